From an optimization exercise on the open Yosys and OpenROAD flow, aimed at small area, a short achievable clock period and few clock cycles per item; shortcuts taken in it are not production practice. Function was checked by simulation only, so behaviour that the tests miss may differ from the original. Runs are listed by start time; runs that overlapped did not see each other's results, and the first one shown may already differ from the original design. Not every run is shown, and edits may drop behaviour that the tests do not exercise. No activity file was given, so power comes from the tool's default toggle rates.

### flow/config.mk
export PLATFORM = sky130hd
export DESIGN_NAME = buffer_pool_ratio_fit_cache_top
export DESIGN_NICKNAME = buffer_pool_ratio_fit_cache_top
export VERILOG_FILES = /design/flow/design.v
export SDC_FILE = /design/flow/constraint.sdc
export NUM_CORES = 4
export LEC_CHECK = 0
export CAP_MARGIN = 20
export CORE_MARGIN = 2
export CORE_UTILIZATION = 25
export PLACE_DENSITY = 0.32
export SLEW_MARGIN = 20
### flow/constraint.sdc
create_clock -name core_clock -period 13.0 [get_ports {clk}]
set_input_delay 2.6000 -clock core_clock [delete_from_list [all_inputs] [get_ports {clk}]]
set_output_delay 2.6000 -clock core_clock [all_outputs]
set_load 0.01 [all_outputs]
### flow/design.v
package bpc_pkg;
  localparam int TBL_DEPTH  = 16;
  localparam int FREE_DEPTH = TBL_DEPTH;
  localparam int USED_DEPTH = TBL_DEPTH;
  localparam int SIZE_W     = 32;
  localparam int HANDLE_W   = 48;
  localparam int IDX_W      = (TBL_DEPTH > 1) ? $clog2(TBL_DEPTH) : 1;
  localparam int CNT_W      = $clog2(TBL_DEPTH + 1);
  localparam int RATIO_W    = 9;
  localparam int THR_W      = 5;
  localparam int PROD_W     = SIZE_W + RATIO_W;
  localparam logic [RATIO_W-1:0] RATIO_ONE  = RATIO_W'(256);
  localparam logic [RATIO_W-1:0] RATIO_RST  = '0;
  localparam logic [THR_W-1:0]   THR_RST    = THR_W'(10);
  localparam logic [1:0] ACT_ALLOC   = 2'd0;
  localparam logic [1:0] ACT_BIND    = 2'd1;
  localparam logic [1:0] ACT_RELEASE = 2'd2;
  localparam logic [1:0] ACT_NONE    = 2'd3;
  localparam logic [2:0] STS_REUSED    = 3'd0;
  localparam logic [2:0] STS_NEED      = 3'd1;
  localparam logic [2:0] STS_BOUND     = 3'd2;
  localparam logic [2:0] STS_POOLED    = 3'd3;
  localparam logic [2:0] STS_WILD      = 3'd4;
  localparam logic [2:0] STS_POOL_FULL = 3'd5;
  localparam logic [2:0] STS_USED_FULL = 3'd6;
  localparam logic CFG_RATIO  = 1'b0;
  localparam logic CFG_THRESH = 1'b1;
  typedef enum logic [1:0] {ST_IDLE, ST_SCAN, ST_FIN} state_t;
  typedef struct packed {
    logic load;
    logic shift;
  } cell_ctl_t;
  typedef struct packed {
    logic                append;
    logic [SIZE_W-1:0]   app_size;
    logic [HANDLE_W-1:0] app_handle;
    logic                remove;
    logic [IDX_W-1:0]    rm_idx;
  } tbl_cmd_t;
  function automatic logic [PROD_W-1:0] scaled_size(input logic [SIZE_W-1:0] s,
                                                    input logic [RATIO_W-1:0] r);
    logic [PROD_W-1:0] p;
    p = s * r;
    scaled_size = p >> 8;
  endfunction
endpackage
import bpc_pkg::*;
module bpc_cell (
  input  logic                clk,
  input  bpc_pkg::cell_ctl_t           ctl,
  input  logic [SIZE_W-1:0]   app_size,
  input  logic [HANDLE_W-1:0] app_handle,
  input  logic [SIZE_W-1:0]   nbr_size,
  input  logic [HANDLE_W-1:0] nbr_handle,
  output logic [SIZE_W-1:0]   size,
  output logic [HANDLE_W-1:0] handle
);
  always_ff @(posedge clk) begin
    if (ctl.load) begin
      size   <= app_size;
      handle <= app_handle;
    end else if (ctl.shift) begin
      size   <= nbr_size;
      handle <= nbr_handle;
    end
  end
endmodule
import bpc_pkg::*;
module bpc_table (
  input  logic                clk,
  input  logic                rst,
  input  bpc_pkg::tbl_cmd_t            cmd,
  input  logic [IDX_W-1:0]    rd_idx,
  output logic [SIZE_W-1:0]   rd_size,
  output logic [HANDLE_W-1:0] rd_handle,
  output logic [CNT_W-1:0]    count
);
  logic [SIZE_W-1:0]   sizes   [TBL_DEPTH];
  logic [HANDLE_W-1:0] handles [TBL_DEPTH];
  logic [CNT_W-1:0]    count_next;
  for (genvar k = 0; k < TBL_DEPTH; k++) begin : g_cell
    logic                ld, sh;
    logic [SIZE_W-1:0]   nsz;
    logic [HANDLE_W-1:0] nhd;
    assign ld = cmd.append && (count == CNT_W'(k));
    assign sh = cmd.remove && (CNT_W'(k) >= {1'b0, cmd.rm_idx});
    if (k == TBL_DEPTH - 1) begin : g_last
      assign nsz = sizes[k];
      assign nhd = handles[k];
    end else begin : g_mid
      assign nsz = sizes[k+1];
      assign nhd = handles[k+1];
    end
    bpc_cell u_cell (
      .clk        (clk),
      .ctl        ({ld, sh}),
      .app_size   (cmd.app_size),
      .app_handle (cmd.app_handle),
      .nbr_size   (nsz),
      .nbr_handle (nhd),
      .size       (sizes[k]),
      .handle     (handles[k])
    );
  end
  assign rd_size   = sizes[rd_idx];
  assign rd_handle = handles[rd_idx];
  always_comb begin
    count_next = count;
    if (cmd.append) count_next = count_next + CNT_W'(1);
    if (cmd.remove) count_next = count_next - CNT_W'(1);
  end
  always_ff @(posedge clk) begin
    if (rst) begin
      count <= '0;
    end else begin
      count <= count_next;
    end
  end
endmodule
import bpc_pkg::*;
module buffer_pool_ratio_fit_cache_top (
  input  logic               clk,
  input  logic               rst,
  input  logic               s_tvalid,
  output logic               s_tready,
  input  logic [87:0]        s_tdata,    
  output logic               m_tvalid,
  input  logic               m_tready,
  output logic [135:0]       m_tdata,    
  input  logic               cfg_we,
  input  logic               cfg_index,
  input  logic [RATIO_W-1:0] cfg_data
);
  logic [RATIO_W-1:0] compare_ratio;
  logic [THR_W-1:0]   drop_threshold;
  logic [RATIO_W-1:0] ratio;
  always_ff @(posedge clk) begin
    if (rst) begin
      compare_ratio  <= RATIO_RST;
      drop_threshold <= THR_RST;
    end else if (cfg_we) begin
      unique case (cfg_index)
        CFG_RATIO:  compare_ratio  <= cfg_data;
        CFG_THRESH: drop_threshold <= cfg_data[THR_W-1:0];
        default:    ;
      endcase
    end
  end
  assign ratio = (compare_ratio > RATIO_ONE) ? RATIO_ONE : compare_ratio;
  bpc_pkg::state_t              state, state_next;
  logic [1:0]          act, act_next;
  logic [SIZE_W-1:0]   rsize, rsize_next;
  logic [HANDLE_W-1:0] rhandle, rhandle_next;
  logic [CNT_W-1:0]    idx, idx_next;
  logic                hit, hit_next;
  logic [IDX_W-1:0]    sel_idx, sel_idx_next;
  logic [SIZE_W-1:0]   sel_size, sel_size_next;
  logic [HANDLE_W-1:0] sel_handle, sel_handle_next;
  logic [IDX_W-1:0]    min_idx, min_idx_next, max_idx, max_idx_next;
  logic [SIZE_W-1:0]   min_size, min_size_next, max_size, max_size_next;
  logic [HANDLE_W-1:0] min_handle, min_handle_next, max_handle, max_handle_next;
  logic                o_valid, o_valid_next;
  logic [2:0]          o_status, o_status_next;
  logic [HANDLE_W-1:0] o_handle, o_handle_next;
  logic [SIZE_W-1:0]   o_size, o_size_next;
  logic                o_ev, o_ev_next;
  logic [HANDLE_W-1:0] o_eh, o_eh_next;
  bpc_pkg::tbl_cmd_t            free_cmd, used_cmd;
  logic [SIZE_W-1:0]   free_rd_size, used_rd_size;
  logic [HANDLE_W-1:0] free_rd_handle, used_rd_handle;
  logic [CNT_W-1:0]    free_count, used_count;
  logic [IDX_W-1:0]    rd_idx;
  assign rd_idx = idx[IDX_W-1:0];
  bpc_table u_free (
    .clk (clk), .rst (rst), .cmd (free_cmd), .rd_idx (rd_idx),
    .rd_size (free_rd_size), .rd_handle (free_rd_handle), .count (free_count)
  );
  bpc_table u_used (
    .clk (clk), .rst (rst), .cmd (used_cmd), .rd_idx (rd_idx),
    .rd_size (used_rd_size), .rd_handle (used_rd_handle), .count (used_count)
  );
  logic s_fire, out_free, used_full, free_full, fit, first, evict_ok;
  logic [CNT_W-1:0] limit;
  assign s_tready  = (state == ST_IDLE);
  assign s_fire    = s_tvalid && s_tready;
  assign out_free  = !o_valid || m_tready;
  assign used_full = (used_count >= CNT_W'(USED_DEPTH));
  assign free_full = (free_count >= CNT_W'(FREE_DEPTH));
  assign limit     = (act == ACT_ALLOC) ? free_count : used_count;
  assign first     = (idx == '0);
  logic [PROD_W-1:0] fit_prod;
  assign fit_prod  = PROD_W'(free_rd_size) * PROD_W'(ratio);
  assign fit       = (free_rd_size >= rsize) &&
                     ((fit_prod >> 8) <= PROD_W'(rsize));
  assign evict_ok  = (free_count != '0) && (CNT_W'(free_count) >= CNT_W'(drop_threshold));
  always_comb begin
    state_next      = state;
    act_next        = act;
    rsize_next      = rsize;
    rhandle_next    = rhandle;
    idx_next        = idx;
    hit_next        = hit;
    sel_idx_next    = sel_idx;
    sel_size_next   = sel_size;
    sel_handle_next = sel_handle;
    min_idx_next    = min_idx;
    max_idx_next    = max_idx;
    min_size_next   = min_size;
    max_size_next   = max_size;
    min_handle_next = min_handle;
    max_handle_next = max_handle;
    o_valid_next    = o_valid && !m_tready;
    o_status_next   = o_status;
    o_handle_next   = o_handle;
    o_size_next     = o_size;
    o_ev_next       = o_ev;
    o_eh_next       = o_eh;
    free_cmd        = '0;
    used_cmd        = '0;
    unique case (state)
      ST_IDLE: begin
        if (s_fire) begin
          act_next     = s_tdata[1:0];
          rsize_next   = s_tdata[33:2];
          rhandle_next = s_tdata[81:34];
          idx_next     = '0;
          hit_next     = 1'b0;
          priority case (s_tdata[1:0])
            ACT_NONE: state_next = ST_IDLE;
            ACT_BIND: state_next = ST_FIN;
            default:  state_next = ST_SCAN;
          endcase
        end
      end
      ST_SCAN: begin
        if ((act == ACT_ALLOC && used_full) || idx == limit) begin
          state_next = ST_FIN;
        end else if (act == ACT_ALLOC) begin
          if (fit) begin
            hit_next        = 1'b1;
            sel_idx_next    = rd_idx;
            sel_size_next   = free_rd_size;
            sel_handle_next = free_rd_handle;
            state_next      = ST_FIN;
          end else begin
            if (first || free_rd_size < min_size) begin
              min_idx_next    = rd_idx;
              min_size_next   = free_rd_size;
              min_handle_next = free_rd_handle;
            end
            if (first || free_rd_size > max_size) begin
              max_idx_next    = rd_idx;
              max_size_next   = free_rd_size;
              max_handle_next = free_rd_handle;
            end
            idx_next = idx + CNT_W'(1);
          end
        end else begin
          if (used_rd_handle == rhandle) begin
            hit_next      = 1'b1;
            sel_idx_next  = rd_idx;
            sel_size_next = used_rd_size;
            state_next    = ST_FIN;
          end else begin
            idx_next = idx + CNT_W'(1);
          end
        end
      end
      ST_FIN: begin
        if (out_free) begin
          state_next    = ST_IDLE;
          o_valid_next  = 1'b1;
          o_handle_next = '0;
          o_size_next   = '0;
          o_ev_next     = 1'b0;
          o_eh_next     = '0;
          priority case (act)
            ACT_ALLOC: begin
              if (used_full) begin
                o_status_next = STS_USED_FULL;
              end else if (hit) begin
                o_status_next       = STS_REUSED;
                o_handle_next       = sel_handle;
                o_size_next         = sel_size;
                free_cmd.remove     = 1'b1;
                free_cmd.rm_idx     = sel_idx;
                used_cmd.append     = 1'b1;
                used_cmd.app_size   = sel_size;
                used_cmd.app_handle = sel_handle;
              end else begin
                o_status_next = STS_NEED;
                if (evict_ok && max_size < rsize) begin
                  o_ev_next       = 1'b1;
                  o_eh_next       = min_handle;
                  free_cmd.remove = 1'b1;
                  free_cmd.rm_idx = min_idx;
                end else if (evict_ok && min_size > rsize) begin
                  o_ev_next       = 1'b1;
                  o_eh_next       = max_handle;
                  free_cmd.remove = 1'b1;
                  free_cmd.rm_idx = max_idx;
                end
              end
            end
            ACT_BIND: begin
              if (used_full) begin
                o_status_next = STS_USED_FULL;
                o_ev_next     = 1'b1;
                o_eh_next     = rhandle;
              end else begin
                o_status_next       = STS_BOUND;
                used_cmd.append     = 1'b1;
                used_cmd.app_size   = rsize;
                used_cmd.app_handle = rhandle;
              end
            end
            default: begin
              if (!hit) begin
                o_status_next = STS_WILD;
                o_ev_next     = 1'b1;
                o_eh_next     = rhandle;
              end else begin
                used_cmd.remove = 1'b1;
                used_cmd.rm_idx = sel_idx;
                if (free_full) begin
                  o_status_next = STS_POOL_FULL;
                  o_ev_next     = 1'b1;
                  o_eh_next     = rhandle;
                end else begin
                  o_status_next       = STS_POOLED;
                  free_cmd.append     = 1'b1;
                  free_cmd.app_size   = sel_size;
                  free_cmd.app_handle = rhandle;
                end
              end
            end
          endcase
        end
      end
      default: state_next = ST_IDLE;
    endcase
  end
  always_ff @(posedge clk) begin
    if (rst) begin
      state   <= ST_IDLE;
      o_valid <= 1'b0;
    end else begin
      state   <= state_next;
      o_valid <= o_valid_next;
    end
  end
  always_ff @(posedge clk) begin
    act        <= act_next;
    rsize      <= rsize_next;
    rhandle    <= rhandle_next;
    idx        <= idx_next;
    hit        <= hit_next;
    sel_idx    <= sel_idx_next;
    sel_size   <= sel_size_next;
    sel_handle <= sel_handle_next;
    min_idx    <= min_idx_next;
    max_idx    <= max_idx_next;
    min_size   <= min_size_next;
    max_size   <= max_size_next;
    min_handle <= min_handle_next;
    max_handle <= max_handle_next;
    o_status   <= o_status_next;
    o_handle   <= o_handle_next;
    o_size     <= o_size_next;
    o_ev       <= o_ev_next;
    o_eh       <= o_eh_next;
  end
  assign m_tvalid = o_valid;
  assign m_tdata  = {4'b0, o_eh, o_ev, o_size, o_handle, o_status};
endmodule
### flow/run.sh
#!/bin/bash
# synth_recipe.tcl (not shown) runs the flow's synth.tcl, then flattens the netlist and writes it again
# the make line also repeats each setting of config.mk as NAME=value (left out here)
make -C /OpenROAD-flow-scripts/flow DESIGN_CONFIG=/design/flow/config.mk WORK_HOME=/design/flow/orfs CLKGATE_MAP_FILE= SYNTH_SCRIPT=/design/flow/synth_recipe.tcl finish
==> flow_summary.toml, run 1 <==
[sta]
fmax_ghz = 0.0843
slew_headroom_pct = 19.4
finalSetupViolations = 0
worst_pin_slew_ns = 1.21
layout_worst_path_cycle_share_pct = 91.2
hold_viol = 0
finalCriticalPeriod_ns = 11.86
rsz0062_at_grt = "no"
finClkSkew_ns = 0.0941
drv_slew = 0
final.setup.tns_ns = 0

[placement]
placed_cell_area_mm2 = 0.166
dpl.cell_count = 20200
port_buffers = 230
dp_hpwl_um = 455000
gp_congestion = 0.806

[synthesis]
synth_edf_count = 3032
synth.cells.most_frequent = "edfxtp_1, nand2_1, o21ai_0"
synth.cell_area_mm2 = 0.153
syn-mean-instance-area_um2 = 12.2
synth_top_cell_by_area = "edfxtp_1"
postSynthCellCount = 12500
synth_cell_types = 81
ys.flop_type = "edfxtp_1"
yosysTopAreaCellShare_pct = 59.7
netlist_top_cells_area = "edfxtp_1, mux2_2, o21ai_0"
ys_seq_area_share_pct = 60.0
synth_seq_cells = 3059
synth_async_sr_flop_share_pct = 0
yosys_warnings = 5
yosysMostFrequentCell = "edfxtp_1"

[floorplanning]
row_count = 286
die_h_um = 785
fp.dieArea_mm2 = 0.616
coreArea_mm2 = 0.607
design.portCount = 241
start_util_pct = 25.1
die_x_um = 785

[worst_setup_path]
required_ns = 13.63
critPathLaunchType = "register"
critical_path.max_stage_delay_ns = 0.95
r2r_setup_slack_ns = 1.14
worstSetupPathType = "register to register"
path_buf_inv = 6
critical-path-slowest-cell = "and3b_4"
critPathArrivalTime_ns = 12.49
crit_top_cell = "a21o_1"
end_kind = "register"
cp_top_family = "simple AND/OR/NAND/NOR gates"
crit_fanout = 42

[clock_tree]
cts_tree = "done"
h-tree-depth = 5
cts-root-buf = "clkbuf_16"
cts.sinks = 3059
hold_buffers = 0
post-cts-setup-buffers = 0
clk_pin_slew_ns = 0.06
cts.path.max_buffers = 4
cts_inserted_buffers = 391
cts_resized = 0
clk_latency_ns = 1.03

[route]
drc_errors = 0
num_vias = 114000
dr.pass1.iters = 8
drt_wl_total_um = 786000
ant_nets = 0
routed-wl-met2_um = 368000
drtIter0Drc = 12400
routedWlPerCell_um = 37.5
avgViaCountPerCell = 5.42
routed.top_layer = "met5"
met3_length_um = 43500
drt-met1-wl_um = 351000

[job]
cap_viol_max_count = 0

[global_route]
grt_start_max_net_pins = 137
first_global_vias = 114000
antenna_found_initial = 54
track_usage_pct = 24.7
grt_first_pass_wirelength_um = 1050000
overflow = 0

[layout]
layout.nets = 13100
fin_area_mm2 = 0.179
syn_to_final_growth_pct = 17.1
stdcell_count = 20900
fillCellCount = 61600
drive_gt1_share_pct = 17.8

[power_and_ir_drop]
p_leak_nw = 64.3
max-vdd-ir-drop_mv = 0.104
power.density_mw_per_mm2 = 159

[hold_path]
holdCritPathClass = "register to register"

[outcome]
status = "timing/DRC/antenna clean"
routing by layer:
metal / up-vias / GRT usage, %
met5: - / 0
met4: 2 / 6.76
met3: 934 / 3.02
met2: 4565 / 41.0
met1: 60900 / 33.9
li1: 47200 / -
layout by cell type (no fill, tap or decap), drive strengths merged, types with 97 or more instances in the layout:
cell type	count
fa	210
buf	487
ha	268
a222oi	111
clkinv	180
clkbuf	491
mux2i	103
clkdlybuf4s50	229
nand3	276
a22o	151
a22oi	550
mux2	1100
and3	251
nand2	1700
a221oi	197
o21ai	1601
inv	477
a21oi	230
nor3	97
nor2	299
nand4	104
edfxtp	3032
cell families after synthesis:
logic type / share of synthesized area, %
multiplexers: 8.93
XOR/XNOR: 0.488
other: 0.00246
buffers and inverters: 3.90
flip-flops: 60.0
AND/OR/NAND/NOR: 8.45
adder cells (fa/ha/maj): 4.95
AO/OA/AOI/OAI: 13.2
worst min-delay path, stage by stage (launching register included):
cell     delay, ns
dfxtp_1       0.30
nand2_1       0.05
a21oi_1       0.06
final timing paths:
path                                       start               end  cells after the start
worst max register to register            idx[0]    min_handle[17]                     37
worst max-delay path                      idx[0]    min_handle[17]                     37
worst min-delay path            compare_ratio[1]  compare_ratio[1]                      2
worst min register to register  compare_ratio[1]  compare_ratio[1]                      2
sequential cells by signal, summed over array words and instances (netlist names), 9 cells and up:
register and flops:
u_free.g_cell.u_cell.handle 768, u_used.g_cell.u_cell.handle 768, u_free.g_cell.u_cell.size 512, u_used.g_cell.u_cell.size 512, max_handle 48, min_handle 48
o_eh 48, o_handle 48, rhandle 48, sel_handle 48, max_size 32, min_size 32
o_size 32, rsize 32, sel_size 32, compare_ratio 9
area by class of cell:
cell class	count	area, um^2	share of cell area (%)
diodes	22	55.1	0.0308
clock buffers	490	10200	5.73
clock inverters	230	2130	1.19
inverters	466	1760	0.987
multi-input cells	7894	56000	31.4
flip-flops and latches	3059	91600	51.3
well taps	8064	10100	5.65
repair buffers	717	6710	3.76
power breakdown:
part	leakage (nW)	internal [mW]	switching, mW
clock	6.00	6.16	4.74
sequential	27.6	11.2	0.163
combinational	30.7	1.70	4.49
per-stage QoR:
step	worst slack, ns	power, mW	hold slack (ns)	utilization [%]
2_1_floorplan	0.0692	14.4	0.432	-
3_3_place_gp	0.963	17.8	0.452	27.3
3_5_place_dp	1.04	17.8	0.449	27.3
4_1_cts	1.03	28.8	0.464	29.4
5_1_grt	0.676	29.4	0.482	29.4
6_report	1.14	28.5	0.460	29.4
Testbench counts, summed over its fixed seeds: cycles 89,455, items 12,000.
==> run 2, diff against run 1 <==
==> flow/design.v (replaced) <==
package bpc_pkg;
  localparam int TBL_DEPTH  = 16;
  localparam int FREE_DEPTH = TBL_DEPTH;
  localparam int USED_DEPTH = TBL_DEPTH;
  localparam int SIZE_W     = 32;
  localparam int HANDLE_W   = 48;
  localparam int IDX_W      = (TBL_DEPTH > 1) ? $clog2(TBL_DEPTH) : 1;
  localparam int CNT_W      = $clog2(TBL_DEPTH + 1);
  localparam int RATIO_W    = 9;
  localparam int THR_W      = 5;
  localparam int PROD_W     = SIZE_W + RATIO_W;
  localparam logic [RATIO_W-1:0] RATIO_ONE  = RATIO_W'(256);
  localparam logic [RATIO_W-1:0] RATIO_RST  = '0;
  localparam logic [THR_W-1:0]   THR_RST    = THR_W'(10);
  localparam logic [1:0] ACT_ALLOC   = 2'd0;
  localparam logic [1:0] ACT_BIND    = 2'd1;
  localparam logic [1:0] ACT_RELEASE = 2'd2;
  localparam logic [1:0] ACT_NONE    = 2'd3;
  localparam logic [2:0] STS_REUSED    = 3'd0;
  localparam logic [2:0] STS_NEED      = 3'd1;
  localparam logic [2:0] STS_BOUND     = 3'd2;
  localparam logic [2:0] STS_POOLED    = 3'd3;
  localparam logic [2:0] STS_WILD      = 3'd4;
  localparam logic [2:0] STS_POOL_FULL = 3'd5;
  localparam logic [2:0] STS_USED_FULL = 3'd6;
  localparam logic CFG_RATIO  = 1'b0;
  localparam logic CFG_THRESH = 1'b1;
  typedef enum logic [1:0] {ST_IDLE, ST_SCAN, ST_FIN} state_t;
  typedef struct packed {
    logic load;
    logic shift;
  } cell_ctl_t;
  typedef struct packed {
    logic                append;
    logic [SIZE_W-1:0]   app_size;
    logic [HANDLE_W-1:0] app_handle;
    logic                remove;
    logic [IDX_W-1:0]    rm_idx;
  } tbl_cmd_t;
  function automatic logic [PROD_W-1:0] scaled_size(input logic [SIZE_W-1:0] s,
                                                    input logic [RATIO_W-1:0] r);
    logic [PROD_W-1:0] p;
    p = s * r;
    scaled_size = p >> 8;
  endfunction
endpackage
module bpc_cmp #(parameter int W = 32) (
  input  logic [W-1:0] a,
  input  logic [W-1:0] b,
  output logic         gt,
  output logic         eq
);
  localparam int L = $clog2(W);
  localparam int P = 1 << L;
  logic [L:0][P-1:0] g, e;
  always_comb begin
    g = '0;
    e = '0;
    for (int k = 0; k < P; k++) begin
      if (k < W) begin
        g[0][k] = a[k] & ~b[k];
        e[0][k] = ~(a[k] ^ b[k]);
      end else begin
        g[0][k] = 1'b0;
        e[0][k] = 1'b1;
      end
    end
    for (int l = 0; l < L; l++)
      for (int k = 0; k < (P >> (l + 1)); k++) begin
        g[l+1][k] = g[l][2*k+1] | (e[l][2*k+1] & g[l][2*k]);
        e[l+1][k] = e[l][2*k+1] & e[l][2*k];
      end
  end
  assign gt = g[L][0];
  assign eq = e[L][0];
endmodule
import bpc_pkg::*;
module buffer_pool_ratio_fit_cache_top (
  input  logic               clk,
  input  logic               rst,
  input  logic               s_tvalid,
  output logic               s_tready,
  input  logic [87:0]        s_tdata,    
  output logic               m_tvalid,
  input  logic               m_tready,
  output logic [135:0]       m_tdata,    
  input  logic               cfg_we,
  input  logic               cfg_index,
  input  logic [RATIO_W-1:0] cfg_data
);
  localparam int N = TBL_DEPTH;
  logic [RATIO_W-1:0] ratio;
  logic [THR_W-1:0]   drop_threshold;
  logic       busy;
  logic [4:0] ptr;    
  logic [N-1:0] rc;
  logic        a_valid, b_valid;
  logic [81:0] a_data, b_data;
  logic [1:0]          act;
  logic [SIZE_W-1:0]   rsize;
  logic [HANDLE_W-1:0] rhandle;
  assign act     = a_data[1:0];
  assign rsize   = a_data[33:2];
  assign rhandle = a_data[81:34];
  logic                o_valid;
  logic [2:0]          o_status;
  logic [HANDLE_W-1:0] o_h;
  logic [SIZE_W-1:0]   o_s;
  logic                o_ev, o_hsel;
  logic [N-1:0]               f_valid;
  logic [N-1:0][SIZE_W-1:0]   f_size, f_scaled;
  logic [N-1:0][HANDLE_W-1:0] f_handle;
  logic [CNT_W-1:0]           f_count;
  logic [N-1:0][N-1:0]        f_older, f_gt;    
  logic [N-1:0]               pend;     
  logic [N-1:0]               gpend;    
  logic [SIZE_W-1:0]          p_size;
  logic                       gfix;     
  logic [N-1:0]               u_valid;
  logic [N-1:0][SIZE_W-1:0]   u_size;
  logic [N-1:0][HANDLE_W-1:0] u_handle;
  logic [CNT_W-1:0]           u_count;
  logic [N-1:0][N-1:0]        u_older;
  logic used_full, free_full, evict_ok, alloc_go, rel_go;
  assign used_full = u_count[CNT_W-1];
  assign free_full = f_count[CNT_W-1];
  assign alloc_go  = a_valid && !busy && !gfix && (act == ACT_ALLOC) && !used_full;
  assign rel_go    = a_valid && !busy && (act == ACT_RELEASE);
  assign evict_ok  = (f_count != '0) && (f_count >= CNT_W'(drop_threshold));
  for (genvar i = 0; i < N; i++) begin : g_rc
    assign rc[i] = busy && (ptr == 5'(i));
  end
  logic [N-1:0] u_match, u_first;
  logic         found;
  logic [SIZE_W-1:0] u_rd_size;
  always_comb begin
    for (int i = 0; i < N; i++)
      u_match[i] = rel_go && u_valid[i] && (u_handle[i] == rhandle);
    for (int i = 0; i < N; i++) begin
      u_first[i] = u_match[i];
      for (int j = 0; j < N; j++)
        if (j != i && u_match[j] && u_older[j][i]) u_first[i] = 1'b0;
    end
    found = |u_match;
    u_rd_size = '0;
    for (int i = 0; i < N; i++)
      if (u_first[i]) u_rd_size = u_rd_size | u_size[i];
  end
  logic [SIZE_W-1:0] cmp_x;
  logic [N-1:0] r_gt, r_eq, s_gt, s_eq;
  assign cmp_x = alloc_go ? rsize : p_size;
  for (genvar i = 0; i < N; i++) begin : g_cmp
    bpc_cmp u_r (.a(f_size[i]),   .b(cmp_x), .gt(r_gt[i]), .eq(r_eq[i]));   
    bpc_cmp u_s (.a(f_scaled[i]), .b(rsize), .gt(s_gt[i]), .eq(s_eq[i]));   
  end
  logic [N-1:0] ge, fit, f_first, ev_min, ev_max, f_sel;
  logic hit, ev_less, ev_more, all_less, all_more, ge_p, gpv, stall, stall_g;
  logic [SIZE_W-1:0]   f_rd_size;
  logic [HANDLE_W-1:0] f_rd_handle;
  always_comb begin
    for (int i = 0; i < N; i++) begin
      ge[i]  = r_gt[i] || r_eq[i];
      fit[i] = alloc_go && f_valid[i] && !pend[i] && ge[i] && !s_gt[i];
    end
    for (int i = 0; i < N; i++) begin
      f_first[i] = fit[i];
      for (int j = 0; j < N; j++)
        if (j != i && fit[j] && f_older[j][i]) f_first[i] = 1'b0;
    end
    for (int i = 0; i < N; i++) begin
      ev_min[i] = f_valid[i];
      ev_max[i] = f_valid[i];
      for (int j = 0; j < N; j++) begin
        if (j != i && f_valid[j]) begin
          if (!(f_gt[j][i] || (!f_gt[i][j] && f_older[i][j]))) ev_min[i] = 1'b0;
          if (!(f_gt[i][j] || (!f_gt[j][i] && f_older[i][j]))) ev_max[i] = 1'b0;
        end
      end
    end
    hit      = |fit;
    all_less = ~|(f_valid & ge);
    all_more = &(~f_valid | r_gt);
    ev_less  = alloc_go && evict_ok && all_less;
    ev_more  = alloc_go && evict_ok && all_more && !hit;
    gpv      = |(gpend & f_valid);
    ge_p     = |(pend & f_valid & ge);
    stall_g  = alloc_go && !hit && gpv && evict_ok && (all_less || all_more);
    stall    = stall_g || (alloc_go && !hit && ge_p);
    for (int i = 0; i < N; i++)
      f_sel[i] = f_first[i] || (ev_less && ev_min[i]) || (ev_more && ev_max[i]) || rc[i];
    f_rd_size   = '0;
    f_rd_handle = '0;
    for (int i = 0; i < N; i++)
      if (f_sel[i]) begin
        f_rd_size   = f_rd_size | f_size[i];
        f_rd_handle = f_rd_handle | f_handle[i];
      end
  end
  logic [SIZE_W-1:0]   m_out;
  logic [SIZE_W+7:0]   m_prod;
  assign m_prod = p_size * ratio[7:0];
  assign m_out  = ratio[8] ? p_size : m_prod[SIZE_W+7:8];
  logic go, proceed, u_wen, u_clr, f_wen, f_clr;
  logic [N-1:0] u_slot, f_slot, u_wr, f_wr;
  always_comb begin
    go      = a_valid && !busy && !gfix && (!o_valid || m_tready);
    proceed = go && !stall;
    u_wen = go && !used_full && ((act == ACT_ALLOC && hit) || act == ACT_BIND);
    u_clr = go && (act == ACT_RELEASE) && found;
    f_wen = u_clr && !free_full;
    f_clr = go && (act == ACT_ALLOC) && (hit || ((ev_less || ev_more) && !gpv));
    for (int i = 0; i < N; i++) begin
      u_slot[i] = !u_valid[i];
      f_slot[i] = !f_valid[i];
      for (int j = 0; j < i; j++) begin
        if (!u_valid[j]) u_slot[i] = 1'b0;
        if (!f_valid[j]) f_slot[i] = 1'b0;
      end
    end
    u_wr = u_wen ? u_slot : '0;
    f_wr = f_wen ? f_slot : '0;
  end
  logic [SIZE_W-1:0]   u_wsize;
  logic [HANDLE_W-1:0] u_whandle;
  assign u_wsize   = (act == ACT_BIND) ? rsize : f_rd_size;
  assign u_whandle = (act == ACT_BIND) ? rhandle : f_rd_handle;
  always_ff @(posedge clk) begin
    if (rst) begin
      u_valid <= '0;
      f_valid <= '0;
      u_count <= '0;
      f_count <= '0;
      pend    <= '0;
      gpend   <= '0;
      gfix    <= 1'b0;
    end else begin
      u_valid <= (u_valid | u_wr) & ~(u_clr ? u_first : '0);
      f_valid <= (f_valid | f_wr) & ~(f_clr ? f_sel : '0);
      u_count <= u_count + CNT_W'(u_wen) - CNT_W'(u_clr);
      f_count <= f_count + CNT_W'(f_wen) - CNT_W'(f_clr);
      pend    <= f_wr | rc;
      gpend   <= f_wr | (alloc_go ? gpend : '0);
      gfix    <= stall_g;
    end
  end
  always_ff @(posedge clk) if (rel_go || busy) p_size <= u_rd_size | f_rd_size;
  for (genvar i = 0; i < N; i++) begin : g_slot
    always_ff @(posedge clk) begin
      if (u_wr[i]) begin
        u_size[i]   <= u_wsize;
        u_handle[i] <= u_whandle;
      end
      if (f_wr[i]) begin
        f_size[i]   <= u_rd_size;
        f_handle[i] <= rhandle;
      end
      if (pend[i]) f_scaled[i] <= m_out;
    end
    for (genvar j = 0; j < N; j++) begin : g_pair
      if (i < j) begin : g_age
        logic u_old, f_old;    
        always_ff @(posedge clk) begin
          if (u_wr[j])      u_old <= 1'b1;
          else if (u_wr[i]) u_old <= 1'b0;
          if (f_wr[j])      f_old <= 1'b1;
          else if (f_wr[i]) f_old <= 1'b0;
        end
        assign u_older[i][j] = u_old;
        assign u_older[j][i] = !u_old;
        assign f_older[i][j] = f_old;
        assign f_older[j][i] = !f_old;
      end else if (i == j) begin : g_diag
        assign u_older[i][j] = 1'b0;
        assign f_older[i][j] = 1'b0;
        assign f_gt[i][j]    = 1'b0;
      end
      if (i != j) begin : g_size
        logic gt;              
        always_ff @(posedge clk) begin
          if (!alloc_go) begin
            if (gpend[i])      gt <= !r_gt[j] && !r_eq[j];
            else if (gpend[j]) gt <= r_gt[i];
          end
        end
        assign f_gt[i][j] = gt;
      end
    end
  end
  always_ff @(posedge clk) begin
    if (rst) begin
      ratio          <= RATIO_RST;
      drop_threshold <= THR_RST;
      busy           <= 1'b0;
      ptr            <= '0;
    end else begin
      if (busy) begin
        ptr <= ptr + 5'd1;
        if (ptr == 5'd16) busy <= 1'b0;
      end
      if (cfg_we) begin
        if (cfg_index == CFG_RATIO) begin
          ratio <= (cfg_data > RATIO_ONE) ? RATIO_ONE : cfg_data;
          busy  <= (f_count != '0);
          ptr   <= '0;
        end else begin
          drop_threshold <= cfg_data[THR_W-1:0];
        end
      end
    end
  end
  logic take, a_free;
  assign s_tready = !b_valid;
  assign take     = s_tvalid && !b_valid && (s_tdata[1:0] != ACT_NONE);
  assign a_free   = !a_valid || proceed;
  always_ff @(posedge clk) begin
    if (rst) begin
      a_valid <= 1'b0;
      b_valid <= 1'b0;
    end else begin
      if (a_free) begin
        a_valid <= b_valid || take;
        b_valid <= 1'b0;
      end else if (take) begin
        b_valid <= 1'b1;
      end
    end
  end
  always_ff @(posedge clk) begin
    if (a_free) a_data <= b_valid ? b_data : s_tdata[81:0];
    if (!a_free && take) b_data <= s_tdata[81:0];
  end
  logic [2:0] r_status;
  logic       r_ev;
  always_comb begin
    unique case (act)
      ACT_ALLOC: begin
        r_status = used_full ? STS_USED_FULL : (hit ? STS_REUSED : STS_NEED);
        r_ev     = ev_less || ev_more;
      end
      ACT_BIND: begin
        r_status = used_full ? STS_USED_FULL : STS_BOUND;
        r_ev     = used_full;
      end
      default: begin
        r_status = !found ? STS_WILD : (free_full ? STS_POOL_FULL : STS_POOLED);
        r_ev     = !found || free_full;
      end
    endcase
  end
  always_ff @(posedge clk) begin
    if (rst) begin
      o_valid <= 1'b0;
    end else begin
      o_valid <= proceed || (o_valid && !m_tready);
    end
  end
  always_ff @(posedge clk) begin
    if (proceed) begin
      o_status <= r_status;
      o_h      <= (act == ACT_ALLOC) ? f_rd_handle : rhandle;
      o_s      <= f_rd_size;
      o_ev     <= r_ev;
      o_hsel   <= hit;
    end
  end
  assign m_tvalid = o_valid;
  assign m_tdata  = {4'b0, o_ev ? o_h : '0, o_ev, o_hsel ? o_s : '0, o_hsel ? o_h : '0,
                     o_status};
endmodule
--- a/flow/config.mk
+++ b/flow/config.mk
@@ -7,6 +7,6 @@
 export LEC_CHECK = 0
 export CAP_MARGIN = 20
 export CORE_MARGIN = 2
-export CORE_UTILIZATION = 25
-export PLACE_DENSITY = 0.32
+export CORE_UTILIZATION = 45
+export PLACE_DENSITY = 0.55
 export SLEW_MARGIN = 20
==> run 2 against run 1 <==
Maximum frequency is 6.3% higher. Largest power group unchanged. Power up 0.51%. Wire length is 4.8% higher. Final area up 20%. Setup slack improved by 0.70 ns.
==> flow_summary.toml, run 2 <==
[synthesis]
synth_top_cell_by_area = "edfxtp_1"
synth-simple-area-share_pct = 8.88
ys_seq_area_share_pct = 61.1
ys.flop_type = "edfxtp_1"
synth_cell_types = 117
synth.cell_area_mm2 = 0.188
yosys_warnings = 2
syn-mean-instance-area_um2 = 13.2
synth.cells.most_frequent = "edfxtp_1, ha_1, inv_1"
postSynthCellCount = 14200
synth_edf_count = 3593
synth.area.mux_share_pct = 0.521
synth_comb_area_leader = "compound AO/OA/AOI/OAI gates"
yosysTopAreaCellShare_pct = 57.5
synth_async_sr_flop_share_pct = 0
netlist_top_cells_area = "edfxtp_1, ha_1, dfxtp_1"
synth_compound_area_share_pct = 13.8
yosysMostFrequentCell = "edfxtp_1"
synth_fa_ha_area_share_pct = 8.96
synth_seq_cells = 3931
synth_xor_xnor_area_share_pct = 3.43

[power_and_ir_drop]
p_switching_mw = 7.11
pwr-share-comb_pct = 8.4
power_frac_seq_pct = 49.4
finalPower_mw = 28.6
p_int_mw = 21.5
pwr-share-clk_pct = 42.2
power.density_mw_per_mm2 = 133
max-vdd-ir-drop_mv = 0.146
power.share.switching_pct = 24.9
p_leak_nw = 80.0

[sta]
hold_viol = 0
worst_pin_slew_ns = 1.39
finalCriticalPeriod_ns = 11.16
rsz0062_at_grt = "no"
slew_headroom_pct = 6.73
finClkSkew_ns = 0.0962
final.setup.tns_ns = 0
finalSetupViolations = 0
layout_worst_path_cycle_share_pct = 85.9
fmax_ghz = 0.0896
drv_slew = 0

[placement]
gp_congestion = 1.01
port_buffers = 230
dp_hpwl_um = 567000

[clock_tree]
hold_buffers = 0
cts_tree = "done"
cts.sinks = 3931
clk_pin_slew_ns = 0.06
post-cts-setup-buffers = 0
cts-root-buf = "clkbuf_16"
h-tree-depth = 5
cts_resized = 0
cts.path.max_buffers = 4
clk_latency_ns = 1.05
cts_inserted_buffers = 428

[global_route]
track_usage_pct = 38.1
grt_start_max_net_pins = 87
antenna_found_initial = 64
overflow = 0
grt_first_pass_wirelength_um = 1110000
first_global_vias = 131000

[hold_path]
whs_path_depth = 2
holdPathEnd = "g_slot[5].g_pair[9].g_age.u_old"
min-delay-start = "g_slot[5].g_pair[9].g_age.u_old"
holdCritPathClass = "register to register"

[route]
drc_errors = 0
drt_wl_total_um = 823000
routedWlPerCell_um = 39.8
avgViaCountPerCell = 6.54
num_vias = 135000
ant_nets = 0
dr.pass1.iters = 8
drtIter0Drc = 17700

[job]
cap_viol_max_count = 0

[floorplanning]
die_x_um = 650
start_util_pct = 45.1
design.portCount = 241
row_count = 237
die_h_um = 650
coreArea_mm2 = 0.416
fp.dieArea_mm2 = 0.422

[worst_setup_path]
reg2reg_depth = 23
critPathLaunchType = "register"
worstSetupPathType = "register to register"
reg2reg_from = "a_valid"
r2r_setup_slack_ns = 1.84
crit_fanout = 43
reg2reg_to = "o_s[21]"
worstSetupStartpoint = "a_valid"
end_kind = "register"
required_ns = 13.49
critPathArrivalTime_ns = 11.65

[layout]
layout.nets = 16100
syn_to_final_growth_pct = 14.5
drive_gt1_share_pct = 11.7
fillCellCount = 35200
final_cell_mix = "edfxtp_1, ha_1, inv_1"
layout_commonest_cell = "edfxtp_1"
seqCellArea_mm2 = 0.115
top_regs = "f_handle (768), u_handle (768)"
multi_input_area_mm2 = 0.0688

[outcome]
status = "timing/DRC/antenna clean"
## run 2: power groups by stage
stage,logic (mW),registers (mW),clock network [mW]
after floorplan,1.13,14.3,0
after global placement,2.33,14.4,0
after detailed placement,2.38,14.4,0
after CTS,2.39,14.1,12.2
after global routing,2.53,14.1,12.6
final,2.41,14.1,12.1
## run 2: layer usage
| metal | up-vias | global-route usage, % | part of all wire [%] | routed length, um |
|---|---|---|---|---|
| li1 | 56300 | - | - | - |
| met2 | 7595 | 59.7 | 45 | 371000 |
| met4 | 24 | 26.7 | 8.5 | 70300 |
| met3 | 1919 | 7.23 | 8.5 | 69900 |
| met1 | 69600 | 47.7 | 38 | 312000 |
| met5 | - | 0 | 0.021 | 176 |
## run 2: how the worst max path moves through the flow
stage                          to  depth (start not counted)
finish                    o_s[21]                         23
floorplan               b_data[0]                         23
global placement    u_handle[153]                         20
detailed placement  u_handle[153]                         25
global route          u_size[183]                         23
CTS                       o_s[21]                         23
## run 2: cell type report
| type | instances | share of cell area [%] |
|---|---|---|
| Inverter | 855 | 1.52 |
| Tap cell | 5497 | 3.20 |
| Antenna cell | 38 | 0.0442 |
| Clock buffer | 557 | 5.34 |
| Clock inverter | 224 | 0.980 |
| Multi-Input combinational cell | 8714 | 32.0 |
| Timing Repair Buffer | 880 | 3.53 |
| Sequential cell | 3931 | 53.4 |
## run 2: logic make-up after synthesis
logic type | after synthesis
AO/OA/AOI/OAI | 3478
XOR/XNOR | 734
adder cells (fa/ha/maj) | 1235
buffers and inverters | 1578
flip-flops | 3931
multiplexers | 87
other | 1
AND/OR/NAND/NOR | 3176
## run 2: per-stage QoR
step | cell area [um^2] | utilization [%] | hold slack, ns | cells | setup slack (ns)
after global routing | 215000 | 51.7 | 0.477 | 20700 | 2.02
after CTS | 215000 | 51.6 | 0.460 | 20700 | 2.29
after floorplan | 188000 | - | 0.428 | 14200 | 0.00985
final | 215000 | 51.7 | 0.457 | 20700 | 1.84
after detailed placement | 201000 | 48.4 | 0.449 | 19900 | 2.37
after global placement | 201000 | 48.4 | 0.444 | 19900 | 2.42
## run 2: worst max-delay path, stage by stage, from the launching register on
cell and delay [ns]:
dfxtp_1 0.65, nor3b_4 0.34, nand2_4 0.49, buf_4 0.49
nor2_1 0.23, a21oi_4 0.10, buf_4 0.27, ha_1 0.33
nand4_1 0.32, or4_1 0.98, a2111o_1 0.50, or3_1 0.43
o211ai_1 0.23, buf_4 0.43, and3_1 0.47, or3_1 0.87
nor2_4 0.10, inv_2 0.42, nor4_2 0.17, or3_4 0.64
buf_12 0.33, a22o_1 0.23, nor4_2 0.57, nand3_1 0.78
Testbench counts for the RTL of run 2, summed over its fixed seeds: cycles 12,659, items 12,000.
==> run 3, diff against run 2 <==
--- a/flow/config.mk
+++ b/flow/config.mk
@@ -5,8 +5,10 @@
 export SDC_FILE = /design/flow/constraint.sdc
 export NUM_CORES = 4
 export LEC_CHECK = 0
+export ABC_CLOCK_PERIOD_IN_PS = 6000
 export CAP_MARGIN = 20
 export CORE_MARGIN = 2
 export CORE_UTILIZATION = 45
 export PLACE_DENSITY = 0.55
+export SETUP_SLACK_MARGIN = 5
 export SLEW_MARGIN = 20
==> run 3 against run 2 <==
Still clean on timing, DRC and antenna. Final area increased by 2.8%. Maximum frequency rose by 36%. Register-to-register slack better by 3.0 ns. Power increased by 2.0%. Synthesized area unchanged. Sequential power hardly changed. Core utilization up 1.5 points. Clock power up 3%. Non-clock buffer count increased by 299. Highest routed layer unchanged.
==> flow_summary.toml, run 3 <==
[synthesis]
synth_edf_count = 3593
yosysTopAreaCellShare_pct = 57.5
synth_seq_cells = 3931
synth_async_sr_flop_share_pct = 0
postSynthCellCount = 14200
synth.cell_area_mm2 = 0.188
synth.cells.most_frequent = "edfxtp_1, ha_1, inv_1"
synth_top_cell_by_area = "edfxtp_1"
yosys_warnings = 2
syn-mean-instance-area_um2 = 13.2
ys.flop_type = "edfxtp_1"
synth_cell_types = 117
yosysMostFrequentCell = "edfxtp_1"
netlist_top_cells_area = "edfxtp_1, ha_1, dfxtp_1"
ys_seq_area_share_pct = 61.1

[route]
routedWlPerCell_um = 40.2
ant_nets = 0
drt_wl_total_um = 844000
avgViaCountPerCell = 6.59
drtIter0Drc = 17700
dr.pass1.iters = 8
num_vias = 139000
drc_errors = 0

[outcome]
status = "timing/DRC/antenna clean"

[worst_setup_path]
critical-path-slowest-cell = "nand3_1"
r2r_setup_slack_ns = 4.81
worstSetupStartpoint = "a_data[0]"
end_kind = "register"
cp_cell_sequence = "buf_4 > nor4bb_4 > buf_4 > nand3_1 > a2111oi_2 > nand4_1 > or4_4 > nor4bb_1 > nand4_1 > nor4b_4 > buf_4 > and4bb_4 > nand4_2 > nor2_2 > nand3_1 > inv_4 > buf_12"
crit_top_cell = "buf_4"
worstSetupPathType = "register to register"
reg2reg_to = "f_handle[650]"
reg2reg_from = "a_data[0]"
critPathArrivalTime_ns = 8.82
critical_path.max_stage_delay_ns = 0.79
reg2reg_depth = 17
crit_fanout = 81
critPathLaunchType = "register"
required_ns = 13.63

[sta]
hold_viol = 0
rsz0062_at_grt = "yes"
hold_ws_ns = 0.463
slew_headroom_pct = 13.8
worst_pin_slew_ns = 1.29
finClkSkew_ns = 0.115
final.setup.tns_ns = 0
finalCriticalPeriod_ns = 8.19
fmax_ghz = 0.122
layout_worst_path_cycle_share_pct = 63.0
finalSetupViolations = 0
drv_slew = 0

[global_route]
track_usage_pct = 39.0
overflow = 0
antenna_found_initial = 92
first_global_vias = 134000
grt_first_pass_wirelength_um = 1130000
grt_start_max_net_pins = 94

[floorplanning]
fp.dieArea_mm2 = 0.422
start_util_pct = 45.1
die_x_um = 650
die_h_um = 650
coreArea_mm2 = 0.416
row_count = 237
design.portCount = 241

[layout]
top_regs = "f_handle (768), u_handle (768)"
stdcell_count = 21000
layout.nets = 16500
final_cell_mix = "edfxtp_1, ha_1, inv_1"
syn_to_final_growth_pct = 17.8
layout_commonest_cell = "edfxtp_1"
drive_gt1_share_pct = 15.1
fin_area_mm2 = 0.221

[placement]
gp_congestion = 1.02
dp_hpwl_um = 563000
dpl.cell_count = 19900
port_buffers = 230
placed_cell_area_mm2 = 0.201

[clock_tree]
cts_tree = "done"
cts_inserted_buffers = 429
cts-root-buf = "clkbuf_16"
h-tree-depth = 5
clk_pin_slew_ns = 0.06
hold_buffers = 0
clk_latency_ns = 1.09
cts.path.max_buffers = 4
cts.sinks = 3931

[power_and_ir_drop]
power.density_mw_per_mm2 = 132
finalPower_mw = 29.2
max-vdd-ir-drop_mv = 0.122
p_leak_nw = 82.8

[hold_path]
holdPathEnd = "g_slot[0].g_pair[5].g_age.u_old"
min-delay-start = "g_slot[0].g_pair[5].g_age.u_old"
holdCritPathClass = "register to register"
whs_path_depth = 2

[job]
cap_viol_max_count = 0
## run 3: cell counts after synthesis
No cell type changed its count.
## run 3: cell type report
cell class                      count  area, um^2
Fill cell                       34600      195000
Sequential cell                  3931      115000
Multi-Input combinational cell   8727       71100
Clock buffer                      543       11400
Timing Repair Buffer             1179       10800
Tap cell                         5497        6880
Inverter                          855        3320
Clock inverter                    253        2700
Antenna cell                       35        87.6
## run 3: metrics by stage
step	setup WS, ns	util, %
after floorplan	0.0565	-
after global placement	1.82	48.4
after detailed placement	1.85	48.4
after CTS	5.00	52.8
after global routing	4.92	53.1
final	4.81	53.1
## run 3: kinds of logic after synthesis
logic type                 after synthesis  synth area share, %
and+or+nand+nor                       3176                 8.88
muxes                                   87                0.521
buffers and inverters                 1578                 3.34
xor gates and xnor gates               734                 3.43
other                                    1              0.00200
AOI/OAI and AO/OA                     3478                 13.8
adders and majority gates             1235                 8.96
DFF                                   3931                 61.1
## run 3: where the power goes
group	switching [mW]	internal (mW)
sequential	0.110	14.0
clock	5.33	7.17
combinational	1.79	0.766
total	7.22	21.9
## run 3: metal layers
| layer | track usage, % | routed length, um |
|---|---|---|
| met1 | 47.9 | 313000 |
| met3 | 9.16 | 79700 |
| met5 | 0 | 634 |
| met4 | 27.4 | 73600 |
| met2 | 60.7 | 377000 |
## run 3: worst max path at each step
stage               slack [ns]            end  cells after the start
floorplan                 0.06      b_data[0]                     23
global placement          1.82    u_size[479]                     24
detailed placement        1.85    u_size[191]                     24
CTS                       5.00    u_size[153]                     29
global route              4.92  f_scaled[127]                     19
finish                    4.81  f_handle[650]                     17
## run 3: critical path: cells and delay by family (launching register included)
family                 cells  cell delay (ns)
DFF                        1             0.54
buffers and inverters      5             1.60
AOI/OAI and AO/OA          1             0.65
and+or+nand+nor           11             4.38
## run 3: timing repair
action	in CTS	in global routing
resized for setup	324	133
setup endpoints to repair	3741	2219
cloned	12	2
setup buffers	224	65
pin swaps	129	44
==> run 4, diff against run 3 <==
==> flow/design.v (replaced) <==
package bpc_pkg;
  localparam int TBL_DEPTH  = 16;
  localparam int FREE_DEPTH = TBL_DEPTH;
  localparam int USED_DEPTH = TBL_DEPTH;
  localparam int SIZE_W     = 32;
  localparam int HANDLE_W   = 48;
  localparam int IDX_W      = (TBL_DEPTH > 1) ? $clog2(TBL_DEPTH) : 1;
  localparam int CNT_W      = $clog2(TBL_DEPTH + 1);
  localparam int RATIO_W    = 9;
  localparam int THR_W      = 5;
  localparam int PROD_W     = SIZE_W + RATIO_W;
  localparam logic [RATIO_W-1:0] RATIO_ONE  = RATIO_W'(256);
  localparam logic [RATIO_W-1:0] RATIO_RST  = '0;
  localparam logic [THR_W-1:0]   THR_RST    = THR_W'(10);
  localparam logic [1:0] ACT_ALLOC   = 2'd0;
  localparam logic [1:0] ACT_BIND    = 2'd1;
  localparam logic [1:0] ACT_RELEASE = 2'd2;
  localparam logic [1:0] ACT_NONE    = 2'd3;
  localparam logic [2:0] STS_REUSED    = 3'd0;
  localparam logic [2:0] STS_NEED      = 3'd1;
  localparam logic [2:0] STS_BOUND     = 3'd2;
  localparam logic [2:0] STS_POOLED    = 3'd3;
  localparam logic [2:0] STS_WILD      = 3'd4;
  localparam logic [2:0] STS_POOL_FULL = 3'd5;
  localparam logic [2:0] STS_USED_FULL = 3'd6;
  localparam logic CFG_RATIO  = 1'b0;
  localparam logic CFG_THRESH = 1'b1;
  typedef enum logic [1:0] {ST_IDLE, ST_SCAN, ST_FIN} state_t;
  typedef struct packed {
    logic load;
    logic shift;
  } cell_ctl_t;
  typedef struct packed {
    logic                append;
    logic [SIZE_W-1:0]   app_size;
    logic [HANDLE_W-1:0] app_handle;
    logic                remove;
    logic [IDX_W-1:0]    rm_idx;
  } tbl_cmd_t;
  function automatic logic [PROD_W-1:0] scaled_size(input logic [SIZE_W-1:0] s,
                                                    input logic [RATIO_W-1:0] r);
    logic [PROD_W-1:0] p;
    p = s * r;
    scaled_size = p >> 8;
  endfunction
endpackage
module bpc_cmp #(parameter int W = 32) (
  input  logic [W-1:0] a,
  input  logic [W-1:0] b,
  output logic         gt,
  output logic         eq
);
  localparam int L = $clog2(W);
  localparam int P = 1 << L;
  logic [L:0][P-1:0] g, e;
  always_comb begin
    g = '0;
    e = '0;
    for (int k = 0; k < P; k++) begin
      if (k < W) begin
        g[0][k] = a[k] & ~b[k];
        e[0][k] = ~(a[k] ^ b[k]);
      end else begin
        g[0][k] = 1'b0;
        e[0][k] = 1'b1;
      end
    end
    for (int l = 0; l < L; l++)
      for (int k = 0; k < (P >> (l + 1)); k++) begin
        g[l+1][k] = g[l][2*k+1] | (e[l][2*k+1] & g[l][2*k]);
        e[l+1][k] = e[l][2*k+1] & e[l][2*k];
      end
  end
  assign gt = g[L][0];
  assign eq = e[L][0];
endmodule
module bpc_scale_csa (
  input  logic [31:0] a,
  input  logic [7:0]  r,
  output logic [39:0] x0,
  output logic [39:0] x1,
  output logic [39:0] x2
);
  logic [7:0][39:0] pp;
  logic [39:0] s1, c1, s2, c2, s3, c3, s4, c4;
  always_comb begin
    for (int k = 0; k < 8; k++) pp[k] = {8'b0, a & {32{r[k]}}} << k;
  end
  assign s1 = pp[0] ^ pp[1] ^ pp[2];
  assign c1 = ((pp[0] & pp[1]) | (pp[0] & pp[2]) | (pp[1] & pp[2])) << 1;
  assign s2 = pp[3] ^ pp[4] ^ pp[5];
  assign c2 = ((pp[3] & pp[4]) | (pp[3] & pp[5]) | (pp[4] & pp[5])) << 1;
  assign s3 = s1 ^ c1 ^ s2;
  assign c3 = ((s1 & c1) | (s1 & s2) | (c1 & s2)) << 1;
  assign s4 = c2 ^ pp[6] ^ pp[7];
  assign c4 = ((c2 & pp[6]) | (c2 & pp[7]) | (pp[6] & pp[7])) << 1;
  assign x0 = s3 ^ c3 ^ s4;
  assign x1 = ((s3 & c3) | (s3 & s4) | (c3 & s4)) << 1;
  assign x2 = c4;
endmodule
module bpc_scale_add (
  input  logic [39:0] x0,
  input  logic [39:0] x1,
  input  logic [39:0] x2,
  input  logic [31:0] a,
  input  logic        full,    
  output logic [31:0] y
);
  logic [39:0] s, c, p;
  assign s = x0 ^ x1 ^ x2;
  assign c = ((x0 & x1) | (x0 & x2) | (x1 & x2)) << 1;
  assign p = s + c;
  assign y = full ? a : p[39:8];
endmodule
import bpc_pkg::*;
module buffer_pool_ratio_fit_cache_top (
  input  logic               clk,
  input  logic               rst,
  input  logic               s_tvalid,
  output logic               s_tready,
  input  logic [87:0]        s_tdata,    
  output logic               m_tvalid,
  input  logic               m_tready,
  output logic [135:0]       m_tdata,    
  input  logic               cfg_we,
  input  logic               cfg_index,
  input  logic [RATIO_W-1:0] cfg_data
);
  localparam int N = TBL_DEPTH;
  logic [RATIO_W-1:0] ratio;
  logic [THR_W-1:0]   drop_threshold;
  logic         busy;
  logic [4:0]   ptr;
  logic [N-1:0] rc, rp;
  logic        a_valid, b_valid;
  logic [81:0] a_data, b_data;
  logic [1:0]          act;
  logic [SIZE_W-1:0]   rsize;
  logic [HANDLE_W-1:0] rhandle;
  assign act     = a_data[1:0];
  assign rsize   = a_data[33:2];
  assign rhandle = a_data[81:34];
  logic                w_valid;
  logic [1:0]          w_act;
  logic [SIZE_W-1:0]   w_rsize;
  logic [HANDLE_W-1:0] w_rhandle;
  logic [N-1:0]        w_fsel;      
  logic                w_fclr;      
  logic                w_hit;       
  logic                w_uwen;      
  logic [N-1:0]        w_ufirst;    
  logic                w_uclr;
  logic                w_fwen;      
  logic [SIZE_W-1:0]   w_usize;     
  logic [39:0]         w_m0, w_m1, w_m2;    
  logic [2:0]          w_status;
  logic                w_ev;
  logic                o_valid;
  logic [2:0]          o_status;
  logic [HANDLE_W-1:0] o_h;
  logic [SIZE_W-1:0]   o_s;
  logic                o_ev, o_hsel;
  logic [N-1:0]               f_valid;
  logic [N-1:0][SIZE_W-1:0]   f_size, f_scaled;
  logic [N-1:0][HANDLE_W-1:0] f_handle;
  logic [CNT_W-1:0]           f_count;
  logic [N-1:0][N-1:0]        f_older, f_gt;    
  logic [N-1:0]               u_valid;
  logic [N-1:0][SIZE_W-1:0]   u_size;
  logic [N-1:0][HANDLE_W-1:0] u_handle;
  logic [CNT_W-1:0]           u_count;
  logic [N-1:0][N-1:0]        u_older;
  for (genvar i = 0; i < N; i++) begin : g_rc
    assign rc[i] = busy && (ptr == 5'(i));
  end
  logic w_go, w_app;
  assign w_go  = w_valid && (!o_valid || m_tready);
  assign w_app = w_valid && w_fwen;
  logic [N-1:0]        fsel_w;
  logic [SIZE_W-1:0]   f_rd_size;
  logic [HANDLE_W-1:0] f_rd_handle;
  always_comb begin
    fsel_w      = (w_valid ? w_fsel : '0) | rc;
    f_rd_size   = '0;
    f_rd_handle = '0;
    for (int i = 0; i < N; i++)
      if (fsel_w[i]) begin
        f_rd_size   = f_rd_size | f_size[i];
        f_rd_handle = f_rd_handle | f_handle[i];
      end
  end
  logic [SIZE_W-1:0]   u_wsize;
  logic [HANDLE_W-1:0] u_whandle;
  assign u_wsize   = (w_act == ACT_BIND) ? w_rsize : f_rd_size;
  assign u_whandle = (w_act == ACT_BIND) ? w_rhandle : f_rd_handle;
  logic [SIZE_W-1:0] m_out;
  bpc_scale_add u_scale_add (.x0(w_m0), .x1(w_m1), .x2(w_m2), .a(w_usize), .full(ratio[8]),
                             .y(m_out));
  logic [N-1:0] g_gt, g_eq;
  for (genvar i = 0; i < N; i++) begin : g_gcmp
    bpc_cmp u_g (.a(f_size[i]), .b(w_usize), .gt(g_gt[i]), .eq(g_eq[i]));
  end
  logic [N-1:0] u_slot, f_slot, u_wr, f_wr;
  always_comb begin
    for (int i = 0; i < N; i++) begin
      u_slot[i] = !u_valid[i];
      f_slot[i] = !f_valid[i];
      for (int j = 0; j < i; j++) begin
        if (!u_valid[j]) u_slot[i] = 1'b0;
        if (!f_valid[j]) f_slot[i] = 1'b0;
      end
    end
    u_wr = (w_go && w_uwen) ? u_slot : '0;
    f_wr = (w_go && w_fwen) ? f_slot : '0;
  end
  logic cmp_go, alloc_go, rel_go, used_full, free_full, evict_ok;
  logic [CNT_W-1:0] u_cnt_e, f_cnt_e;
  assign u_cnt_e   = u_count + CNT_W'(w_valid && w_uwen) - CNT_W'(w_valid && w_uclr);
  assign f_cnt_e   = f_count + CNT_W'(w_valid && w_fwen) - CNT_W'(w_valid && w_fclr);
  assign used_full = u_cnt_e[CNT_W-1];
  assign free_full = f_cnt_e[CNT_W-1];
  assign cmp_go    = a_valid && !busy;
  assign alloc_go  = cmp_go && (act == ACT_ALLOC) && !used_full;
  assign rel_go    = cmp_go && (act == ACT_RELEASE);
  assign evict_ok  = (f_cnt_e != '0) && (f_cnt_e >= CNT_W'(drop_threshold));
  logic [N-1:0] f_live, u_live;
  assign f_live = f_valid & ~((w_valid && w_fclr) ? w_fsel : '0);
  assign u_live = u_valid & ~((w_valid && w_uclr) ? w_ufirst : '0);
  logic [N-1:0] u_match, u_first, u_sel, dup_first;
  logic         found, multi, dup;
  logic [SIZE_W-1:0] u_rd_size;
  always_comb begin
    for (int i = 0; i < N; i++)
      u_match[i] = rel_go && u_live[i] && (u_handle[i] == rhandle);
    for (int i = 0; i < N; i++) begin
      u_first[i] = u_match[i];
      for (int j = 0; j < N; j++)
        if (j != i && u_match[j] && u_older[j][i]) u_first[i] = 1'b0;
    end
    found = |u_match;
    multi = |(u_match & ~u_first);
    u_sel = dup ? dup_first : u_match;
    u_rd_size = '0;
    for (int i = 0; i < N; i++)
      if (u_sel[i]) u_rd_size = u_rd_size | u_size[i];
  end
  logic [N-1:0] r_gt, r_eq, s_gt, s_eq;
  for (genvar i = 0; i < N; i++) begin : g_cmp
    bpc_cmp u_r (.a(f_size[i]),   .b(rsize), .gt(r_gt[i]), .eq(r_eq[i]));   
    bpc_cmp u_s (.a(f_scaled[i]), .b(rsize), .gt(s_gt[i]), .eq(s_eq[i]));   
  end
  logic n_gt, n_eq;
  bpc_cmp u_n (.a(w_usize), .b(rsize), .gt(n_gt), .eq(n_eq));
  logic [N-1:0] ge, fit, f_first, ev_min, ev_max, f_sel;
  logic hit, hit_o, fit_n, known_n, min_n, max_n, ev_less, ev_more, all_less, all_more, ge_n;
  logic stall_f, stall_u, stall;
  always_comb begin
    for (int i = 0; i < N; i++) begin
      ge[i]  = r_gt[i] || r_eq[i];
      fit[i] = alloc_go && f_live[i] && ge[i] && !s_gt[i];
    end
    for (int i = 0; i < N; i++) begin
      f_first[i] = fit[i];
      for (int j = 0; j < N; j++)
        if (j != i && fit[j] && f_older[j][i]) f_first[i] = 1'b0;
    end
    for (int i = 0; i < N; i++) begin
      ev_min[i] = f_live[i];
      ev_max[i] = f_live[i];
      for (int j = 0; j < N; j++) begin
        if (j != i && f_live[j]) begin
          if (!(f_gt[j][i] || (!f_gt[i][j] && f_older[i][j]))) ev_min[i] = 1'b0;
          if (!(f_gt[i][j] || (!f_gt[j][i] && f_older[i][j]))) ev_max[i] = 1'b0;
        end
      end
    end
    ge_n     = n_gt || n_eq;
    known_n  = (ratio == '0) || ratio[8];
    fit_n    = alloc_go && w_app && ((ratio == '0) ? ge_n : (ratio[8] && n_eq));
    hit_o    = |fit;
    hit      = hit_o || fit_n;
    min_n    = w_app && &(~f_live | g_gt);
    max_n    = w_app && &(~f_live | (~g_gt & ~g_eq));
    for (int i = 0; i < N; i++) begin
      if (w_app && g_gt[i]) ev_min[i] = 1'b0;
      if (w_app && !g_gt[i] && !g_eq[i]) ev_max[i] = 1'b0;
    end
    all_less = ~|(f_live & ge) && !(w_app && ge_n);
    all_more = &(~f_live | r_gt) && !(w_app && !n_gt);
    ev_less  = alloc_go && evict_ok && all_less;
    ev_more  = alloc_go && evict_ok && all_more && !hit;
    for (int i = 0; i < N; i++)
      f_sel[i] = f_first[i] || (!hit_o && fit_n && f_slot[i]) ||
                 (ev_less && (min_n ? f_slot[i] : ev_min[i])) ||
                 (ev_more && (max_n ? f_slot[i] : ev_max[i]));
    stall_f = alloc_go && !hit_o && w_app && ge_n && !known_n;
    stall_u = rel_go && !found && w_valid && w_uwen && (u_whandle == rhandle);
    stall   = stall_f || stall_u || (multi && !dup);
  end
  logic [SIZE_W-1:0] m_in;
  logic [39:0]       m_x0, m_x1, m_x2;
  assign m_in = busy ? f_rd_size : u_rd_size;
  bpc_scale_csa u_scale_csa (.a(m_in), .r(ratio[7:0]), .x0(m_x0), .x1(m_x1), .x2(m_x2));
  logic e_go;
  assign e_go = cmp_go && (!w_valid || w_go) && !stall;    
  logic [2:0] r_status;
  logic       r_ev;
  always_comb begin
    unique case (act)
      ACT_ALLOC: begin
        r_status = used_full ? STS_USED_FULL : (hit ? STS_REUSED : STS_NEED);
        r_ev     = ev_less || ev_more;
      end
      ACT_BIND: begin
        r_status = used_full ? STS_USED_FULL : STS_BOUND;
        r_ev     = used_full;
      end
      default: begin
        r_status = !found ? STS_WILD : (free_full ? STS_POOL_FULL : STS_POOLED);
        r_ev     = !found || free_full;
      end
    endcase
  end
  logic e_uwen, e_uclr, e_fwen, e_fclr;
  assign e_uwen = !used_full && ((act == ACT_ALLOC && hit) || act == ACT_BIND);
  assign e_uclr = (act == ACT_RELEASE) && found;
  assign e_fwen = e_uclr && !free_full;
  assign e_fclr = hit || ev_less || ev_more;
  always_ff @(posedge clk) begin
    if (rst) dup <= 1'b0;
    else     dup <= rel_go && multi && (!dup || !e_go);
    dup_first <= u_first;
  end
  always_ff @(posedge clk) begin
    if (rst) begin
      w_valid <= 1'b0;
      u_count <= '0;
      f_count <= '0;
    end else begin
      w_valid <= e_go || (w_valid && !w_go);
      u_count <= u_count + CNT_W'(w_go && w_uwen) - CNT_W'(w_go && w_uclr);
      f_count <= f_count + CNT_W'(w_go && w_fwen) - CNT_W'(w_go && w_fclr);
    end
  end
  logic w_free;
  assign w_free = !w_valid || w_go;
  always_ff @(posedge clk) begin
    if (w_free) begin
      w_act     <= act;
      w_rsize   <= rsize;
      w_rhandle <= rhandle;
      w_fsel    <= f_sel;
      w_fclr    <= e_fclr;
      w_hit     <= hit;
      w_uwen    <= e_uwen;
      w_ufirst  <= u_sel;
      w_uclr    <= e_uclr;
      w_fwen    <= e_fwen;
      w_status  <= r_status;
      w_ev      <= r_ev;
    end
    if (w_free) begin
      w_usize <= m_in;
      w_m0    <= m_x0;
      w_m1    <= m_x1;
      w_m2    <= m_x2;
    end
  end
  always_ff @(posedge clk) begin
    if (rst) begin
      u_valid <= '0;
      f_valid <= '0;
      rp      <= '0;
    end else begin
      u_valid <= (u_valid | u_wr) & ~((w_go && w_uclr) ? w_ufirst : '0);
      f_valid <= (f_valid | f_wr) & ~((w_go && w_fclr) ? w_fsel : '0);
      rp      <= rc;
    end
  end
  for (genvar i = 0; i < N; i++) begin : g_slot
    always_ff @(posedge clk) begin
      if (u_wr[i]) begin
        u_size[i]   <= u_wsize;
        u_handle[i] <= u_whandle;
      end
      if (f_wr[i]) begin
        f_size[i]   <= w_usize;
        f_handle[i] <= w_rhandle;
      end
      if (f_wr[i] || rp[i]) f_scaled[i] <= m_out;
    end
    for (genvar j = 0; j < N; j++) begin : g_pair
      if (i < j) begin : g_age
        logic u_old, f_old;    
        always_ff @(posedge clk) begin
          if (u_wr[j])      u_old <= 1'b1;
          else if (u_wr[i]) u_old <= 1'b0;
          if (f_wr[j])      f_old <= 1'b1;
          else if (f_wr[i]) f_old <= 1'b0;
        end
        assign u_older[i][j] = u_old;
        assign u_older[j][i] = !u_old;
        assign f_older[i][j] = f_old;
        assign f_older[j][i] = !f_old;
      end else if (i == j) begin : g_diag
        assign u_older[i][j] = 1'b0;
        assign f_older[i][j] = 1'b0;
        assign f_gt[i][j]    = 1'b0;
      end
      if (i != j) begin : g_size
        logic gt;              
        always_ff @(posedge clk) begin
          if (f_wr[i])      gt <= !g_gt[j] && !g_eq[j];
          else if (f_wr[j]) gt <= g_gt[i];
        end
        assign f_gt[i][j] = gt;
      end
    end
  end
  always_ff @(posedge clk) begin
    if (rst) begin
      ratio          <= RATIO_RST;
      drop_threshold <= THR_RST;
      busy           <= 1'b0;
      ptr            <= '0;
    end else begin
      if (busy) begin
        ptr <= ptr + 5'd1;
        if (ptr == 5'd16) busy <= 1'b0;
      end
      if (cfg_we) begin
        if (cfg_index == CFG_RATIO) begin
          ratio <= (cfg_data > RATIO_ONE) ? RATIO_ONE : cfg_data;
          busy  <= (f_count != '0);
          ptr   <= '0;
        end else begin
          drop_threshold <= cfg_data[THR_W-1:0];
        end
      end
    end
  end
  logic take, a_free;
  assign s_tready = !b_valid;
  assign take     = s_tvalid && !b_valid && (s_tdata[1:0] != ACT_NONE);
  assign a_free   = !a_valid || e_go;
  always_ff @(posedge clk) begin
    if (rst) begin
      a_valid <= 1'b0;
      b_valid <= 1'b0;
    end else begin
      if (a_free) begin
        a_valid <= b_valid || take;
        b_valid <= 1'b0;
      end else if (take) begin
        b_valid <= 1'b1;
      end
    end
  end
  always_ff @(posedge clk) begin
    if (a_free) a_data <= b_valid ? b_data : s_tdata[81:0];
    if (!b_valid) b_data <= s_tdata[81:0];
  end
  always_ff @(posedge clk) begin
    if (rst) begin
      o_valid <= 1'b0;
    end else begin
      o_valid <= w_go || (o_valid && !m_tready);
    end
  end
  always_ff @(posedge clk) begin
    if (w_go) begin
      o_status <= w_status;
      o_h      <= (w_act == ACT_ALLOC) ? f_rd_handle : w_rhandle;
      o_s      <= f_rd_size;
      o_ev     <= w_ev;
      o_hsel   <= w_hit;
    end
  end
  assign m_tvalid = o_valid;
  assign m_tdata  = {4'b0, o_ev ? o_h : '0, o_ev, o_hsel ? o_s : '0, o_hsel ? o_h : '0,
                     o_status};
endmodule
==> flow/flow/run.sh (new file) <==
#!/bin/bash
set -euo pipefail
bash standard.sh SETUP_SLACK_MARGIN=7.5 finish > make.log 2>&1
==> flow/standard.sh (new file) <==
#!/bin/bash
# synth_recipe.tcl (not shown) runs the flow's synth.tcl, then flattens the netlist and writes it again
# the make line also repeats each setting of config.mk as NAME=value (left out here)
make -C /OpenROAD-flow-scripts/flow DESIGN_CONFIG=/design/flow/config.mk WORK_HOME=/design/flow/orfs CLKGATE_MAP_FILE= SYNTH_SCRIPT=/design/flow/synth_recipe.tcl "${@:-finish}"
==> flow/config.mk (replaced) <==
export PLATFORM = sky130hd
export DESIGN_NAME = buffer_pool_ratio_fit_cache_top
export DESIGN_NICKNAME = buffer_pool_ratio_fit_cache_top
export VERILOG_FILES = /design/flow/design.v
export SDC_FILE = /design/flow/constraint.sdc
export NUM_CORES = 4
export LEC_CHECK = 0
export CAP_MARGIN = 35
export CORE_MARGIN = 2
export CORE_UTILIZATION = 40
export PLACE_DENSITY = 0.5
export SLEW_MARGIN = 35
removed: flow/run.sh
==> run 4 against run 3 <==
Still clean on timing, DRC and antenna. Maximum frequency grew 42%. Critical path depth grew 1. Sequential share of layout area shrank 3.2 points. Hold slack lost 0.039 ns. Combinational power grew 45%. Sequential cell count grew 225. Sequential power grew 6%. Clock power grew 9.6%.
==> flow_summary.toml, run 4 <==
[floorplanning]
start_util_pct = 40.2
design.portCount = 241
row_count = 264
die_x_um = 725
fp.dieArea_mm2 = 0.526
die_h_um = 725
coreArea_mm2 = 0.517

[layout]
multi_input_area_mm2 = 0.0862
drive_gt1_share_pct = 14.0
syn_to_final_growth_pct = 19.1
layout_commonest_cell = "edfxtp_1"
final_cell_mix = "edfxtp_1, ha_1, nand2_1"
fin_util_pct = 47.9
fillCellCount = 46300
top_regs = "f_handle (768), u_handle (768)"
layout.nets = 19500
seqCellArea_mm2 = 0.121

[sta]
worst_pin_slew_ns = 1.20
slew_headroom_pct = 19.1
hold_viol = 0
finClkSkew_ns = 0.146
finalCriticalPeriod_ns = 5.77
final.setup.tns_ns = 0
drv_slew = 0
rsz0062_at_grt = "yes"
layout_worst_path_cycle_share_pct = 44.4
fmax_ghz = 0.173
finalSetupViolations = 0

[synthesis]
yosysMostFrequentCell = "edfxtp_1"
synth_async_sr_flop_share_pct = 0
synth.cell_area_mm2 = 0.208
yosys_warnings = 3
synth.cells.most_frequent = "edfxtp_1, ha_1, nand2_1"
yosysTopAreaCellShare_pct = 53.9
synth_edf_count = 3735
netlist_top_cells_area = "edfxtp_1, ha_1, dfxtp_1"
ys.flop_type = "edfxtp_1"
synth_top_cell_by_area = "edfxtp_1"
ys_seq_area_share_pct = 58.0
synth_seq_cells = 4156
synth_cell_types = 105
syn-mean-instance-area_um2 = 12.5
postSynthCellCount = 16600

[clock_tree]
cts-root-buf = "clkbuf_16"
hold_buffers = 0
cts.sinks = 4156
cts.path.max_buffers = 4
cts_tree = "done"
clk_latency_ns = 1.14
clk_pin_slew_ns = 0.07
cts_inserted_buffers = 464
h-tree-depth = 5

[placement]
dp_hpwl_um = 633000
port_buffers = 230
gp_congestion = 1.08

[worst_setup_path]
worstSetupPathType = "register to register"
end_kind = "register"
crit_fanout = 16
crit_top_cell = "buf_4"
cp_cell_sequence = "buf_4 > inv_4 > buf_12 > ha_1 > nand4_1 > or4_4 > nand3b_1 > o211ai_1 > o21ai_2 > buf_4 > a311o_2 > nand4_1 > buf_4 > nor3_2 > buf_4 > o41ai_4 > buf_12 > clkbuf_16"
critical-path-slowest-cell = "or4_4"
r2r_setup_slack_ns = 7.23
required_ns = 13.79
critPathLaunchType = "register"
critPathArrivalTime_ns = 6.56
path_buf_inv = 8
critical_path.max_stage_delay_ns = 0.73
cp_top_family = "simple AND/OR/NAND/NOR gates"

[power_and_ir_drop]
max-vdd-ir-drop_mv = 0.135
finalPower_mw = 32.4
p_leak_nw = 89.6
power.density_mw_per_mm2 = 131

[job]
cap_viol_max_count = 0

[global_route]
first_global_vias = 152000
track_usage_pct = 36.2
grt_start_max_net_pins = 101
overflow = 0
antenna_found_initial = 106
grt_first_pass_wirelength_um = 1310000

[route]
drc_errors = 0
dr.pass1.iters = 9
avgViaCountPerCell = 6.59
num_vias = 164000
drtIter0Drc = 25400
ant_nets = 0
routedWlPerCell_um = 40.1
drt_wl_total_um = 1000000

[outcome]
status = "timing/DRC/antenna clean"

[hold_path]
holdCritPathClass = "register to register"
-- run 4: kinds of logic (layout without fill, tap and decap cells) --
kind of cell	after synthesis	in the layout	synth area share, %
flip-flops	4156	4156	58.0
AO/OA/AOI/OAI	3875	3876	13.1
adder cells (fa/ha/maj)	1807	1807	11.5
multiplexers	98	98	0.528
XOR/XNOR	758	758	3.19
buffers and inverters	1295	2684	2.49
other	1	48	0.00180
AND/OR/NAND/NOR	4614	4617	11.1
-- run 4: path summary, 6_finish.rpt --
check,start,to,depth (start not counted)
min reg2reg,w_status[2],o_status[2],0
min,w_status[2],o_status[2],0
max reg2reg,a_data[19],a_data[17],18
max,a_data[19],a_data[17],18
-- run 4: power by group --
part	internal [mW]	switching, mW	leakage, nW
combinational	1.14	2.55	43.8
sequential	14.9	0.167	38.2
clock	7.80	5.90	7.53
total	23.8	8.61	89.6
-- run 4: timing repair --
action / CTS / global route
endpoints found under the setup margin: 1092 / 729
resized for setup: 623 / 359
setup buffers: 168 / 187
pin swaps: 48 / 76
cloned: 19 / 28
-- run 4: final cells by class --
type                    instances  share of cell area [%]
multi-input cells           11200                    34.8
clock inverters               291                    1.32
well taps                    6916                    3.49
clock buffers                 577                    4.99
flip-flops and latches       4156                    48.7
repair buffers               1267                    5.63
inverters                     549                    1.00
diodes                         44                  0.0445
-- run 4: stage by stage --
stage | setup WS (ns) | hold WS [ns] | cell area, um^2 | std cells
after floorplan | 5.56 | 0.400 | 208000 | 16600
after global placement | 5.14 | 0.404 | 222000 | 23600
after detailed placement | 5.10 | 0.407 | 223000 | 23600
after CTS | 7.47 | 0.422 | 243000 | 24700
after global routing | 7.40 | 0.432 | 248000 | 24900
final | 7.23 | 0.424 | 248000 | 25000
-- run 4: layer usage --
layer  part of all wire, %  wire (um)  GRT usage (%)
met5                 0.053        529              0
met4                   7.0      69600           19.4
met3                    12     121000           9.50
met2                    42     420000           53.5
met1                    39     389000           48.5
Testbench counts for the RTL of run 4, summed over its fixed seeds: cycles 12,521, items 12,000.
==> run 5, diff against run 4 <==
==> flow/flow/run.sh (replaced) <==
#!/bin/bash
set -euo pipefail
bash standard.sh SETUP_SLACK_MARGIN=8 finish > make.log 2>&1
==> run 5 against run 4 <==
Die area unchanged. Final cell count up 2.6%. Via count up 3.1%. Maximum frequency up 4.6%. Synthesized area unchanged. Power up 1.6%. Count of clock-buffer cells in the layout unchanged.
==> flow_summary.toml, run 5 <==
[synthesis]
yosysMostFrequentCell = "edfxtp_1"
synth_async_sr_flop_share_pct = 0
yosys_warnings = 3
synth_top_cell_by_area = "edfxtp_1"
synth_seq_cells = 4156
netlist_top_cells_area = "edfxtp_1, ha_1, dfxtp_1"
postSynthCellCount = 16600
ys_seq_area_share_pct = 58.0
yosysTopAreaCellShare_pct = 53.9
synth_edf_count = 3735
synth_cell_types = 105
ys.flop_type = "edfxtp_1"
synth.cell_area_mm2 = 0.208
synth.cells.most_frequent = "edfxtp_1, ha_1, nand2_1"
syn-mean-instance-area_um2 = 12.5

[floorplanning]
coreArea_mm2 = 0.517
die_x_um = 725
fp.dieArea_mm2 = 0.526
die_h_um = 725
start_util_pct = 40.2
row_count = 264
design.portCount = 241

[worst_setup_path]
worstSetupPathType = "register to register"
r2r_setup_slack_ns = 7.48
required_ns = 13.87
reg2reg_from = "w_fsel[7]"
reg2reg_depth = 17
end_kind = "register"
critPathArrivalTime_ns = 6.38
reg2reg_to = "w_m0[28]"
crit_fanout = 32
critPathLaunchType = "register"

[clock_tree]
cts-root-buf = "clkbuf_16"
cts.sinks = 4156
clk_latency_ns = 1.13
cts_inserted_buffers = 464
cts_tree = "done"
cts.path.max_buffers = 4
h-tree-depth = 5
clk_pin_slew_ns = 0.07
hold_buffers = 0

[hold_path]
holdPathEnd = "o_status[2]"
whs_path_depth = 0
min-delay-start = "w_status[2]"
holdCritPathClass = "register to register"

[global_route]
grt_busiest_layer = "met2"
grt_first_pass_wirelength_um = 1370000
track_usage_pct = 38.0
gr-usage-met2_pct = 55.5
antenna_found_initial = 118
grt_use_met3_pct = 10.8
met1_usage_pct = 50.0
overflow = 0
grt_start_max_net_pins = 101
first_global_vias = 156000

[power_and_ir_drop]
power.density_mw_per_mm2 = 127
max-vdd-ir-drop_mv = 0.133
p_leak_nw = 95.8

[outcome]
status = "timing/DRC/antenna clean"

[placement]
gp_congestion = 1.08
port_buffers = 230
dp_hpwl_um = 633000

[route]
avgViaCountPerCell = 6.62
dr.pass1.iters = 10
num_vias = 169000
drtIter0Drc = 26300
routedWlPerCell_um = 40.7
drc_errors = 0
ant_nets = 0
drt_wl_total_um = 1040000

[layout]
final_cell_mix = "edfxtp_1, ha_1, nand2_1"
layout.nets = 20100
layout_commonest_cell = "edfxtp_1"
syn_to_final_growth_pct = 25.0
top_regs = "f_handle (768), u_handle (768)"
drive_gt1_share_pct = 19.9

[sta]
rsz0062_at_grt = "yes"
hold_viol = 0
final.setup.tns_ns = 0
fmax_ghz = 0.181
layout_worst_path_cycle_share_pct = 42.4
finalCriticalPeriod_ns = 5.52
finalSetupViolations = 0
slew_headroom_pct = 17.8
hold_ws_ns = 0.424
finClkSkew_ns = 0.132
worst_pin_slew_ns = 1.20
drv_slew = 0

[job]
cap_viol_max_count = 0
run 5: cell counts after synthesis:
Identical to the previous run, type by type.
run 5: kinds of logic (layout without fill, tap and decap cells):
group,after synthesis,after routing,share of synthesized area (%)
fa+ha+maj,1807,1807,11.5
xor+xnor,758,758,3.19
buf+inv,1295,3287,2.49
simple gates,4614,4616,11.1
flops,4156,4156,58.0
compound gates,3875,3876,13.1
mux,98,98,0.528
other cells,1,91,0.00180
run 5: worst max-delay path by stage:
stage                                                   to        from  slack (ns)  depth (start not counted)
after detailed placement  g_slot[3].g_pair[14].g_age.u_old    m_tready        5.10                         15
after global routing                              w_m0[21]  a_data[81]        7.44                         23
final                                             w_m0[28]   w_fsel[7]        7.48                         17
after CTS                                          w_m0[6]  a_data[70]        7.64                         23
after global placement    g_slot[6].g_pair[14].g_age.u_old    m_tready        5.14                         15
after floorplan                                  a_data[0]    m_tready        5.56                          5
run 5: what timing repair did:
item                                    in CTS  in global routing
resized for setup                         1820                651
setup buffers                              681                208
hold endpoints to repair                     0                  0
cloned                                      98                 15
endpoints found under the setup margin    2419               1085
pin swaps                                  321                281
run 5: power by group:
part | internal, mW | switching [mW]
sequential | 14.9 | 0.169
clock | 7.80 | 5.92
combinational | 1.43 | 2.75
total | 24.1 | 8.84
run 5: critical path, cell delays in order, from the launching register on:
cell and delay [ns]:
edfxtp_1 0.32, buf_4 0.49, buf_6 0.45, nand2_1 0.17, o21ai_4 0.14, buf_6 0.55
a22o_1 0.36, a221oi_1 0.09, nand3_1 0.26, nor2_1 0.07, buf_4 0.21, a21oi_4 0.19
buf_12 0.15, nand2_1 0.08, fa_1 0.52, fa_1 0.59, inv_2 0.05, fa_2 0.45
run 5: area by class of cell:
type,instances,area [um^2]
clock buffer,577,12400
antenna,87,218
sequential,4156,121000
timing repair inverter,1,8.76
multi-input combinational,11200,89400
inverter,549,2830
timing repair buffer,1869,22700
clock inverter,291,3270
fill,45200,257000
tap,6916,8650
run 5: stage by stage:
| stage | util, % | std cells | power [mW] | setup WS, ns | cell area, um^2 |
|---|---|---|---|---|---|
| final | 50.3 | 25600 | 32.9 | 7.48 | 260000 |
| after global routing | 50.2 | 25500 | 33.6 | 7.44 | 260000 |
| after CTS | 49.2 | 25300 | 32.7 | 7.64 | 255000 |
| after detailed placement | 43.1 | 23600 | 18.5 | 5.10 | 223000 |
| after global placement | 42.9 | 23600 | 18.4 | 5.14 | 222000 |
| after floorplan | - | 16600 | 16.7 | 5.56 | 208000 |
run 5: routing by layer:
metal | up-vias | wire (um)
met4 | 44 | 81000
met1 | 85700 | 395000
met5 | - | 1070
met2 | 12400 | 434000
li1 | 68300 | -
met3 | 3046 | 131000
==> run 6, diff against run 5 <==
--- a/flow/design.v
+++ b/flow/design.v
@@ -227,9 +227,10 @@
   assign f_live = f_valid & ~((w_valid && w_fclr) ? w_fsel : '0);
   assign u_live = u_valid & ~((w_valid && w_uclr) ? w_ufirst : '0);
   logic [N-1:0] u_match, u_first, u_sel, dup_first;
-  logic         found, multi, dup;
+  logic         found, found_o, found_n, multi, dup;
   logic [SIZE_W-1:0] u_rd_size;
   always_comb begin
+    found_n = rel_go && w_valid && w_uwen && (w_act == ACT_BIND) && (w_rhandle == rhandle);
     for (int i = 0; i < N; i++)
       u_match[i] = rel_go && u_live[i] && (u_handle[i] == rhandle);
     for (int i = 0; i < N; i++) begin
@@ -237,12 +238,14 @@
       for (int j = 0; j < N; j++)
         if (j != i && u_match[j] && u_older[j][i]) u_first[i] = 1'b0;
     end
-    found = |u_match;
-    multi = |(u_match & ~u_first);
-    u_sel = dup ? dup_first : u_match;
+    found_o = |u_match;
+    found   = found_o || found_n;
+    multi   = |(u_match & ~u_first);
+    u_sel   = found_o ? (dup ? dup_first : u_match) : (found_n ? u_slot : '0);
     u_rd_size = '0;
     for (int i = 0; i < N; i++)
-      if (u_sel[i]) u_rd_size = u_rd_size | u_size[i];
+      if (u_sel[i] && found_o) u_rd_size = u_rd_size | u_size[i];
+    if (found_n && !found_o) u_rd_size = w_rsize;
   end
   logic [N-1:0] r_gt, r_eq, s_gt, s_eq;
   for (genvar i = 0; i < N; i++) begin : g_cmp
@@ -252,8 +255,23 @@
   logic n_gt, n_eq;
   bpc_cmp u_n (.a(w_usize), .b(rsize), .gt(n_gt), .eq(n_eq));
   logic [N-1:0] ge, fit, f_first, ev_min, ev_max, f_sel;
-  logic hit, hit_o, fit_n, known_n, min_n, max_n, ev_less, ev_more, all_less, all_more, ge_n;
-  logic stall_f, stall_u, stall;
+  logic hit, hit_o, fit_n, min_n, max_n, ev_less, ev_more, all_less, all_more, ge_n;
+  logic stall_u, stall;
+  logic [N-1:0] h8;
+  logic [41:0] q_t, q_0, q_1, q_2, q_s1, q_c1, q_s2, q_c2, q_d;
+  logic        sc_le_n;
+  assign q_t  = {2'b0, rsize, 8'hFF};
+  assign q_0  = ~{2'b0, w_m0};
+  assign q_1  = ~{2'b0, w_m1};
+  assign q_2  = ~{2'b0, w_m2};
+  assign q_s1 = q_t ^ q_0 ^ q_1;
+  assign q_c1 = {((q_t[40:0] & q_0[40:0]) | (q_t[40:0] & q_1[40:0]) | (q_0[40:0] & q_1[40:0])),
+                 1'b1};
+  assign q_s2 = q_s1 ^ q_c1 ^ q_2;
+  assign q_c2 = {((q_s1[40:0] & q_c1[40:0]) | (q_s1[40:0] & q_2[40:0]) |
+                  (q_c1[40:0] & q_2[40:0])), 1'b1};
+  assign q_d  = q_s2 + q_c2 + 42'd1;    
+  assign sc_le_n = !q_d[41];
   always_comb begin
     for (int i = 0; i < N; i++) begin
       ge[i]  = r_gt[i] || r_eq[i];
@@ -275,8 +293,7 @@
       end
     end
     ge_n     = n_gt || n_eq;
-    known_n  = (ratio == '0) || ratio[8];
-    fit_n    = alloc_go && w_app && ((ratio == '0) ? ge_n : (ratio[8] && n_eq));
+    fit_n    = alloc_go && w_app && (ratio[8] ? n_eq : (ge_n && sc_le_n));
     hit_o    = |fit;
     hit      = hit_o || fit_n;
     min_n    = w_app && &(~f_live | g_gt);
@@ -293,9 +310,10 @@
       f_sel[i] = f_first[i] || (!hit_o && fit_n && f_slot[i]) ||
                  (ev_less && (min_n ? f_slot[i] : ev_min[i])) ||
                  (ev_more && (max_n ? f_slot[i] : ev_max[i]));
-    stall_f = alloc_go && !hit_o && w_app && ge_n && !known_n;
-    stall_u = rel_go && !found && w_valid && w_uwen && (u_whandle == rhandle);
-    stall   = stall_f || stall_u || (multi && !dup);
+    for (int i = 0; i < N; i++) h8[i] = (f_handle[i][7:0] == rhandle[7:0]);
+    stall_u = rel_go && !found_o && w_valid && w_uwen && (w_act == ACT_ALLOC) &&
+              |(w_fsel & h8);
+    stall   = stall_u || (multi && !dup);
   end
   logic [SIZE_W-1:0] m_in;
   logic [39:0]       m_x0, m_x1, m_x2;
==> flow/flow/run.sh (replaced) <==
#!/bin/bash
set -euo pipefail
bash standard.sh SETUP_SLACK_MARGIN=7.5 finish > make.log 2>&1
==> run 6 against run 5 <==
Count of clock-buffer cells in the layout rose by 31. Hold slack barely moved. Largest power group unchanged. Synthesized area shrank 0.90%.
==> flow_summary.toml, run 6 <==
[worst_setup_path]
worstSetupPathType = "register to register"
crit_fanout = 6
critPathLaunchType = "register"
required_ns = 13.78
critPathArrivalTime_ns = 6.50
reg2reg_depth = 22
end_kind = "register"

[placement]
port_buffers = 230
gp_congestion = 1.05
pre_cts_ws_ns = 5.19
dp_hpwl_um = 606000

[route]
avgViaCountPerCell = 6.40
dr.pass1.iters = 7
num_vias = 158000
drtIter0Drc = 24000
ant_nets = 0
drc_errors = 0
drt_wl_total_um = 945000
routedWlPerCell_um = 38.2

[layout]
layout.nets = 19600
syn_to_final_growth_pct = 20.8
fin_util_pct = 48.5
top_regs = "f_handle (768), u_handle (768)"
final_cell_mix = "edfxtp_1, ha_1, nand2_1"
drive_gt1_share_pct = 15.9
layout_commonest_cell = "edfxtp_1"

[floorplanning]
design.portCount = 241
coreArea_mm2 = 0.513
die_x_um = 722
die_h_um = 722
start_util_pct = 40.2
row_count = 263
fp.dieArea_mm2 = 0.521

[job]
cap_viol_max_count = 0

[power_and_ir_drop]
max-vdd-ir-drop_mv = 0.129
finalPower_mw = 32.0
power.density_mw_per_mm2 = 129
p_leak_nw = 91.9

[sta]
finalCriticalPeriod_ns = 5.73
slew_headroom_pct = 29.3
rsz0062_at_grt = "yes"
worst_pin_slew_ns = 1.03
layout_worst_path_cycle_share_pct = 44.1
finClkSkew_ns = 0.120
drv_slew = 0
fmax_ghz = 0.175
setup_ws_ns = 7.27
hold_viol = 0
finalSetupViolations = 0
final.setup.tns_ns = 0

[clock_tree]
cts_inserted_buffers = 461
cts_tree = "done"
h-tree-depth = 5
clk_pin_slew_ns = 0.06
hold_buffers = 0
cts.sinks = 4156
cts.path.max_buffers = 4
cts-root-buf = "clkbuf_16"
clk_latency_ns = 1.11

[synthesis]
synth_cell_types = 102
synth_seq_cells = 4156
syn-mean-instance-area_um2 = 12.7
synth_edf_count = 3735
ys.flop_type = "edfxtp_1"
postSynthCellCount = 16300
netlist_top_cells_area = "edfxtp_1, ha_1, dfxtp_1"
yosysTopAreaCellShare_pct = 54.4
synth.cell_area_mm2 = 0.206
ys_seq_area_share_pct = 58.5
synth.cells.most_frequent = "edfxtp_1, ha_1, nand2_1"
yosys_warnings = 3
synth_top_cell_by_area = "edfxtp_1"
yosysMostFrequentCell = "edfxtp_1"
synth_async_sr_flop_share_pct = 0

[hold_path]
holdCritPathClass = "register to register"
whs_path_depth = 0

[global_route]
first_global_vias = 148000
antenna_found_initial = 97
grt_first_pass_wirelength_um = 1260000
overflow = 0
track_usage_pct = 35.0
grt_start_max_net_pins = 93

[outcome]
status = "timing/DRC/antenna clean"
## run 6: layer usage
layer	vias up	track usage, %	wire length, um
li1	65400	-	-
met1	80500	47.0	371000
met2	9935	53.3	410000
met3	2371	7.53	101000
met4	38	17.9	62600
met5	-	0	345
## run 6: final timing paths
kind	startpoint	to	slack, ns
worst min-delay path	w_status[1]	o_status[1]	0.42
worst max register to register	a_data[39]	w_m0[15]	7.27
worst max-delay path	a_data[39]	w_m0[15]	7.27
worst min register to register	w_status[1]	o_status[1]	0.42
## run 6: logic make-up (layout without fill, tap and decap cells)
logic type	count (synthesis)	in the layout	synth area share [%]
AO/OA/AOI/OAI	3604	3606	12.0
XOR/XNOR	879	879	3.74
other	1	31	0.00182
multiplexers	85	85	0.463
buffers and inverters	1343	3018	2.55
flip-flops	4156	4156	58.5
AND/OR/NAND/NOR	4303	4304	10.3
adder cells (fa/ha/maj)	1906	1906	12.5
## run 6: report_power, final
part           total, mW  leakage [nW]  switching (mW)  internal [mW]
Sequential          15.0          38.7           0.192           14.8
Clock               13.6          7.54            5.81           7.80
Combinational       3.37          45.7            2.24           1.13
## run 6: metrics by stage
| step | hold slack [ns] | cells | instance area (um^2) |
|---|---|---|---|
| 6_report | 0.424 | 24700 | 249000 |
| 5_1_grt | 0.436 | 24700 | 249000 |
| 4_1_cts | 0.421 | 24500 | 245000 |
| 3_5_place_dp | 0.416 | 23200 | 221000 |
| 3_3_place_gp | 0.407 | 23200 | 220000 |
| 2_1_floorplan | 0.400 | 16300 | 206000 |
## run 6: final cells by class
type | instances | area (um^2)
repair buffers | 1486 | 16500
flip-flops and latches | 4156 | 121000
inverters | 672 | 3020
fillers | 45000 | 264000
clock buffers | 608 | 12600
clock inverters | 252 | 2900
diodes | 27 | 67.6
multi-input cells | 10800 | 84700
well taps | 6757 | 8450
## run 6: worst max-delay path, cell delays in order (launching register included)
cell and delay, ns:
edfxtp_1 0.42, buf_12 0.18, buf_16 0.17, xnor2_2 0.15, nand4_1 0.44, nor4_4 0.44, nand2_4 0.17, or2_4 0.33
o21ai_4 0.17, buf_12 0.18, buf_12 0.12, buf_16 0.12, a22oi_1 0.09, nand4_1 0.23, nor4_4 0.09, a31oi_4 0.17
buf_12 0.15, buf_4 0.13, nand2_2 0.07, fa_2 0.51, fa_2 0.58, inv_2 0.04, fa_2 0.41
## run 6: timing repair
item	4_1_cts	5_1_grt
gates resized for setup	895	327
gates cloned	36	15
pin swaps	222	162
setup buffers	403	181
hold endpoints to repair	0	0
endpoints found under the setup margin	1280	601
Testbench counts for the RTL of run 6, summed over its fixed seeds: cycles 12,175, items 12,000.

==> re-timing with driven ports <==
The results above use ideal ports. As a check the final layouts listed here were re-extracted and re-timed, cells and wires unchanged. Step 1 assumes that a clkbuf_16 drives the clock port and a buf_2 every other input. Step 2 also shifts input and output timing later by t, the mid clock arrival at the registers, as if the neighbouring blocks saw the same clock. Slacks: ideal / step 1 / step 2; pairs: ideal / step 1.
| run | t, ns | setup slack, ns | worst setup path at the end | latest minus earliest clock arrival (ns) | worst register clock-pin slew, ns |
|---|---|---|---|---|---|
| run 1 | 1.114 | 1.139 / 1.139 / 1.139 | register to register | 0.094 / 0.094 | 0.07 / 0.07 |
| run 2 | 1.123 | 1.838 / 1.838 / 1.838 | register to register | 0.096 / 0.096 | 0.07 / 0.07 |
| run 3 | 1.163 | 4.814 / 4.814 / 4.814 | register to register | 0.116 / 0.115 | 0.07 / 0.07 |
| run 4 | 1.191 | 7.229 / 7.229 / 6.310 | input to register | 0.147 / 0.146 | 0.07 / 0.07 |
| run 5 | 1.199 | 7.484 / 7.484 / 6.813 | input to register | 0.133 / 0.132 | 0.07 / 0.07 |
| run 6 | 1.186 | 7.272 / 7.272 / 6.410 | input to register | 0.120 / 0.120 | 0.07 / 0.07 |
After both steps every run listed still meets setup and hold. For run 4, which loses most, drivers alone change the setup slack by 0.000 ns; drivers and shift together by -0.919 ns.
